Context: an optimization exercise on an open-source flow, tuned for small area. The choices shown serve that exercise and are no tape-out recipe.
Function was checked by simulation only, so behaviour that the tests miss may differ from the original.
The runs stand in the order in which they began. Some may have run side by side, so a run need not build on the results above it, and the first need not be the original design.
Some runs may be left out. An edit can pass the tests and still lose a function that they never use.
Power figures rest on the tool's default switching activity, not on a simulated workload.

**design/flow/run.sh**
```bash
#!/bin/bash
# synth_recipe.tcl (not shown) runs the flow's synth.tcl, then flattens the netlist and writes it again
# the make line also repeats each setting of config.mk as NAME=value (left out here)
make -C /OpenROAD-flow-scripts/flow DESIGN_CONFIG=/design/flow/config.mk WORK_HOME=/design/flow/orfs CLKGATE_MAP_FILE= SYNTH_SCRIPT=/design/flow/synth_recipe.tcl finish
```
**design/flow/config.mk**
```make
export PLATFORM = sky130hd
export DESIGN_NAME = data_mem_responder
export DESIGN_NICKNAME = data_mem_responder
export VERILOG_FILES = /design/flow/design.v
export SDC_FILE = /design/flow/constraint.sdc
export NUM_CORES = 4
export LEC_CHECK = 0
export CAP_MARGIN = 20
export CORE_MARGIN = 2
export CORE_UTILIZATION = 40
export SLEW_MARGIN = 20
```
**design/flow/constraint.sdc**
```tcl
create_clock -name core_clock -period 5.0 [get_ports {clk}]
set_input_delay 1.0000 -clock core_clock [delete_from_list [all_inputs] [get_ports {clk}]]
set_output_delay 1.0000 -clock core_clock [all_outputs]
set_load 0.01 [all_outputs]
```
**design/flow/design.v**
```verilog
`default_nettype none
package data_mem_pkg;
  localparam int LAT_W  = 4;
  localparam int WORD_W = 32;
  typedef enum logic [1:0] {
    IDLE = 2'd0,
    WAIT = 2'd1,
    RESP = 2'd2
  } state_e;
  function automatic logic addr_err(input logic [31:0] addr, input logic [31:0] depth);
    addr_err = (addr[1:0] != 2'b00) || ({2'b00, addr[31:2]} >= depth);
  endfunction
endpackage
`default_nettype wire
`default_nettype none
module resp_word_ram #(
  parameter int DEPTH_WORDS = 64,
  parameter int WORD_W      = 32,
  parameter int AW          = 6
) (
  input  logic              clk_i,
  input  logic              clr_ni,
  input  logic              we_i,
  input  logic [AW-1:0]     addr_i,
  input  logic [WORD_W-1:0] wdata_i,
  output logic [WORD_W-1:0] rdata_o
);
  logic [WORD_W-1:0] mem_q [DEPTH_WORDS];
  always_ff @(posedge clk_i or negedge clr_ni) begin
    if (!clr_ni) begin
      for (int i = 0; i < DEPTH_WORDS; i++) begin
        mem_q[i] <= '0;
      end
    end else if (we_i) begin
      mem_q[addr_i] <= wdata_i;
    end
  end
  assign rdata_o = (32'(addr_i) < 32'(DEPTH_WORDS)) ? mem_q[addr_i] : '0;
endmodule
`default_nettype wire
`default_nettype none
import data_mem_pkg::*;
module data_mem_responder #(
  parameter int DEPTH_WORDS = 64,
  parameter int LATENCY     = 2      
) (
  input  logic        clk,
  input  logic        rst,
  input  logic        req_valid,
  output logic        req_ready,
  input  logic        req_write,
  input  logic [31:0] req_addr,
  input  logic [31:0] req_wdata,
  output logic        resp_valid,
  input  logic        resp_ready,
  output logic [31:0] resp_rdata,
  output logic        resp_err
);
  localparam int AW = (DEPTH_WORDS > 1) ? $clog2(DEPTH_WORDS) : 1;
  data_mem_pkg::state_e state_q;
  logic [LAT_W-1:0]   cnt_q;
  logic               write_q;
  logic [31:0]        addr_q;
  logic [WORD_W-1:0]  wdata_q;
  logic [WORD_W-1:0]  rdata_q;
  logic               err_q;
  logic               acc_err;
  logic               op_fire;
  logic               ram_we;
  logic [WORD_W-1:0]  ram_rdata;
  assign acc_err = (addr_q[1:0] != 2'b00) || ({2'b00, addr_q[31:2]} >= 32'(DEPTH_WORDS));
  assign op_fire = (state_q == WAIT) && (cnt_q == '0);
  assign ram_we  = op_fire && write_q && !acc_err;
  resp_word_ram #(
    .DEPTH_WORDS (DEPTH_WORDS),
    .WORD_W      (WORD_W),
    .AW          (AW)
  ) u_ram (
    .clk_i   (clk),
    .clr_ni  (rst),
    .we_i    (ram_we),
    .addr_i  (addr_q[AW+1:2]),
    .wdata_i (wdata_q),
    .rdata_o (ram_rdata)
  );
  always_ff @(posedge clk or negedge rst) begin
    if (!rst) begin
      state_q <= IDLE;
      cnt_q   <= '0;
      write_q <= 1'b0;
      addr_q  <= '0;
      wdata_q <= '0;
      rdata_q <= '0;
      err_q   <= 1'b0;
    end else begin
      case (state_q)
        IDLE: begin
          if (req_valid) begin
            write_q <= req_write;
            addr_q  <= req_addr;
            wdata_q <= req_wdata;
            cnt_q   <= LAT_W'(LATENCY);
            state_q <= WAIT;
          end
        end
        WAIT: begin
          if (cnt_q != '0) begin
            cnt_q <= cnt_q - LAT_W'(1);
          end else begin
            err_q   <= acc_err;
            rdata_q <= (acc_err || write_q) ? '0 : ram_rdata;
            state_q <= RESP;
          end
        end
        RESP: begin
          if (resp_ready) begin
            rdata_q <= '0;
            err_q   <= 1'b0;
            state_q <= IDLE;
          end
        end
        default: begin
          state_q <= IDLE;
        end
      endcase
    end
  end
  assign req_ready  = (state_q == IDLE);
  assign resp_valid = (state_q == RESP);
  assign resp_rdata = rdata_q;
  assign resp_err   = err_q;
endmodule
`default_nettype wire
```
==> flow_summary.json, run 1 <==
{
  "yosys_warnings": 3,
  "h-tree-depth": 4,
  "clk_pin_slew_ns": 0.06,
  "slew_violations": 0,
  "syn_nets": 6870,
  "grt_pass1_vias": 66597,
  "stdcell_count": 10036,
  "area_growth_pct": 14.7,
  "avgSynthCellArea_um2": 13.7,
  "numCtsBuffers": 224,
  "grtUsageTotal_pct": 35.0,
  "clock_path_buffers": 3,
  "nets": 6848,
  "finish.utilization_pct": 46.0,
  "die_area_um2": 237000,
  "io_pins": 104,
  "power.density_nw_per_um2": 408,
  "p_int_mw": 28.9,
  "p_seq_share_pct": 44.6,
  "post_cts_resized": 0,
  "dpl.hpwl_um": 243000,
  "finalPower_mw": 43.6,
  "cp_max_fo": 32,
  "vias": 68881,
  "reg2regPathDepth": 4,
  "ant_nets": 0,
  "grt_pass1_wl_um": 570000,
  "row_count": 177,
  "die_y_um": 487,
  "first_iter_violations": 10552,
  "combPwrFrac_pct": 15.8,
  "place_inst": 9589,
  "place_ws_ns": 1.02,
  "critPathLaunchType": "register",
  "worst_ep_arrival_time_ns": 5.03,
  "end_kind": "register",
  "dr_wl_met2_um": 177000,
  "hold_path.class": "reg2reg",
  "ff2ff_setup_slack_ns": 0.74,
  "design_area_um2": 107000,
  "antenna_found_initial": 37,
  "ys_ff_latch": 2152,
  "required_ns": 5.77,
  "drive_above_1_share_pct": 42.0,
  "finalSetupViolCount": 0,
  "fill_cells": 20503,
  "status": "timing/DRC/antenna clean",
  "p_switching_mw": 14.7,
  "yosys.cell_types.count": 64,
  "wl_met3_um": 55300,
  "synth_top_area_share_pct": 57.8,
  "routed_wl_um": 422000,
  "timing.hold.ws_ns": 0.491,
  "p_leak_nw": 53.2,
  "min_period_over_period_pct": 85.2,
  "maxCapViolations": 0,
  "vdd_drop_max_mv": 0.446,
  "synthCells": 6799,
  "routed_via_density": 6.86,
  "wl_met1_um": 158000,
  "setup_ws_ns": 0.739,
  "ys_async_sr_fraction_pct": 100,
  "period_minus_slack_ns": 4.26,
  "crit_start": "addr_q[6]$_DFFE_PN0P_",
  "synth.most_common_cell": "dfrtp_1",
  "cts_hold_buf": 1,
  "drc": 0,
  "clock_skew_ns": 0.0459,
  "grt_max_degree": 174,
  "fin_setup_tns_ns": 0,
  "clock-sinks": 2152,
  "synthFlopType": "dfrtp_1",
  "timing.fmax_mhz": 235,
  "p_sw_share_pct": 33.6,
  "seq_area_frac_synth_pct": 57.8,
  "wl_per_cell_um": 42.1,
  "relSlewSlack_pct": 15.6,
  "cts_tree": "built",
  "crit_type": "reg2reg",
  "port_buffers": 103,
  "synth_area_leaders": "dfrtp_1 58%, mux2_2 25%, a22oi_1 6.3%",
  "drt_pass1_iterations": 9,
  "globalplace.congestion": 0.946,
  "die_w_um": 487,
  "post_cts_buffers": 0,
  "insertion_delay_ns": 0.92,
  "routed.top_layer": "met5",
  "yosysTopAreaCell": "dfrtp_1",
  "synth_area_um2": 93100,
  "placedInstanceArea_um2": 99100,
  "finalHoldViolCount": 0,
  "coreArea_um2": 232000,
  "synthTopCellsByCount": "2152 x dfrtp_1, 2050 x mux2_2, 781 x a22oi_1",
  "critPathCapture": "u_ram.mem_q[26][11]$_DFFE_PN0P_",
  "p_clk_share_pct": 39.6,
  "grt_overflow_total": 0,
  "worstReg2RegStart": "addr_q[6]$_DFFE_PN0P_",
  "rsz0062_at_grt": "no",
  "tightest_slew_ns": 1.27,
  "initial_utilization_pct": 40.1,
  "root_buffer": "clkbuf_16",
  "r2r-end": "u_ram.mem_q[26][11]$_DFFE_PN0P_",
  "synth_edf_count": 0
}
[power by group through the flow]
stage,clock network (mW),logic (mW),registers (mW)
final,17.3,6.91,19.4
after global routing,18.0,6.80,19.5
after CTS,17.3,6.39,19.4
after detailed placement,0,6.37,19.7
after global placement,0,6.24,19.7
after floorplan,0,3.75,18.2
[critical path, stage by stage, from the launching register on]
cell	delay, ns
dfrtp_1	1.04
nand4bb_1	0.61
nor2_4	1.00
nand2_4	0.82
mux2_1	0.58
[routing by layer]
metal | track usage [%] | vias up
met1 | 45.5 | 36565
li1 | - | 25387
met2 | 49.8 | 5408
met5 | 0.388 | -
met4 | 21.9 | 34
met3 | 12.1 | 1487
[placed cells by master (no fill, tap or decap), types with 70 or more instances in the layout]
master	n
nand2_1	132
buf_4	271
a22o_1	70
nand4_1	147
a22oi_1	780
dfrtp_1	2116
mux2_2	2050
mux2_1	72
clkdlybuf4s50_1	102
and3_1	107
clkbuf_16	226
clkbuf_8	75
[state kept, by name, summed over array words and instances, names as in the netlist]
register / flops
write_q: 1
rdata_q: 32
cnt_q: 4
u_ram.mem_q: 2048
wdata_q: 32
err_q: 1
state_q: 2
addr_q: 32
[kinds of logic (layout without fill, tap and decap cells)]
group | after synthesis | count (layout) | share of synthesized area (%)
DFF | 2152 | 2152 | 57.8
muxes | 2143 | 2143 | 25.9
AOI/OAI and AO/OA | 1066 | 1066 | 8.71
and+or+nand+nor | 756 | 756 | 4.45
buffers and inverters | 678 | 846 | 3.09
adders and majority gates | 2 | 2 | 0.0269
xor gates and xnor gates | 2 | 2 | 0.0188
other | 0 | 26 | 0
[worst min-delay path by stage]
| stage | startpoint | endpoint | cells after the start |
|---|---|---|---|
| 2_1_floorplan | u_ram.mem_q[16][19]$_DFFE_PN0P_ | u_ram.mem_q[16][19]$_DFFE_PN0P_ | 1 |
| 3_3_place_gp | u_ram.mem_q[4][7]$_DFFE_PN0P_ | u_ram.mem_q[4][7]$_DFFE_PN0P_ | 1 |
| 3_5_place_dp | u_ram.mem_q[16][19]$_DFFE_PN0P_ | u_ram.mem_q[16][19]$_DFFE_PN0P_ | 1 |
| 4_1_cts | u_ram.mem_q[4][7]$_DFFE_PN0P_ | u_ram.mem_q[4][7]$_DFFE_PN0P_ | 1 |
| 5_1_grt | u_ram.mem_q[32][2]$_DFFE_PN0P_ | u_ram.mem_q[32][2]$_DFFE_PN0P_ | 1 |
| 6_report | err_q$_DFFE_PN0P_ | err_q$_DFFE_PN0P_ | 2 |
[final cells by class]
class / count / area (µm²) / share of cell area, %
antenna: 26 / 65.1 / 0.0609
clock inverter: 55 / 672 / 0.629
timing repair buffer: 426 / 4130 / 3.86
multi-input combinational: 3969 / 37300 / 34.9
inverter: 4 / 15.0 / 0.0141
sequential: 2152 / 53900 / 50.5
tap: 3043 / 3810 / 3.56
clock buffer: 361 / 6910 / 6.47
==> run 2: changes to the inputs <==
==> design/flow/design.v (replaced) <==
`default_nettype none
package data_mem_pkg;
  localparam int WORD_W = 32;
endpackage
`default_nettype wire
`default_nettype none
module resp_word_ram #(
  parameter int DEPTH_WORDS = 64,
  parameter int WORD_W      = 32,
  parameter int AW          = 6
) (
  input  logic              clk_i,
  input  logic              clr_ni,
  input  logic              we_i,
  input  logic [AW-1:0]     waddr_i,
  input  logic [WORD_W-1:0] wdata_i,
  input  logic              re_i,
  input  logic [AW-1:0]     raddr_i,
  output logic [WORD_W-1:0] rdata_o
);
  logic                   phase_q;
  logic [DEPTH_WORDS-1:0] valid_q;
  logic [WORD_W-1:0]      s_q [DEPTH_WORDS];
  logic [DEPTH_WORDS-1:0] wsel;
  logic [DEPTH_WORDS-1:0] rsel;
  logic [WORD_W-1:0]      wx;
  logic [WORD_W-1:0]      acc;
  logic                   hit;
  always_comb begin
    for (int i = 0; i < DEPTH_WORDS; i++) begin
      wsel[i] = we_i && (waddr_i == AW'(i));
      rsel[i] = (raddr_i == AW'(i));
    end
  end
  assign wx = wdata_i ^ {WORD_W{phase_q}};
  always_ff @(posedge clk_i or negedge clr_ni) begin
    if (!clr_ni) begin
      phase_q <= 1'b0;
      valid_q <= '0;
    end else begin
      phase_q <= ~phase_q;
      valid_q <= valid_q | wsel;
    end
  end
  for (genvar i = 0; i < DEPTH_WORDS; i++) begin : g_row
    resp_word_row #(.WORD_W(WORD_W)) u_row (
      .clk_i (clk_i),
      .we_i  (wsel[i]),
      .wen_i (~wsel[i]),
      .x_i   (wx),
      .s_o   (s_q[i])
    );
  end
  localparam int NG = (DEPTH_WORDS + 2) / 3;
  logic [3*NG-1:0] rsel_x;
  logic [NG-1:0]   grp_n [WORD_W];
  assign rsel_x = (3*NG)'(rsel);
  for (genvar b = 0; b < WORD_W; b++) begin : g_rbit
    for (genvar g = 0; g < NG; g++) begin : g_grp
      if (3*g + 2 < DEPTH_WORDS) begin : g_3
        resp_aoi222 u_aoi (
          .a0_i (rsel_x[3*g]),     .b0_i (s_q[3*g][b]),
          .a1_i (rsel_x[3*g + 1]), .b1_i (s_q[3*g + 1][b]),
          .a2_i (rsel_x[3*g + 2]), .b2_i (s_q[3*g + 2][b]),
          .y_o  (grp_n[b][g])
        );
      end else if (3*g + 1 < DEPTH_WORDS) begin : g_2
        resp_aoi22 u_aoi (
          .a0_i (rsel_x[3*g]),     .b0_i (s_q[3*g][b]),
          .a1_i (rsel_x[3*g + 1]), .b1_i (s_q[3*g + 1][b]),
          .y_o  (grp_n[b][g])
        );
      end else begin : g_1
        assign grp_n[b][g] = ~(rsel_x[3*g] & s_q[3*g][b]);
      end
    end
    assign acc[b] = ~&grp_n[b];
  end
  assign hit     = re_i && valid_q[raddr_i];
  assign rdata_o = {WORD_W{hit}} & (acc ^ {WORD_W{phase_q}});
endmodule
`default_nettype wire
`default_nettype none
module resp_word_row #(
  parameter int WORD_W = 32
) (
  input  logic              clk_i,
  input  logic              we_i,
  input  logic              wen_i,
  input  logic [WORD_W-1:0] x_i,
  output logic [WORD_W-1:0] s_o
);
  always_ff @(posedge clk_i) begin
    s_o <= ~((s_o | {WORD_W{we_i}}) & (x_i | {WORD_W{wen_i}}));
  end
endmodule
`default_nettype wire
`default_nettype none
module resp_aoi222 (
  input  logic a0_i, b0_i,
  input  logic a1_i, b1_i,
  input  logic a2_i, b2_i,
  output logic y_o
);
  assign y_o = ~((a0_i & b0_i) | (a1_i & b1_i) | (a2_i & b2_i));
endmodule
module resp_aoi22 (
  input  logic a0_i, b0_i,
  input  logic a1_i, b1_i,
  output logic y_o
);
  assign y_o = ~((a0_i & b0_i) | (a1_i & b1_i));
endmodule
`default_nettype wire
`default_nettype none
import data_mem_pkg::*;
module data_mem_responder #(
  parameter int DEPTH_WORDS = 64,
  parameter int LATENCY     = 2
) (
  input  logic        clk,
  input  logic        rst,
  input  logic        req_valid,
  output logic        req_ready,
  input  logic        req_write,
  input  logic [31:0] req_addr,
  input  logic [31:0] req_wdata,
  output logic        resp_valid,
  input  logic        resp_ready,
  output logic [31:0] resp_rdata,
  output logic        resp_err
);
  localparam int AW = (DEPTH_WORDS > 1) ? $clog2(DEPTH_WORDS) : 1;
  logic [2:0]    st_q;
  logic [AW-1:0] addr_q;
  logic          err_q;
  logic          ld_q;
  logic [31:0]   rdata_q;
  logic [31:0]   ram_rdata;
  logic          idle;
  logic          resp;
  logic          in_err;
  logic          wr_go;
  logic          resp_next;
  assign idle   = (st_q == 3'b000);
  assign resp   = st_q[2];
  assign in_err = (req_addr[1:0] != 2'b00) || ({2'b00, req_addr[31:2]} >= 32'(DEPTH_WORDS));
  assign wr_go  = idle && req_valid && req_write && !in_err;
  assign resp_next = (st_q == 3'b010) || (resp && !resp_ready);
  always_ff @(posedge clk or negedge rst) begin
    if (!rst) begin
      st_q <= 3'b000;
    end else begin
      case (st_q)
        3'b000:  st_q <= req_valid ? 3'b001 : 3'b000;
        3'b001:  st_q <= 3'b011;
        3'b011:  st_q <= 3'b010;
        3'b010:  st_q <= 3'b100;
        3'b100:  st_q <= resp_ready ? 3'b000 : 3'b100;
        default: st_q <= 3'b000;
      endcase
    end
  end
  always_ff @(posedge clk or negedge rst) begin
    if (!rst) begin
      rdata_q <= '0;
    end else begin
      rdata_q <= ram_rdata;
    end
  end
  always_ff @(posedge clk) begin
    if (idle) begin
      addr_q <= req_addr[AW+1:2];
      err_q  <= in_err;
      ld_q   <= !req_write && !in_err;
    end
  end
  resp_word_ram #(
    .DEPTH_WORDS (DEPTH_WORDS),
    .WORD_W      (WORD_W),
    .AW          (AW)
  ) u_ram (
    .clk_i   (clk),
    .clr_ni  (rst),
    .we_i    (wr_go),
    .waddr_i (req_addr[AW+1:2]),
    .wdata_i (req_wdata),
    .re_i    (resp_next && ld_q),
    .raddr_i (addr_q),
    .rdata_o (ram_rdata)
  );
  assign req_ready  = idle;
  assign resp_valid = resp;
  assign resp_rdata = rdata_q;
  assign resp_err   = resp && err_q;
endmodule
`default_nettype wire
==> design/flow/flow/run.sh (new file) <==
#!/bin/bash
# Standard layout with CTS and port-buffer options changed; each tool logs under orfs/logs.
set -euo pipefail
bash standard.sh "CTS_ARGS=-sink_clustering_enable -repair_clock_nets -dont_use_dummy_load -buf_list sky130_fd_sc_hd__clkbuf_8 -sink_clustering_size 14 -sink_clustering_max_diameter 45" 'BUFFER_PORTS_ARGS=-buffer_cell sky130_fd_sc_hd__buf_1' finish > standard.log 2>&1
==> design/flow/standard.sh (new file) <==
#!/bin/bash
# synth_recipe.tcl (not shown) runs the flow's synth.tcl, then flattens the netlist and writes it again
# the make line also repeats each setting of config.mk as NAME=value (left out here)
make -C /OpenROAD-flow-scripts/flow DESIGN_CONFIG=/design/flow/config.mk WORK_HOME=/design/flow/orfs CLKGATE_MAP_FILE= SYNTH_SCRIPT=/design/flow/synth_recipe.tcl "${@:-finish}"
--- a/design/flow/config.mk
+++ b/design/flow/config.mk
@@ -6,6 +6,11 @@
 export NUM_CORES = 4
 export LEC_CHECK = 0
-export CAP_MARGIN = 20
+export CAP_MARGIN = 10
+export CELL_PAD_IN_SITES_DETAIL_PLACEMENT = 1
 export CORE_MARGIN = 2
 export CORE_UTILIZATION = 40
-export SLEW_MARGIN = 20
+export PLACE_DENSITY = 0.5
+export SETUP_SLACK_MARGIN = 0.3
+export SLEW_MARGIN = 25
+export SYNTH_HIERARCHICAL = 1
+export SYNTH_MINIMUM_KEEP_SIZE = 0
removed: design/flow/run.sh
==> flow_summary.json, run 2 <==
{
  "crit_type": "reg2reg",
  "p_switching_mw": 7.71,
  "timing.hold.ws_ns": 0.252,
  "worstReg2RegStart": "addr_q[0]$_DFFE_PP_",
  "cts_tree": "built",
  "finalSetupViolCount": 0,
  "fill_cells": 18882,
  "root_buffer": "clkbuf_8",
  "seq_area_frac_synth_pct": 60.9,
  "routed_via_density": 7.19,
  "synth_top_area_share_pct": 57.1,
  "critPathCapture": "rdata_q[4]$_DFF_PN0_",
  "p_sw_share_pct": 26.1,
  "yosys_warnings": 12,
  "ys_async_sr_fraction_pct": 4.64,
  "drt_pass1_iterations": 8,
  "maxCapViolations": 0,
  "largest_reg_flops": 2048,
  "synth_edf_count": 8,
  "relSlewSlack_pct": 24.1,
  "required_ns": 5.90,
  "fin_setup_tns_ns": 0,
  "routed_wl_um": 316000,
  "h-tree-depth": 4,
  "grt_pass1_vias": 59962,
  "synth_fa_ha_area_share_pct": 0,
  "cp_max_fo": 32,
  "insertion_delay_ns": 1.02,
  "ant_nets": 0,
  "grt_overflow_total": 0,
  "placedInstanceArea_um2": 75500,
  "p_int_mw": 21.8,
  "die_w_um": 428,
  "grt_pass1_wl_um": 446000,
  "crit_chain": "nor2_1, nand2_1, nor2_2, buf_4, a222oi_1, nand4_1, or4_1, a2111oi_4, xnor2_1, a21oi_2",
  "status": "timing/DRC/antenna clean",
  "row_count": 155,
  "layout_common_cells": "2048 x o22ai_1, 2048 x dfxtp_1, 672 x a222oi_1, 282 x buf_4, 231 x clkbuf_8",
  "period_minus_slack_ns": 4.48,
  "design_area_um2": 78800,
  "first_iter_violations": 9528,
  "synth_area_leaders": "dfxtp_1 57%, o22ai_1 18%, a222oi_1 9.4%",
  "place_ws_ns": 0.393,
  "worst_ep_arrival_time_ns": 5.38,
  "finalHoldViolCount": 0,
  "globalplace.congestion": 0.982,
  "antenna_found_initial": 20,
  "crit_start": "addr_q[0]$_DFFE_PP_",
  "largestRegisters": "u_ram.g_row.u_row.s_o: 2048 flops, u_ram.valid_q: 64 flops, rdata_q: 32 flops",
  "p_seq_share_pct": 58.9,
  "vias": 62240,
  "clock-sinks": 2156,
  "port_buffers": 103,
  "io_pins": 104,
  "power.density_nw_per_um2": 374,
  "r2r-end": "rdata_q[4]$_DFF_PN0_",
  "ff_latch_area_um2": 43700,
  "area_growth_pct": 9.72,
  "finish.utilization_pct": 44.2,
  "dpl.hpwl_um": 196000,
  "place_inst": 8417,
  "finalPower_mw": 29.5,
  "die_y_um": 428,
  "yosys.area_share.simple_pct": 3.74,
  "synth-xor-area-share_pct": 0.780,
  "synth-compound-area-share_pct": 29.0,
  "p_leak_nw": 28.9,
  "slew_violations": 0,
  "synthCells": 6057,
  "vdd_drop_max_mv": 0.224,
  "clock_skew_ns": 0.114,
  "yosys.cell_types.count": 47,
  "stdcell_count": 8662,
  "p_clk_share_pct": 33.8,
  "ff2ff_setup_slack_ns": 0.52,
  "rsz0062_at_grt": "no",
  "multi_input_area_um2": 25300,
  "synthFlopType": "dfxtp_1",
  "drive_above_1_share_pct": 11.6,
  "synth_mux_area_share_pct": 0.446,
  "drc": 0,
  "min_period_over_period_pct": 89.6,
  "numCtsBuffers": 231,
  "grt_max_degree": 65,
  "crit_slowest_cell": "a222oi_1",
  "clock_path_buffers": 3,
  "clk_pin_slew_ns": 0.07,
  "synth_comb_area_leader": "compound AO/OA/AOI/OAI gates",
  "synth_area_um2": 71800,
  "setup_ws_ns": 0.520,
  "coreArea_um2": 178000,
  "nets": 6366,
  "syn_nets": 6126,
  "end_kind": "register",
  "yosysTopAreaCell": "dfxtp_1",
  "synthTopCellsByCount": "2048 x dfxtp_1, 2048 x o22ai_1, 672 x a222oi_1",
  "tightest_slew_ns": 1.14,
  "hold_path.class": "in2reg",
  "critPathLaunchType": "register",
  "slowest_delay_ns": 0.80,
  "grtUsageTotal_pct": 33.1,
  "reg2regPathDepth": 10,
  "timing.fmax_mhz": 223,
  "top_register": "u_ram.g_row.u_row.s_o",
  "ys_ff_latch": 2156,
  "avgSynthCellArea_um2": 11.9,
  "initial_utilization_pct": 40.3,
  "wl_per_cell_um": 36.5,
  "combPwrFrac_pct": 7.2,
  "die_area_um2": 183000
}
-- run 2: per-module statistics from Yosys (local to each module, per instance), a selection --
| module | area, µm² | copies in the design |
|---|---|---|
| data_mem_responder | 1250 | 1 |
| resp_aoi222 | 10.0 | 672 |
-- run 2: cell type report --
type	count	share of cell area, %
timing repair buffer	431	4.29
inverter	66	0.314
antenna	12	0.0381
multi-input combinational	3411	32.1
tap	2355	3.74
sequential	2156	55.5
clock buffer	231	4.03
-- run 2: worst max-delay path, delay by kind of cell (launching register included) --
kind | cells | cell delay (ns)
AND/OR/NAND/NOR | 5 | 2.13
AO/OA/AOI/OAI | 3 | 1.12
flip-flops | 1 | 0.59
buffers and inverters | 1 | 0.31
XOR/XNOR | 1 | 0.18
-- run 2: cells by family after synthesis --
family / count (synthesis)
multiplexers: 32
buffers and inverters: 490
AND/OR/NAND/NOR: 507
AO/OA/AOI/OAI: 2808
XOR/XNOR: 64
flip-flops: 2156
-- run 2: repair_timing --
item / 4_1_cts / 5_1_grt
setup buffers: 0 / 0
endpoints found under the hold margin: 7 / 0
gates resized for setup: 0 / 1
hold buffers: 1 / 0
endpoints found under the setup margin: 0 / 1
-- run 2: how the worst min path moves through the flow --
| stage | start | endpoint | depth (start not counted) |
|---|---|---|---|
| CTS | req_valid | st_q[0]$_DFF_PN0_ | 3 |
| global placement | u_ram.g_row[48].u_row.s_o[3]$_DFF_P_ | u_ram.g_row[48].u_row.s_o[3]$_DFF_P_ | 1 |
| finish | req_valid | st_q[0]$_DFF_PN0_ | 3 |
| floorplan | u_ram.g_row[0].u_row.s_o[0]$_DFF_P_ | u_ram.g_row[0].u_row.s_o[0]$_DFF_P_ | 1 |
| global route | req_valid | st_q[0]$_DFF_PN0_ | 3 |
| detailed placement | u_ram.g_row[15].u_row.s_o[3]$_DFF_P_ | u_ram.g_row[15].u_row.s_o[3]$_DFF_P_ | 1 |
-- run 2: power by group through the flow --
stage / Clock, mW / Sequential (mW) / Combinational, mW
2_1_floorplan: 0 / 17.7 / 0.969
3_3_place_gp: 0 / 17.8 / 2.02
3_5_place_dp: 0 / 17.8 / 2.05
4_1_cts: 10.1 / 17.4 / 2.05
5_1_grt: 10.7 / 17.4 / 2.16
6_report: 9.97 / 17.4 / 2.13
-- run 2: layer usage --
| layer | share of wire (%) | GRT usage, % | up-vias |
|---|---|---|---|
| met5 | 0.031 | 0 | - |
| met4 | 5.3 | 16.2 | 14 |
| met3 | 9.6 | 7.67 | 620 |
| met2 | 44 | 50.0 | 3234 |
| met1 | 41 | 44.6 | 32526 |
| li1 | - | - | 25846 |
==> run 3: changes to the inputs <==
--- a/design/flow/config.mk
+++ b/design/flow/config.mk
@@ -7,10 +7,9 @@
 export LEC_CHECK = 0
 export CAP_MARGIN = 10
-export CELL_PAD_IN_SITES_DETAIL_PLACEMENT = 1
 export CORE_MARGIN = 2
 export CORE_UTILIZATION = 40
-export PLACE_DENSITY = 0.5
-export SETUP_SLACK_MARGIN = 0.3
-export SLEW_MARGIN = 25
+export PLACE_DENSITY = 0.45
+export SETUP_SLACK_MARGIN = 0.2
+export SLEW_MARGIN = 20
 export SYNTH_HIERARCHICAL = 1
 export SYNTH_MINIMUM_KEEP_SIZE = 0
==> flow_summary.json, run 3 <==
{
  "routed_via_density": 7.06,
  "finalSetupViolCount": 0,
  "rsz0062_at_grt": "no",
  "worstReg2RegStart": "addr_q[2]$_DFFE_PP_",
  "fin_setup_tns_ns": 0,
  "largest_reg_flops": 2048,
  "slew_violations": 0,
  "required_ns": 5.96,
  "syn_nets": 6126,
  "relSlewSlack_pct": 16.3,
  "reg2regPathDepth": 10,
  "cts_tree": "built",
  "synthCells": 6057,
  "min_period_over_period_pct": 86.8,
  "synthTopCellsByCount": "2048 x dfxtp_1, 2048 x o22ai_1, 672 x a222oi_1",
  "grt_max_degree": 65,
  "clock_skew_ns": 0.0893,
  "tightest_slew_ns": 1.25,
  "first_iter_violations": 9717,
  "synth_area_um2": 71800,
  "die_y_um": 428,
  "io_pins": 104,
  "vias": 61810,
  "hold_path.class": "in2reg",
  "grt_pass1_wl_um": 448000,
  "clock-sinks": 2156,
  "ff2ff_setup_slack_ns": 0.66,
  "row_count": 155,
  "ys_async_sr_fraction_pct": 4.64,
  "synth_area_leaders": "dfxtp_1 57%, o22ai_1 18%, a222oi_1 9.4%",
  "die_area_um2": 183000,
  "grtUsageTotal_pct": 33.6,
  "status": "timing/DRC/antenna clean",
  "grt_overflow_total": 0,
  "combPwrFrac_pct": 6.9,
  "crit_type": "reg2reg",
  "clk_pin_slew_ns": 0.06,
  "place_ws_ns": 0.823,
  "seq_area_frac_synth_pct": 60.9,
  "vdd_drop_max_mv": 0.258,
  "layout_common_cells": "2048 x o22ai_1, 2048 x dfxtp_1, 672 x a222oi_1, 335 x buf_4, 275 x clkbuf_8",
  "finalHoldViolCount": 0,
  "setup_ws_ns": 0.662,
  "timing.fmax_mhz": 231,
  "yosys.cell_types.count": 47,
  "antenna_found_initial": 22,
  "insertion_delay_ns": 1.07,
  "synth_edf_count": 8,
  "period_minus_slack_ns": 4.34,
  "top_register": "u_ram.g_row.u_row.s_o",
  "numCtsBuffers": 275,
  "ant_nets": 0,
  "yosysTopAreaCell": "dfxtp_1",
  "initial_utilization_pct": 40.3,
  "ys_ff_latch": 2156,
  "finish.utilization_pct": 44.7,
  "hold_path_end": "st_q[0]$_DFF_PN0_",
  "cp_max_fo": 20,
  "p_int_mw": 22.6,
  "nets": 6456,
  "worst_ep_arrival_time_ns": 5.30,
  "globalplace.congestion": 0.972,
  "fill_cells": 16748,
  "end_kind": "register",
  "wl_per_cell_um": 36.5,
  "p_leak_nw": 29.4,
  "p_switching_mw": 7.93,
  "avgSynthCellArea_um2": 11.9,
  "die_w_um": 428,
  "drc": 0,
  "yosys_warnings": 12,
  "drt_pass1_iterations": 10,
  "p_clk_share_pct": 36.1,
  "area_growth_pct": 11.0,
  "port_buffers": 103,
  "h-tree-depth": 5,
  "root_buffer": "clkbuf_8",
  "synth_top_area_share_pct": 57.1,
  "routed_wl_um": 319000,
  "largestRegisters": "u_ram.g_row.u_row.s_o: 2048 flops, u_ram.valid_q: 64 flops, rdata_q: 32 flops",
  "maxCapViolations": 0,
  "grt_pass1_vias": 58157,
  "coreArea_um2": 178000,
  "dpl.hpwl_um": 199000,
  "synthFlopType": "dfxtp_1",
  "min-delay-start": "req_valid",
  "clock_path_buffers": 4,
  "drive_above_1_share_pct": 12.9,
  "p_seq_share_pct": 57.0,
  "r2r-end": "rdata_q[7]$_DFF_PN0_",
  "power.density_nw_per_um2": 383,
  "p_sw_share_pct": 26.0,
  "critPathLaunchType": "register",
  "worstHoldPathCells": 3
}
==> run 3: layout make-up <==
| class | count | area (µm²) | area share, % |
|---|---|---|---|
| Inverter | 66 | 248 | 0.311 |
| Sequential cell | 2156 | 43700 | 54.9 |
| Antenna cell | 14 | 35.0 | 0.0440 |
| Timing Repair Buffer | 477 | 3670 | 4.60 |
| Clock buffer | 275 | 3780 | 4.75 |
| Multi-Input combinational cell | 3411 | 25300 | 31.7 |
| Tap cell | 2355 | 2950 | 3.70 |
==> run 3: metal layers <==
metal | GRT usage [%] | vias up | wire length (µm)
met4 | 18.0 | 10 | 18700
met2 | 50.8 | 3368 | 139000
met3 | 6.27 | 655 | 26800
li1 | - | 26042 | -
met1 | 45.6 | 31735 | 134000
met5 | 0 | - | 72
==> run 3: cell families (layout without fill, tap and decap cells) <==
| kind of cell | after synthesis | after routing | synth area share [%] |
|---|---|---|---|
| other | 0 | 14 | 0 |
| and+or+nand+nor | 507 | 507 | 3.74 |
| muxes | 32 | 32 | 0.446 |
| buffers and inverters | 490 | 818 | 5.08 |
| xor gates and xnor gates | 64 | 64 | 0.780 |
| DFF | 2156 | 2156 | 60.9 |
| AOI/OAI and AO/OA | 2808 | 2808 | 29.0 |
==> run 3: timing repair <==
action                     4_1_cts  5_1_grt
setup endpoints to repair        0        0
setup buffers                    0        0
gates resized for setup          0        0
hold endpoints to repair        25        0
hold buffers                     1        0
==> run 3: how the worst max path moves through the flow <==
stage                       startpoint                                   end  slack, ns  depth (start not counted)
4_1_cts            addr_q[4]$_DFFE_PP_                  rdata_q[7]$_DFF_PN0_       0.80                         10
3_3_place_gp       addr_q[4]$_DFFE_PP_                  rdata_q[7]$_DFF_PN0_       0.79                         10
2_1_floorplan  u_ram.phase_q$_DFF_PN0_  u_ram.g_row[0].u_row.s_o[11]$_DFF_P_       1.22                          4
5_1_grt            addr_q[4]$_DFFE_PP_                 rdata_q[10]$_DFF_PN0_       0.67                         10
6_report           addr_q[2]$_DFFE_PP_                  rdata_q[7]$_DFF_PN0_       0.66                         10
3_5_place_dp       addr_q[4]$_DFFE_PP_                  rdata_q[7]$_DFF_PN0_       0.82                         10
==> run 3: power groups by stage <==
| stage | clock network, mW | logic [mW] | registers [mW] |
|---|---|---|---|
| floorplan | 0 | 0.969 | 17.7 |
| global placement | 0 | 2.03 | 17.8 |
| detailed placement | 0 | 2.02 | 17.8 |
| CTS | 11.2 | 2.02 | 17.4 |
| global route | 11.9 | 2.13 | 17.4 |
| finish | 11.0 | 2.10 | 17.4 |
==> run 3: stage by stage <==
| step | std cells | hold slack (ns) | power, mW | area (µm²) |
|---|---|---|---|---|
| floorplan | 6057 | 0.421 | 18.7 | 71800 |
| global placement | 8464 | 0.428 | 19.8 | 75900 |
| detailed placement | 8464 | 0.436 | 19.8 | 75900 |
| CTS | 8740 | 0.177 | 30.7 | 79700 |
| global route | 8744 | 0.244 | 31.4 | 79700 |
| finish | 8754 | 0.239 | 30.5 | 79700 |
==> run 3: critical path, stage by stage (launching register included) <==
cell and delay (ns):
edfxtp_1 0.62, nor2_1 0.16, nand2_1 0.40, nor2_2 0.30, buf_4 0.31, a222oi_1 0.57, nand4_1 0.49, or4_1 0.82
a2111oi_4 0.25, xnor2_1 0.15, a21boi_1 0.17
==> run 3: Yosys stat by module (local to each module, per instance), a selection <==
| module | copies in the design | cells | flops+latches |
|---|---|---|---|
| resp_aoi222 | 672 | 1 | 0 |
| data_mem_responder | 1 | 68 | 43 |
==> run 4: changes to the inputs <==
==> design/flow/flow/run.sh (replaced) <==
#!/bin/bash
# Standard layout with CTS and port-buffer options changed; each tool logs under orfs/logs.
set -euo pipefail
bash standard.sh "CTS_ARGS=-sink_clustering_enable -repair_clock_nets -dont_use_dummy_load -buf_list sky130_fd_sc_hd__clkbuf_8 -sink_clustering_size 17 -sink_clustering_max_diameter 50" 'BUFFER_PORTS_ARGS=-buffer_cell sky130_fd_sc_hd__buf_1' finish > standard.log 2>&1
--- a/design/flow/config.mk
+++ b/design/flow/config.mk
@@ -7,9 +7,10 @@
 export LEC_CHECK = 0
 export CAP_MARGIN = 10
+export CELL_PAD_IN_SITES_DETAIL_PLACEMENT = 1
 export CORE_MARGIN = 2
 export CORE_UTILIZATION = 40
-export PLACE_DENSITY = 0.45
-export SETUP_SLACK_MARGIN = 0.2
-export SLEW_MARGIN = 20
+export PLACE_DENSITY = 0.5
+export SETUP_SLACK_MARGIN = 0.15
+export SLEW_MARGIN = 25
 export SYNTH_HIERARCHICAL = 1
 export SYNTH_MINIMUM_KEEP_SIZE = 0
==> flow_summary.json, run 4 <==
{
  "nets": 6325,
  "place_ws_ns": 0.393,
  "hold_path.class": "in2async",
  "initial_utilization_pct": 40.3,
  "clock_path_buffers": 3,
  "insertion_delay_ns": 0.99,
  "worst_ep_arrival_time_ns": 5.55,
  "largestRegisters": "u_ram.g_row.u_row.s_o: 2048 flops, u_ram.valid_q: 64 flops, rdata_q: 32 flops",
  "timing.fmax_mhz": 211,
  "yosys_warnings": 12,
  "synthCells": 6057,
  "synthTopCellsByCount": "2048 x dfxtp_1, 2048 x o22ai_1, 672 x a222oi_1",
  "die_area_um2": 183000,
  "seq_area_frac_synth_pct": 60.9,
  "required_ns": 5.82,
  "synth_area_um2": 71800,
  "routed_wl_um": 315000,
  "clock-sinks": 2156,
  "timing.hold.ws_ns": 0.0797,
  "vias": 62153,
  "relSlewSlack_pct": 21.8,
  "root_buffer": "clkbuf_8",
  "die_w_um": 428,
  "ys_async_sr_fraction_pct": 4.64,
  "crit_type": "reg2reg",
  "synth_top_area_share_pct": 57.1,
  "yosysTopAreaCell": "dfxtp_1",
  "yosys.cell_types.count": 47,
  "fin_setup_tns_ns": 0,
  "grt_max_degree": 65,
  "path_common_cell": "buf_4",
  "coreArea_um2": 178000,
  "globalplace.congestion": 0.982,
  "vdd_drop_max_mv": 0.191,
  "finalSetupViolCount": 0,
  "place_inst": 8417,
  "drive_above_1_share_pct": 11.0,
  "rsz0062_at_grt": "no",
  "port_buffers": 103,
  "grt_overflow_total": 0,
  "routed_via_density": 7.20,
  "ant_nets": 0,
  "largest_reg_flops": 2048,
  "area_growth_pct": 8.96,
  "drt_pass1_iterations": 8,
  "stdcell_count": 8628,
  "ys_ff_latch": 2156,
  "crit_slowest_cell": "nand2b_1",
  "row_count": 155,
  "cp_max_fo": 24,
  "maxCapViolations": 0,
  "critPathLaunchType": "register",
  "syn_nets": 6126,
  "finalHoldViolCount": 0,
  "io_pins": 104,
  "antenna_found_initial": 22,
  "slowest_delay_ns": 0.92,
  "period_minus_slack_ns": 4.73,
  "layout_common_cells": "2048 x o22ai_1, 2048 x dfxtp_1, 672 x a222oi_1, 283 x buf_4, 191 x clkbuf_8",
  "min_period_over_period_pct": 94.7,
  "wl_per_cell_um": 36.6,
  "first_iter_violations": 9455,
  "die_y_um": 428,
  "clk_pin_slew_ns": 0.08,
  "h-tree-depth": 4,
  "setup_ws_ns": 0.267,
  "power.density_nw_per_um2": 366,
  "synth_area_leaders": "dfxtp_1 57%, o22ai_1 18%, a222oi_1 9.4%",
  "slew_violations": 0,
  "avgSynthCellArea_um2": 11.9,
  "dpl.hpwl_um": 196000,
  "design_area_um2": 78300,
  "placedInstanceArea_um2": 75500,
  "clock_skew_ns": 0.100,
  "cts_tree": "built",
  "numCtsBuffers": 191,
  "top_register": "u_ram.g_row.u_row.s_o",
  "tightest_slew_ns": 1.17,
  "grt_pass1_vias": 59678,
  "end_kind": "register",
  "p_leak_nw": 28.6,
  "status": "timing/DRC/antenna clean",
  "post_cts_resized": 0,
  "cts_hold_buf": 0,
  "crit_chain": "nand2b_1, buf_4, nor2_2, buf_4, a222oi_1, nand4_1, or4_1, a2111oi_4, xnor2_1, a21oi_2",
  "grtUsageTotal_pct": 33.1,
  "synth_edf_count": 8,
  "post_cts_buffers": 0,
  "drc": 0,
  "grt_pass1_wl_um": 445000,
  "synthFlopType": "dfxtp_1"
}
run 4: cell counts after synthesis:
No cell type changed its count.
run 4: final cells by class:
cell class	instances	area, µm²
well taps	2355	2950
repair buffers	430	3370
inverters	66	248
clock buffers	191	2630
flip-flops and latches	2156	43700
multi-input cells	3411	25300
diodes	19	47.5
fillers	18923	100000
run 4: cell families (layout without fill, tap and decap cells):
| group | after synthesis | in the layout | synth area share (%) |
|---|---|---|---|
| muxes | 32 | 32 | 0.446 |
| buffers and inverters | 490 | 687 | 5.08 |
| AOI/OAI and AO/OA | 2808 | 2808 | 29.0 |
| xor gates and xnor gates | 64 | 64 | 0.780 |
| DFF | 2156 | 2156 | 60.9 |
| and+or+nand+nor | 507 | 507 | 3.74 |
| other | 0 | 19 | 0 |
run 4: path summary, 6_finish.rpt:
path                                                            start                                     to  slack, ns  cells after the start
worst min-delay path                                              rst                   rdata_q[3]$_DFF_PN0_       0.08                      1
max in group asynchronous                                         rst            u_ram.valid_q[50]$_DFF_PN0_       3.83                      2
worst max-delay path                              addr_q[4]$_DFFE_PP_                   rdata_q[9]$_DFF_PN0_       0.27                     10
worst max register to register                    addr_q[4]$_DFFE_PP_                   rdata_q[9]$_DFF_PN0_       0.27                     10
min in group core_clock                                     req_valid                      st_q[0]$_DFF_PN0_       0.27                      3
worst min register to register  u_ram.g_row[25].u_row.s_o[25]$_DFF_P_  u_ram.g_row[25].u_row.s_o[25]$_DFF_P_       0.44                      1
run 4: worst max-delay path: cells and delay by family (launching register included):
| family | cells | cell delay, ns |
|---|---|---|
| buffers and inverters | 2 | 0.63 |
| DFF | 1 | 0.50 |
| AOI/OAI and AO/OA | 3 | 0.91 |
| and+or+nand+nor | 4 | 2.37 |
| xor gates and xnor gates | 1 | 0.18 |
run 4: through the flow:
step / utilization, % / power [mW]
6_report: 43.9 / 28.7
5_1_grt: 43.8 / 29.4
4_1_cts: 43.8 / 28.6
3_5_place_dp: 42.3 / 19.8
3_3_place_gp: 42.3 / 19.8
2_1_floorplan: - / 18.7
run 4: per-layer routing:
layer | wire (µm) | track usage [%]
met1 | 131000 | 44.9
met5 | 84 | 0
met4 | 15000 | 14.8
met3 | 29500 | 7.02
met2 | 140000 | 50.5
run 4: report_power, final:
part           internal, mW  leakage [nW]  switching, mW
logic                 0.441          6.97           1.69
registers              17.3          20.3          0.107
clock network          3.39          1.37           5.76
run 4: per-module statistics from Yosys, one instance, submodules excluded, excerpt:
module              cell area [µm²]  copies in the design  flip-flops and latches  cells inside
data_mem_responder             1250                     1                      43            68
resp_aoi222                    10.0                   672                       0             1
==> run 5: changes to the inputs <==
--- a/design/flow/config.mk
+++ b/design/flow/config.mk
@@ -11,5 +11,5 @@
 export CORE_UTILIZATION = 40
 export PLACE_DENSITY = 0.5
-export SETUP_SLACK_MARGIN = 0.15
+export SETUP_SLACK_MARGIN = 0.3
 export SLEW_MARGIN = 25
 export SYNTH_HIERARCHICAL = 1
==> flow_summary.json, run 5 <==
{
  "ys_ff_latch": 2156,
  "maxCapViolations": 0,
  "synthCells": 6057,
  "die_y_um": 428,
  "clk_pin_slew_ns": 0.08,
  "routed_via_density": 7.22,
  "path_buf_inv": 1,
  "drive_above_1_share_pct": 11.0,
  "synthFlopType": "dfxtp_1",
  "slowest_delay_ns": 0.81,
  "clock-sinks": 2156,
  "antenna_found_initial": 22,
  "drc": 0,
  "ff2ff_setup_slack_ns": 0.45,
  "area_growth_pct": 8.97,
  "cts_hold_buf": 0,
  "row_count": 155,
  "routed_wl_um": 316000,
  "ant_nets": 0,
  "largestRegisters": "u_ram.g_row.u_row.s_o: 2048 flops, u_ram.valid_q: 64 flops, rdata_q: 32 flops",
  "numCtsBuffers": 191,
  "seq_area_frac_synth_pct": 60.9,
  "synth_area_leaders": "dfxtp_1 57%, o22ai_1 18%, a222oi_1 9.4%",
  "grt_pass1_vias": 59678,
  "cp_max_fo": 32,
  "first_iter_violations": 9452,
  "fin_setup_tns_ns": 0,
  "finalSetupViolCount": 0,
  "finalHoldViolCount": 0,
  "post_cts_buffers": 0,
  "largest_reg_flops": 2048,
  "finish.utilization_pct": 43.9,
  "top_register": "u_ram.g_row.u_row.s_o",
  "synth_area_um2": 71800,
  "port_buffers": 103,
  "worstReg2RegStart": "addr_q[0]$_DFFE_PP_",
  "clock_path_buffers": 3,
  "placedInstanceArea_um2": 75500,
  "crit_type": "reg2reg",
  "syn_nets": 6126,
  "clock_skew_ns": 0.101,
  "yosys.cell_types.count": 47,
  "reg2regPathDepth": 10,
  "r2r-end": "rdata_q[4]$_DFF_PN0_",
  "timing.fmax_mhz": 220,
  "power.density_nw_per_um2": 366,
  "rsz0062_at_grt": "no",
  "period_minus_slack_ns": 4.55,
  "crit_chain": "nor2_1, nand2_1, nor2_2, buf_4, a222oi_1, nand4_1, or4_1, a2111oi_4, xnor2_1, a21oi_2",
  "io_pins": 104,
  "nets": 6325,
  "worst_ep_arrival_time_ns": 5.39,
  "layout_common_cells": "2048 x o22ai_1, 2048 x dfxtp_1, 672 x a222oi_1, 283 x buf_4, 191 x clkbuf_8",
  "avgSynthCellArea_um2": 11.9,
  "synthTopCellsByCount": "2048 x dfxtp_1, 2048 x o22ai_1, 672 x a222oi_1",
  "cp_top_family": "simple AND/OR/NAND/NOR gates",
  "min_period_over_period_pct": 91.0,
  "p_leak_nw": 28.6,
  "wl_per_cell_um": 36.6,
  "coreArea_um2": 178000,
  "relSlewSlack_pct": 21.9,
  "crit_slowest_cell": "a222oi_1",
  "yosysTopAreaCell": "dfxtp_1",
  "vdd_drop_max_mv": 0.191,
  "end_kind": "register",
  "grtUsageTotal_pct": 33.1,
  "synth_top_area_share_pct": 57.1,
  "grt_max_degree": 65,
  "insertion_delay_ns": 0.99,
  "ys_async_sr_fraction_pct": 4.64,
  "die_w_um": 428,
  "setup_ws_ns": 0.452,
  "root_buffer": "clkbuf_8",
  "status": "timing/DRC/antenna clean",
  "globalplace.congestion": 0.982,
  "slew_violations": 0,
  "place_ws_ns": 0.393,
  "design_area_um2": 78300,
  "hold_path.class": "in2async",
  "cts_tree": "built",
  "grt_pass1_wl_um": 445000,
  "critPathLaunchType": "register",
  "die_area_um2": 183000,
  "h-tree-depth": 4,
  "drt_pass1_iterations": 10,
  "initial_utilization_pct": 40.3,
  "tightest_slew_ns": 1.17,
  "vias": 62317,
  "grt_overflow_total": 0,
  "synth_edf_count": 8,
  "dpl.hpwl_um": 196000,
  "required_ns": 5.85,
  "finalPower_mw": 28.7,
  "yosys_warnings": 12
}
## run 5: cell count changes in the layout (fill, tap and decap cells not counted)
cell | previous run | this run
nand2b_1 | 69 | 68
nand2b_2 | 0 | 1
## run 5: area by class of cell
type	instances	area, µm²
repair buffers	430	3370
diodes	19	47.5
multi-input cells	3411	25300
inverters	66	248
flip-flops and latches	2156	43700
clock buffers	191	2630
well taps	2355	2950
fillers	18921	100000
## run 5: Yosys stat by module, one instance, submodules excluded, a selection
| module | flops+latches | times used | cells inside | area (µm²) |
|---|---|---|---|---|
| data_mem_responder | 43 | 1 | 68 | 1250 |
| resp_aoi222 | 0 | 672 | 1 | 10.0 |
## run 5: report_power, final
| part | switching (mW) | total [mW] | leakage, nW | internal (mW) |
|---|---|---|---|---|
| clock network | 5.76 | 9.15 | 1.37 | 3.39 |
| registers | 0.108 | 17.4 | 20.3 | 17.3 |
| logic | 1.69 | 2.14 | 6.97 | 0.442 |
| total | 7.56 | 28.7 | 28.6 | 21.1 |
## run 5: metrics by stage
step                      hold slack [ns]  std cells
after detailed placement            0.436       8417
after global routing               0.0719       8614
final                              0.0744       8628
after floorplan                     0.421       6057
after global placement              0.428       8414
after CTS                          0.0132       8608
## run 5: kinds of logic (layout without fill, tap and decap cells)
kind of cell	Yosys count	count (layout)	synth area share, %
compound gates	2808	2808	29.0
flops	2156	2156	60.9
simple gates	507	507	3.74
buf+inv	490	687	5.08
xor+xnor	64	64	0.780
mux	32	32	0.446
other cells	0	19	0
## run 5: routing by layer
layer / up-vias / share of wire, % / track usage (%)
met4: 12 / 4.8 / 14.8
met5: - / 0.027 / 0
met3: 597 / 9.3 / 7.02
met1: 32671 / 42 / 44.9
met2: 3246 / 44 / 50.5
li1: 25791 / - / -
## run 5: worst max path at each step
stage / startpoint / endpoint / slack [ns] / cells after the start
final: addr_q[0]$_DFFE_PP_ / rdata_q[4]$_DFF_PN0_ / 0.45 / 10
after detailed placement: req_addr[22] / u_ram.g_row[21].u_row.s_o[30]$_DFF_P_ / 0.39 / 12
after global routing: addr_q[3]$_DFFE_PP_ / rdata_q[17]$_DFF_PN0_ / 0.53 / 10
after CTS: addr_q[4]$_DFFE_PP_ / rdata_q[8]$_DFF_PN0_ / 0.49 / 10
after global placement: req_addr[22] / u_ram.g_row[21].u_row.s_o[18]$_DFF_P_ / 0.37 / 12
after floorplan: u_ram.phase_q$_DFF_PN0_ / u_ram.g_row[0].u_row.s_o[11]$_DFF_P_ / 1.22 / 4
## run 5: what timing repair did
action	in CTS	in global routing
resized for setup	0	1
hold endpoints to repair	0	0
endpoints found under the setup margin	0	1
==> run 6: changes to the inputs <==
--- a/design/flow/design.v
+++ b/design/flow/design.v
@@ -16,5 +16,5 @@
   input  logic [WORD_W-1:0] wdata_i,
   input  logic              re_i,
-  input  logic [AW-1:0]     raddr_i,
+  input  logic [11:0]       raddr_pd_i,   
   output logic [WORD_W-1:0] rdata_o
 );
@@ -30,5 +30,5 @@
     for (int i = 0; i < DEPTH_WORDS; i++) begin
       wsel[i] = we_i && (waddr_i == AW'(i));
-      rsel[i] = (raddr_i == AW'(i));
+      rsel[i] = raddr_pd_i[i % 4] && raddr_pd_i[4 + (i / 4) % 4] && raddr_pd_i[8 + (i / 16) % 4];
     end
   end
@@ -77,5 +77,5 @@
     assign acc[b] = ~&grp_n[b];
   end
-  assign hit     = re_i && valid_q[raddr_i];
+  assign hit     = re_i && |(rsel & valid_q);
   assign rdata_o = {WORD_W{hit}} & (acc ^ {WORD_W{phase_q}});
 endmodule
@@ -133,5 +133,6 @@
   localparam int AW = (DEPTH_WORDS > 1) ? $clog2(DEPTH_WORDS) : 1;
   logic [2:0]    st_q;
-  logic [AW-1:0] addr_q;
+  logic [11:0]   addr_pd_q;   
+  logic [11:0]   addr_pd;
   logic          err_q;
   logic          ld_q;
@@ -144,4 +145,11 @@
   logic          resp_next;
   assign idle   = (st_q == 3'b000);
+  always_comb begin
+    for (int g = 0; g < 3; g++) begin
+      for (int k = 0; k < 4; k++) begin
+        addr_pd[4*g + k] = (req_addr[2 + 2*g +: 2] == 2'(k));
+      end
+    end
+  end
   assign resp   = st_q[2];
   assign in_err = (req_addr[1:0] != 2'b00) || ({2'b00, req_addr[31:2]} >= 32'(DEPTH_WORDS));
@@ -171,5 +179,5 @@
   always_ff @(posedge clk) begin
     if (idle) begin
-      addr_q <= req_addr[AW+1:2];
+      addr_pd_q <= addr_pd;
       err_q  <= in_err;
       ld_q   <= !req_write && !in_err;
@@ -187,5 +195,5 @@
     .wdata_i (req_wdata),
     .re_i    (resp_next && ld_q),
-    .raddr_i (addr_q),
+    .raddr_pd_i (addr_pd_q),
     .rdata_o (ram_rdata)
   );
==> design/flow/flow/run.sh (replaced) <==
#!/bin/bash
# Standard layout with CTS and port-buffer options changed; each tool logs under orfs/logs.
set -euo pipefail
bash standard.sh "CTS_ARGS=-sink_clustering_enable -repair_clock_nets -dont_use_dummy_load -buf_list sky130_fd_sc_hd__clkbuf_8 -sink_clustering_size 14 -sink_clustering_max_diameter 45" 'BUFFER_PORTS_ARGS=-buffer_cell sky130_fd_sc_hd__buf_1' finish > standard.log 2>&1
==> flow_summary.json, run 6 <==
{
  "clock-sinks": 2162,
  "port_buffers": 103,
  "crit_chain": "and3_1, buf_4, a222oi_1, nand4_1, or4_1, a2111oi_2, xnor2_1, a211oi_1",
  "clock_skew_ns": 0.128,
  "vdd_drop_max_mv": 0.254,
  "ant_nets": 0,
  "globalplace.congestion": 0.967,
  "yosysTopAreaCell": "dfxtp_1",
  "antenna_found_initial": 38,
  "synth_area_leaders": "dfxtp_1 57%, o22ai_1 18%, a222oi_1 9.5%",
  "synthTopCellsByCount": "2053 x o22ai_1, 2048 x dfxtp_1, 677 x a222oi_1",
  "vias": 62494,
  "drt_pass1_iterations": 8,
  "insertion_delay_ns": 1.06,
  "area_growth_pct": 9.21,
  "power.density_nw_per_um2": 391,
  "hold_path.class": "in2reg",
  "slowest_delay_ns": 0.82,
  "timing.fmax_mhz": 218,
  "ys_ff_latch": 2162,
  "grt_overflow_total": 0,
  "clock_path_buffers": 3,
  "syn_nets": 6140,
  "tightest_slew_ns": 1.14,
  "multi_input_area_um2": 24700,
  "layout_common_cells": "2053 x o22ai_1, 2048 x dfxtp_1, 677 x a222oi_1, 285 x buf_4, 227 x clkbuf_8",
  "wl_per_cell_um": 36.7,
  "synth.most_common_cell": "o22ai_1",
  "top_register": "u_ram.g_row.u_row.s_o",
  "maxCapViolations": 0,
  "cts_tree": "built",
  "nets": 6350,
  "die_w_um": 427,
  "yosys.cell_types.count": 45,
  "ff_latch_area_um2": 43900,
  "synthCells": 6071,
  "crit_type": "reg2reg",
  "fin_setup_tns_ns": 0,
  "grtUsageTotal_pct": 33.5,
  "cp_max_fo": 19,
  "die_area_um2": 182000,
  "numCtsBuffers": 226,
  "setup_ws_ns": 0.404,
  "p_leak_nw": 28.9,
  "worst_ep_arrival_time_ns": 5.55,
  "die_y_um": 427,
  "routed_wl_um": 317000,
  "synth_edf_count": 14,
  "end_kind": "register",
  "ff2ff_setup_slack_ns": 0.40,
  "clk_pin_slew_ns": 0.07,
  "grt_max_degree": 65,
  "placedInstanceArea_um2": 74900,
  "h-tree-depth": 4,
  "synthFlopType": "dfxtp_1",
  "design_area_um2": 78200,
  "initial_utilization_pct": 40.2,
  "rsz0062_at_grt": "no",
  "status": "timing/DRC/antenna clean",
  "slew_violations": 0,
  "grt_pass1_wl_um": 450000,
  "finalHoldViolCount": 0,
  "crit_slowest_cell": "or4_1",
  "cp_top_family": "simple AND/OR/NAND/NOR gates",
  "coreArea_um2": 178000,
  "root_buffer": "clkbuf_8",
  "yosys_warnings": 12,
  "largest_reg_flops": 2048,
  "largestRegisters": "u_ram.g_row.u_row.s_o: 2048 flops, u_ram.valid_q: 64 flops, rdata_q: 32 flops",
  "post_cts_resized": 0,
  "path_buf_inv": 1,
  "avgSynthCellArea_um2": 11.8,
  "min_period_over_period_pct": 91.9,
  "seq_area_frac_synth_pct": 61.3,
  "drive_above_1_share_pct": 10.5,
  "routed_via_density": 7.22,
  "finalSetupViolCount": 0,
  "synth_top_area_share_pct": 57.3,
  "io_pins": 104,
  "first_iter_violations": 9705,
  "drc": 0,
  "critPathLaunchType": "register",
  "synth_area_um2": 71600,
  "required_ns": 5.95,
  "dpl.hpwl_um": 197000,
  "period_minus_slack_ns": 4.60,
  "relSlewSlack_pct": 23.9,
  "fill_cells": 18792,
  "ys_async_sr_fraction_pct": 4.63,
  "place_ws_ns": 0.379,
  "layout_commonest_cell": "o22ai_1",
  "grt_pass1_vias": 60213,
  "row_count": 155
}
run 6: path summary, 6_finish.rpt:
kind | cells after the start | from | to
max in group asynchronous | 3 | rst | u_ram.valid_q[53]$_DFF_PN0_
worst min register to register | 1 | u_ram.g_row[61].u_row.s_o[3]$_DFF_P_ | u_ram.g_row[61].u_row.s_o[3]$_DFF_P_
min in group asynchronous | 2 | rst | u_ram.valid_q[0]$_DFF_PN0_
worst max register to register | 8 | addr_pd_q[9]$_DFFE_PP_ | rdata_q[14]$_DFF_PN0_
worst min-delay path | 3 | req_valid | st_q[0]$_DFF_PN0_
worst max-delay path | 8 | addr_pd_q[9]$_DFFE_PP_ | rdata_q[14]$_DFF_PN0_
run 6: layout make-up:
cell class	instances	share of cell area, %
sequential	2162	56.2
multi-input combinational	3401	31.6
timing repair buffer	423	4.07
clock buffer	226	3.98
tap	2355	3.77
inverter	67	0.322
antenna	26	0.0832
run 6: per-module statistics from Yosys, one instance, submodules excluded, excerpt:
module / flops+latches / times used / area, µm²
resp_aoi222: 0 / 672 / 10.0
data_mem_responder: 49 / 1 / 1500
run 6: what timing repair did:
action,4_1_cts,5_1_grt
endpoints found under the setup margin,0,2
hold buffers,1,0
setup buffers,0,1
endpoints found under the hold margin,36,0
run 6: kinds of logic after synthesis:
kind of cell,count (synthesis),synth area share (%)
AO/OA/AOI/OAI,2820,28.7
flip-flops,2162,61.3
AND/OR/NAND/NOR,517,4.05
buffers and inverters,508,5.09
XOR/XNOR,64,0.783
run 6: report_power, final:
part	switching, mW	internal [mW]	total [mW]
clock network	5.90	3.98	9.88
registers	0.161	17.3	17.5
logic	2.72	0.477	3.20
total	8.78	21.8	30.5
run 6: routing by layer:
metal  GRT usage, %  vias to the layer above  part of all wire, %
met5              0                        -                0.064
met4           17.7                       30                  5.8
met3           7.35                      713                  9.3
met2           50.6                     3286                   44
met1           44.7                    32516                   41
li1               -                    25949                    -
run 6: worst reg2reg max path: cells and delay by family (launching register included):
kind / cells / cell delay (ns)
and+or+nand+nor: 3 / 2.14
AOI/OAI and AO/OA: 3 / 1.26
DFF: 1 / 0.60
buffers and inverters: 1 / 0.40
xor gates and xnor gates: 1 / 0.11
run 6: through the flow:
step	hold WS (ns)	util, %	total power [mW]	instances
detailed placement	0.436	42.0	20.9	8403
global route	0.274	43.9	31.3	8644
floorplan	0.421	-	19.1	6071
global placement	0.428	42.0	20.9	8401
CTS	0.208	43.8	30.5	8630
finish	0.257	43.9	30.5	8660
==> run 7: changes to the inputs <==
==> design/flow/flow/run.sh (replaced) <==
#!/bin/bash
# Standard layout with CTS and port-buffer options changed; each tool logs under orfs/logs.
set -euo pipefail
bash standard.sh "CTS_ARGS=-sink_clustering_enable -repair_clock_nets -dont_use_dummy_load -buf_list sky130_fd_sc_hd__clkbuf_8 -sink_clustering_size 17 -sink_clustering_max_diameter 50" 'BUFFER_PORTS_ARGS=-buffer_cell sky130_fd_sc_hd__buf_1' finish > standard.log 2>&1
--- a/design/flow/config.mk
+++ b/design/flow/config.mk
@@ -11,5 +11,5 @@
 export CORE_UTILIZATION = 40
 export PLACE_DENSITY = 0.5
-export SETUP_SLACK_MARGIN = 0.3
+export SETUP_SLACK_MARGIN = 0.15
 export SLEW_MARGIN = 25
 export SYNTH_HIERARCHICAL = 1
==> flow_summary.json, run 7 <==
{
  "synthFlopType": "dfxtp_1",
  "layout_common_cells": "2053 x o22ai_1, 2048 x dfxtp_1, 677 x a222oi_1, 285 x buf_4, 191 x clkbuf_8",
  "timing.fmax_mhz": 215,
  "synth.most_common_cell": "o22ai_1",
  "io_pins": 104,
  "yosysTopAreaCell": "dfxtp_1",
  "synth_edf_count": 14,
  "hold_path.class": "in2reg",
  "synth_area_leaders": "dfxtp_1 57%, o22ai_1 18%, a222oi_1 9.5%",
  "antenna_found_initial": 37,
  "port_buffers": 103,
  "stdcell_count": 8614,
  "globalplace.congestion": 0.967,
  "nets": 6313,
  "power.density_nw_per_um2": 383,
  "post_cts_buffers": 0,
  "avgSynthCellArea_um2": 11.8,
  "finalHoldViolCount": 0,
  "place_inst": 8403,
  "synth_top_area_share_pct": 57.3,
  "seq_area_frac_synth_pct": 61.3,
  "post_cts_resized": 0,
  "finalSetupViolCount": 0,
  "grt_pass1_vias": 59897,
  "grtUsageTotal_pct": 33.4,
  "hold_path_end": "st_q[0]$_DFF_PN0_",
  "grt_pass1_wl_um": 448000,
  "routed_wl_um": 316000,
  "drive_above_1_share_pct": 9.98,
  "grt_max_degree": 65,
  "initial_utilization_pct": 40.2,
  "maxCapViolations": 0,
  "clock_skew_ns": 0.104,
  "status": "timing/DRC/antenna clean",
  "end_kind": "register",
  "ys_ff_latch": 2162,
  "clock-sinks": 2162,
  "crit_type": "reg2reg",
  "worstReg2RegStart": "addr_pd_q[6]$_DFFE_PP_",
  "p_leak_nw": 28.6,
  "relSlewSlack_pct": 23.6,
  "synthCells": 6071,
  "tightest_slew_ns": 1.15,
  "dpl.hpwl_um": 197000,
  "finish.utilization_pct": 43.6,
  "rsz0062_at_grt": "no",
  "fin_setup_tns_ns": 0,
  "slew_violations": 0,
  "required_ns": 5.89,
  "cts_tree": "built",
  "syn_nets": 6140,
  "ant_nets": 0,
  "top_register": "u_ram.g_row.u_row.s_o",
  "area_growth_pct": 8.48,
  "routed_via_density": 7.24,
  "die_area_um2": 182000,
  "ys_async_sr_fraction_pct": 4.63,
  "coreArea_um2": 178000,
  "h-tree-depth": 4,
  "synth_area_um2": 71600,
  "cts_hold_buf": 1,
  "vias": 62338,
  "root_buffer": "clkbuf_8",
  "ff2ff_setup_slack_ns": 0.34,
  "vdd_drop_max_mv": 0.227,
  "clock_path_buffers": 3,
  "yosys.cell_types.count": 45,
  "worstHoldPathCells": 3,
  "critPathLaunchType": "register",
  "numCtsBuffers": 190,
  "min-delay-start": "req_valid",
  "cp_max_fo": 26,
  "insertion_delay_ns": 0.97,
  "yosys_warnings": 12,
  "row_count": 155,
  "drc": 0,
  "drt_pass1_iterations": 10,
  "layout_commonest_cell": "o22ai_1",
  "die_y_um": 427,
  "die_w_um": 427,
  "largest_reg_flops": 2048,
  "wl_per_cell_um": 36.7,
  "first_iter_violations": 10180,
  "clk_pin_slew_ns": 0.08,
  "period_minus_slack_ns": 4.66,
  "largestRegisters": "u_ram.g_row.u_row.s_o: 2048 flops, u_ram.valid_q: 64 flops, rdata_q: 32 flops",
  "grt_overflow_total": 0,
  "synthTopCellsByCount": "2053 x o22ai_1, 2048 x dfxtp_1, 677 x a222oi_1",
  "r2r-end": "rdata_q[22]$_DFF_PN0_",
  "min_period_over_period_pct": 93.2,
  "worst_ep_arrival_time_ns": 5.55,
  "reg2regPathDepth": 8
}
[run 7: metrics by stage]
stage	instance area, µm²	setup WS (ns)	power (mW)	hold WS (ns)
6_report	77700	0.342	29.8	0.329
4_1_cts	77500	0.530	29.7	0.249
5_1_grt	77600	0.310	30.5	0.323
3_5_place_dp	74900	0.379	20.9	0.436
2_1_floorplan	71600	1.20	19.1	0.421
3_3_place_gp	74800	0.462	20.9	0.428
[run 7: per-layer routing]
layer	track usage, %	up-vias	wire [µm]
li1	-	25867	-
met1	44.2	32452	128000
met2	50.1	3302	138000
met3	8.23	687	31000
met4	18.1	30	18300
met5	0	-	241
[run 7: area by class of cell]
| cell class | count | area (µm²) |
|---|---|---|
| timing repair buffer | 422 | 3170 |
| antenna | 17 | 42.5 |
| inverter | 67 | 251 |
| multi-input combinational | 3401 | 24700 |
| sequential | 2162 | 43900 |
| clock buffer | 190 | 2620 |
| tap | 2355 | 2950 |
| fill | 18798 | 101000 |
[run 7: per-module statistics from Yosys, one instance, submodules excluded, excerpt]
module / times used / cells inside / area, µm² / flops+latches
data_mem_responder: 1 / 86 / 1500 / 49
resp_aoi222: 672 / 1 / 10.0 / 0
[run 7: critical path, cell delays in order (launching register included)]
cell and delay, ns:
edfxtp_1 0.83, and3_1 0.61, buf_4 0.36, a222oi_1 0.62
nand4_1 0.63, or4_1 0.77, a2111oi_2 0.41, xnor2_1 0.10
a211oi_1 0.23
[run 7: logic make-up (layout without fill, tap and decap cells)]
family / count (synthesis) / in the layout / synth area share, %
AOI/OAI and AO/OA: 2820 / 2820 / 28.7
DFF: 2162 / 2162 / 61.3
and+or+nand+nor: 517 / 517 / 4.05
buffers and inverters: 508 / 679 / 5.09
xor gates and xnor gates: 64 / 64 / 0.783
other: 0 / 17 / 0
[run 7: worst max path at each step]
stage,from,end,cells after the start
after floorplan,st_q[2]$_DFF_PN0_,u_ram.g_row[12].u_row.s_o[21]$_DFF_P_,9
after global placement,req_addr[15],u_ram.g_row[36].u_row.s_o[16]$_DFF_P_,13
after detailed placement,req_addr[8],u_ram.g_row[36].u_row.s_o[18]$_DFF_P_,13
after CTS,addr_pd_q[6]$_DFFE_PP_,rdata_q[22]$_DFF_PN0_,8
after global routing,addr_pd_q[6]$_DFFE_PP_,rdata_q[18]$_DFF_PN0_,8
final,addr_pd_q[6]$_DFFE_PP_,rdata_q[22]$_DFF_PN0_,8
[run 7: report_power, final]
group / internal (mW) / total (mW) / switching (mW)
registers: 17.3 / 17.5 / 0.173
clock network: 3.37 / 9.11 / 5.73
logic: 0.471 / 3.17 / 2.70
total: 21.2 / 29.8 / 8.61
==> run 8: changes to the inputs <==
--- a/design/flow/config.mk
+++ b/design/flow/config.mk
@@ -10,5 +10,5 @@
 export CORE_MARGIN = 2
 export CORE_UTILIZATION = 40
-export PLACE_DENSITY = 0.5
+export PLACE_DENSITY = 0.55
 export SETUP_SLACK_MARGIN = 0.15
 export SLEW_MARGIN = 25
==> flow_summary.json, run 8 <==
{
  "globalplace.congestion": 1.01,
  "ys_ff_latch": 2162,
  "finalHoldViolCount": 0,
  "ff2ff_setup_slack_ns": 0.40,
  "crit_chain": "and3_1, buf_4, a222oi_1, nand4_1, or4_1, a2111oi_2, xnor2_1, a211oi_2",
  "layout_common_cells": "2053 x o22ai_1, 2048 x dfxtp_1, 677 x a222oi_1, 262 x buf_4, 181 x clkbuf_8",
  "reg2regPathDepth": 8,
  "synthTopCellsByCount": "2053 x o22ai_1, 2048 x dfxtp_1, 677 x a222oi_1",
  "clock-sinks": 2162,
  "yosysTopAreaCell": "dfxtp_1",
  "slew_violations": 0,
  "routed_wl_um": 314000,
  "area_growth_pct": 7.88,
  "yosys_warnings": 12,
  "cp_max_fo": 16,
  "crit_type": "reg2reg",
  "port_buffers": 103,
  "synth_area_leaders": "dfxtp_1 57%, o22ai_1 18%, a222oi_1 9.5%",
  "ant_nets": 0,
  "critPathLaunchType": "register",
  "period_minus_slack_ns": 4.60,
  "hold_path.class": "in2async",
  "r2r-end": "rdata_q[10]$_DFF_PN0_",
  "initial_utilization_pct": 40.2,
  "yosys.cell_types.count": 45,
  "insertion_delay_ns": 1.02,
  "end_kind": "register",
  "io_pins": 104,
  "setup_ws_ns": 0.402,
  "ys_async_sr_fraction_pct": 4.63,
  "grt_overflow_total": 0,
  "tightest_slew_ns": 1.16,
  "power.density_nw_per_um2": 380,
  "grt_pass1_vias": 60750,
  "place_ws_ns": 0.654,
  "clk_pin_slew_ns": 0.09,
  "post_cts_resized": 0,
  "maxCapViolations": 0,
  "h-tree-depth": 4,
  "drt_pass1_iterations": 10,
  "root_buffer": "clkbuf_8",
  "p_leak_nw": 28.4,
  "die_area_um2": 182000,
  "ff_latch_area_um2": 43900,
  "timing.fmax_mhz": 218,
  "worstReg2RegStart": "addr_pd_q[3]$_DFFE_PP_",
  "layout_commonest_cell": "o22ai_1",
  "numCtsBuffers": 181,
  "largestRegisters": "u_ram.g_row.u_row.s_o: 2048 flops, u_ram.valid_q: 64 flops, rdata_q: 32 flops",
  "rsz0062_at_grt": "no",
  "critPathCapture": "rdata_q[10]$_DFF_PN0_",
  "synth_top_area_share_pct": 57.3,
  "synthFlopType": "dfxtp_1",
  "synth.most_common_cell": "o22ai_1",
  "drive_above_1_share_pct": 9.59,
  "vias": 62905,
  "clock_skew_ns": 0.163,
  "coreArea_um2": 178000,
  "worst_ep_arrival_time_ns": 5.46,
  "finalSetupViolCount": 0,
  "vdd_drop_max_mv": 0.282,
  "slowest_delay_ns": 0.80,
  "status": "timing/DRC/antenna clean",
  "post_cts_buffers": 0,
  "drc": 0,
  "min_period_over_period_pct": 92.0,
  "grt_pass1_wl_um": 446000,
  "fin_setup_tns_ns": 0,
  "nets": 6273,
  "cts_tree": "built",
  "required_ns": 5.86,
  "crit_slowest_cell": "nand4_1",
  "first_iter_violations": 10451,
  "timing.hold.ws_ns": 0.0965,
  "multi_input_area_um2": 24700,
  "dpl.hpwl_um": 195000,
  "routed_via_density": 7.34,
  "synth_edf_count": 14,
  "top_register": "u_ram.g_row.u_row.s_o",
  "wl_per_cell_um": 36.6,
  "cts_hold_buf": 0,
  "avgSynthCellArea_um2": 11.8,
  "grtUsageTotal_pct": 33.2,
  "clock_path_buffers": 3,
  "crit_start": "addr_pd_q[3]$_DFFE_PP_",
  "relSlewSlack_pct": 22.8,
  "syn_nets": 6140,
  "synthCells": 6071,
  "die_w_um": 427,
  "seq_area_frac_synth_pct": 61.3,
  "fill_cells": 18912,
  "die_y_um": 427,
  "antenna_found_initial": 37,
  "row_count": 155,
  "largest_reg_flops": 2048,
  "synth_area_um2": 71600,
  "grt_max_degree": 65
}
==> run 8: per-layer routing <==
| metal | track usage (%) | share of wire [%] |
|---|---|---|
| met1 | 42.8 | 39 |
| met2 | 49.3 | 43 |
| met3 | 8.60 | 11 |
| met4 | 21.0 | 6.9 |
| met5 | 0.0265 | 0.025 |
==> run 8: layout make-up <==
cell class | count | area share, %
multi-input combinational | 3401 | 32.0
sequential | 2162 | 56.9
tap | 2355 | 3.82
antenna | 18 | 0.0583
timing repair buffer | 391 | 3.69
inverter | 67 | 0.326
clock buffer | 181 | 3.23
==> run 8: cells by family (layout without fill, tap and decap cells) <==
| logic type | count (synthesis) | after routing | share of synthesized area, % |
|---|---|---|---|
| flops | 2162 | 2162 | 61.3 |
| compound gates | 2820 | 2820 | 28.7 |
| buf+inv | 508 | 639 | 5.09 |
| xor+xnor | 64 | 64 | 0.783 |
| simple gates | 517 | 517 | 4.05 |
| other cells | 0 | 18 | 0 |
==> run 8: worst min path at each step <==
stage	startpoint	slack, ns	end
2_1_floorplan	u_ram.g_row[0].u_row.s_o[0]$_DFF_P_	0.42	u_ram.g_row[0].u_row.s_o[0]$_DFF_P_
3_3_place_gp	u_ram.g_row[54].u_row.s_o[15]$_DFF_P_	0.43	u_ram.g_row[54].u_row.s_o[15]$_DFF_P_
3_5_place_dp	u_ram.g_row[33].u_row.s_o[11]$_DFF_P_	0.44	u_ram.g_row[33].u_row.s_o[11]$_DFF_P_
4_1_cts	rst	0.04	u_ram.valid_q[20]$_DFF_PN0_
5_1_grt	rst	0.12	u_ram.valid_q[1]$_DFF_PN0_
6_report	rst	0.1	u_ram.valid_q[1]$_DFF_PN0_
==> run 8: critical path, delay by kind of cell (launching register included) <==
family / cells / cell delay, ns
and+or+nand+nor: 3 / 2.05
DFF: 1 / 0.69
AOI/OAI and AO/OA: 3 / 1.28
xor gates and xnor gates: 1 / 0.13
buffers and inverters: 1 / 0.31
==> run 8: report_power, final <==
| part | leakage, nW | total (mW) | internal (mW) | switching [mW] |
|---|---|---|---|---|
| combinational | 6.76 | 3.05 | 0.411 | 2.63 |
| clock | 1.30 | 8.86 | 3.22 | 5.64 |
| sequential | 20.3 | 17.5 | 17.3 | 0.170 |
==> run 8: stage by stage <==
step	util (%)	cell area [µm²]	std cells	total power, mW
2_1_floorplan	-	71600	6071	19.1
4_1_cts	43.2	77100	8553	29.3
6_report	43.3	77200	8575	29.4
3_5_place_dp	41.8	74600	8372	20.8
5_1_grt	43.3	77200	8560	30.1
3_3_place_gp	41.8	74500	8370	20.7
==> run 8: per-module statistics from Yosys, one instance, submodules excluded, excerpt <==
| module | copies in the design | cells |
|---|---|---|
| resp_aoi222 | 672 | 1 |
| data_mem_responder | 1 | 86 |

-- port drivers added, routing unchanged --
No port has a modelled driver above. Below, the same layouts with a new extraction and two added sets of constraints. Step 1, drivers: a clkbuf_16 drives clk and a buf_2 each remaining input, both assumed. Step 2 adds t to the input delays and takes it off the output delays; t is the mean of the earliest and latest rising clock arrival at the registers after step 1. Input paths then give back, and output paths get back, about the clock's delay inside the block. a / b / c = ideal ports / drivers / drivers and shift; a / b = the first two.
| run | t, ns | setup WS [ns] | latest minus earliest clock arrival (ns) |
|---|---|---|---|
| run 1 | 0.990 | 0.739 / 0.739 / 0.739 | 0.062 / 0.062 |
| run 2 | 1.058 | 0.520 / 0.520 / 0.307 | 0.140 / 0.140 |
| run 3 | 1.112 | 0.662 / 0.662 / 0.662 | 0.096 / 0.096 |
| run 4 | 1.032 | 0.267 / 0.267 / 0.267 | 0.129 / 0.129 |
| run 5 | 1.032 | 0.452 / 0.452 / 0.407 | 0.129 / 0.129 |
| run 6 | 1.087 | 0.404 / 0.404 / 0.293 | 0.137 / 0.137 |
| run 7 | 1.039 | 0.342 / 0.342 / 0.314 | 0.172 / 0.171 |
| run 8 | 1.021 | 0.402 / 0.402 / 0.402 | 0.174 / 0.175 |
After both steps setup and hold are still met in every run listed. The setup slack of run 2, which loses most, moves by 0.000 ns with the drivers and by -0.213 ns with both steps.
